What follows belongs to an exercise in optimizing a design on an open flow for a short achievable clock period and few clock cycles per item; a production flow would make more cautious choices.
Function was checked by simulation only, so behaviour that the tests miss may differ from the original.
The runs stand in the order in which they began. Some may have run side by side, so a run need not build on the results above it, and the first need not be the original design.
The series may have gaps, and a smaller design here may also do less where the tests do not look.
The clock cells of runs 3 to 7 come from the design's own scripts or RTL, not from TritonCTS.
The flow treats the clock pin as an ideal source. Dropping or thinning the clock tree relies on that and would not hold on a real chip.
Power figures rest on the tool's default switching activity, not on a simulated workload.

[flow/config.mk]
export PLATFORM = sky130hd
export DESIGN_NAME = cpuTop
export DESIGN_NICKNAME = cpuTop
export VERILOG_FILES = /design/flow/design.v
export SDC_FILE = /design/flow/constraint.sdc
export NUM_CORES = 4
export LEC_CHECK = 0
export CAP_MARGIN = 20
export CORE_MARGIN = 2
export CORE_UTILIZATION = 40
export SLEW_MARGIN = 20
[flow/constraint.sdc]
create_clock -name core_clock -period 7.5 [get_ports {Clock}]
set_input_delay 1.5000 -clock core_clock [delete_from_list [all_inputs] [get_ports {Clock}]]
set_output_delay 1.5000 -clock core_clock [all_outputs]
set_load 0.01 [all_outputs]
[flow/design.v]
`default_nettype none
package cpuPkg;
    localparam int WordWidth = 32;
    localparam int NumRegs   = 16;
    localparam int OpWidth   = 5;
    localparam int OpMsb = 31;  
    localparam int RaMsb = 26;  
    localparam int RbMsb = 22;  
    localparam int RcMsb = 18;  
    typedef logic [WordWidth-1:0]       wordT;
    typedef logic [$clog2(NumRegs)-1:0] regIdxT;
    typedef logic [NumRegs-1:0]         regMaskT;  
    typedef logic [4:0]                 shiftT;    
    localparam logic [OpWidth-1:0] OpLdw  = 5'd0;
    localparam logic [OpWidth-1:0] OpAdd  = 5'd3;
    localparam logic [OpWidth-1:0] OpSub  = 5'd4;
    localparam logic [OpWidth-1:0] OpAnd  = 5'd5;
    localparam logic [OpWidth-1:0] OpOr   = 5'd6;
    localparam logic [OpWidth-1:0] OpShr  = 5'd7;
    localparam logic [OpWidth-1:0] OpShl  = 5'd8;
    localparam logic [OpWidth-1:0] OpNeg  = 5'd9;
    localparam logic [OpWidth-1:0] OpNot  = 5'd10;
    localparam logic [OpWidth-1:0] OpOutp = 5'd11;
endpackage
`default_nettype wire
`default_nettype none
module regFile (
    input  logic            Clock,
    input  logic            rstN,
    input  cpuPkg::regMaskT wrEn,
    input  cpuPkg::wordT    wrData,
    input  cpuPkg::regMaskT selA,
    input  cpuPkg::regMaskT selB,
    input  cpuPkg::regMaskT selC,
    output cpuPkg::wordT    rdA,
    output cpuPkg::wordT    rdB,
    output cpuPkg::wordT    rdC
);
    logic [cpuPkg::NumRegs*cpuPkg::WordWidth-1:0] regs;
    always_ff @(posedge Clock or negedge rstN) begin
        if (!rstN) begin
            regs <= '0;
        end else begin
            for (int i = 0; i < cpuPkg::NumRegs; i++) begin
                if (wrEn[i]) regs[i*cpuPkg::WordWidth +: cpuPkg::WordWidth] <= wrData;
            end
        end
    end
    busMux uReadA (.sel(selA), .regs(regs), .bus(rdA));
    busMux uReadB (.sel(selB), .regs(regs), .bus(rdB));
    busMux uReadC (.sel(selC), .regs(regs), .bus(rdC));
endmodule
`default_nettype wire
`default_nettype none
module busMux (
    input  cpuPkg::regMaskT                                 sel,
    input  logic [cpuPkg::NumRegs*cpuPkg::WordWidth-1:0]    regs,
    output cpuPkg::wordT                                    bus
);
    always_comb begin
        bus = '0;
        for (int i = 0; i < cpuPkg::NumRegs; i++) begin
            bus = bus | (regs[i*cpuPkg::WordWidth +: cpuPkg::WordWidth] & {cpuPkg::WordWidth{sel[i]}});
        end
    end
endmodule
`default_nettype wire
`default_nettype none
module alu (
    input  cpuPkg::wordT addX,
    input  cpuPkg::wordT addY,
    input  logic         addCin,
    input  cpuPkg::wordT shIn,     
    input  logic [2:0]   shAmt,    
    input  cpuPkg::wordT logicRes,
    input  logic         selAdd,
    input  logic         selShl,
    input  logic         selShr,
    input  logic         selLogic,
    output cpuPkg::wordT result
);
    cpuPkg::wordT sum;
    cpuPkg::wordT shOut;
    cpuPkg::wordT shRev;
    assign sum   = addX + addY + cpuPkg::wordT'(addCin);
    assign shOut = shIn << shAmt;
    always_comb begin
        for (int i = 0; i < cpuPkg::WordWidth; i++) begin
            shRev[i] = shOut[cpuPkg::WordWidth-1-i];
        end
    end
    assign result = (sum      & {cpuPkg::WordWidth{selAdd}})
                  | (shOut    & {cpuPkg::WordWidth{selShl}})
                  | (shRev    & {cpuPkg::WordWidth{selShr}})
                  | (logicRes & {cpuPkg::WordWidth{selLogic}});
endmodule
`default_nettype wire
`default_nettype none
module dataPath (
    input  logic         Clock,
    input  logic         rstN,
    input  logic         ready,
    input  logic         busy,
    input  logic         accept,
    input  cpuPkg::wordT memData,
    output cpuPkg::wordT memAddr,
    output cpuPkg::wordT outPort
);
    cpuPkg::wordT    pc;
    cpuPkg::wordT    mar;
    cpuPkg::wordT    ir;
    cpuPkg::regMaskT selA;
    cpuPkg::regMaskT selB;
    cpuPkg::regMaskT selC;
    cpuPkg::wordT    rdA;
    cpuPkg::wordT    rdB;
    cpuPkg::wordT    rdC;
    cpuPkg::wordT    result;
    cpuPkg::wordT    addX;
    cpuPkg::wordT    addY;
    logic            addCin;
    cpuPkg::wordT    shIn;
    logic [2:0]      shAmt;
    cpuPkg::wordT    logicRes;
    logic            selAdd;
    logic            selShl;
    logic            selShr;
    logic            selLogic;
    cpuPkg::regMaskT wrMask;
    logic            isLdwL;
    logic [cpuPkg::OpWidth-1:0] op;
    cpuPkg::regIdxT  ra;
    logic isLdw, isAdd, isSub, isAnd, isOr, isShr, isShl, isNeg, isNot, isOutp;
    logic isWrite;
    cpuPkg::wordT    shSrc;
    cpuPkg::wordT    shPre;
    cpuPkg::regMaskT decA;
    cpuPkg::regMaskT decB;
    cpuPkg::regMaskT decC;
    logic            loadIr;
    regFile uRegFile (
        .Clock  (Clock),
        .rstN   (rstN),
        .wrEn   (wrMask & {cpuPkg::NumRegs{busy}}),
        .wrData (result),
        .selA   (selA),
        .selB   (selB),
        .selC   (selC),
        .rdA    (rdA),
        .rdB    (rdB),
        .rdC    (rdC)
    );
    alu uAlu (
        .addX     (addX),
        .addY     (addY),
        .addCin   (addCin),
        .shIn     (shIn),
        .shAmt    (shAmt),
        .logicRes (logicRes),
        .selAdd   (selAdd),
        .selShl   (selShl),
        .selShr   (selShr),
        .selLogic (selLogic),
        .result   (result)
    );
    assign op     = ir[cpuPkg::OpMsb -: cpuPkg::OpWidth];
    assign ra     = ir[cpuPkg::RaMsb -: $clog2(cpuPkg::NumRegs)];
    assign isLdw  = (op == cpuPkg::OpLdw);
    assign isAdd  = (op == cpuPkg::OpAdd);
    assign isSub  = (op == cpuPkg::OpSub);
    assign isAnd  = (op == cpuPkg::OpAnd);
    assign isOr   = (op == cpuPkg::OpOr);
    assign isShr  = (op == cpuPkg::OpShr);
    assign isShl  = (op == cpuPkg::OpShl);
    assign isNeg  = (op == cpuPkg::OpNeg);
    assign isNot  = (op == cpuPkg::OpNot);
    assign isOutp = (op == cpuPkg::OpOutp);
    assign isWrite = isLdw | isAdd | isSub | isAnd | isOr | isShr | isShl | isNeg | isNot;
    always_comb begin
        for (int i = 0; i < cpuPkg::NumRegs; i++) begin
            decA[i] = (memData[cpuPkg::RaMsb -: 4] == 4'(i));
            decB[i] = (memData[cpuPkg::RbMsb -: 4] == 4'(i));
            decC[i] = (memData[cpuPkg::RcMsb -: 4] == 4'(i));
        end
    end
    always_comb begin
        for (int i = 0; i < cpuPkg::WordWidth; i++) begin
            shSrc[i] = isShr ? rdB[cpuPkg::WordWidth-1-i] : rdB[i];
        end
    end
    assign shPre = shSrc << {rdC[4:3], 3'b000};
    assign loadIr = busy | ~ready;
    always_ff @(posedge Clock) begin
        if (loadIr) begin
            ir   <= memData;
            selA <= decA;
            selB <= decB;
            selC <= decC;
        end
        if (!busy) begin
            addX     <= isNeg ? '0 : rdB;
            addY     <= (isSub | isNeg) ? ~rdC : rdC;
            addCin   <= isSub | isNeg;
            shIn     <= shPre;
            shAmt    <= rdC[2:0];
            logicRes <= isLdw ? memData :  
                        isAnd ? (rdB & rdC) :
                        isOr  ? (rdB | rdC) : ~rdC;
            selAdd   <= isAdd | isSub | isNeg;
            selShl   <= isShl;
            selShr   <= isShr;
            selLogic <= isLdw | isAnd | isOr | isNot;
            wrMask   <= isWrite ? decodeRa(ra) : '0;
            isLdwL   <= isLdw;
        end
    end
    function automatic cpuPkg::regMaskT decodeRa(input cpuPkg::regIdxT idx);
        decodeRa = '0;
        decodeRa[idx] = 1'b1;
    endfunction
    always_ff @(posedge Clock or negedge rstN) begin
        if (!rstN) begin
            pc      <= '0;
            mar     <= '0;
            outPort <= '0;
        end else begin
            if (busy) pc <= pc + (isLdwL ? 32'd2 : 32'd1);
            if (!ready)                mar <= pc + 32'd1;
            else if (busy)             mar <= pc + (isLdwL ? 32'd3 : 32'd2);
            else if (accept && isLdw)  mar <= pc + 32'd2;
            if (accept && isOutp) outPort <= rdA;
        end
    end
    assign memAddr = mar;
endmodule
`default_nettype wire
`default_nettype none
module controlSequencer (
    input  logic Clock,
    input  logic rstN,
    input  logic start,
    output logic ready,    
    output logic busy,     
    output logic accept,
    output logic done
);
    always_ff @(posedge Clock or negedge rstN) begin
        if (!rstN) begin
            ready <= 1'b0;
            busy  <= 1'b0;
        end else begin
            ready <= 1'b1;  
            busy  <= accept;
        end
    end
    assign accept = start & ready & ~busy;
    assign done   = busy;
endmodule
`default_nettype wire
`default_nettype none
module cpuTop (
    input  logic Clock,
    input  logic rstN,
    input  logic start,
    input  cpuPkg::wordT memData,
    output cpuPkg::wordT memAddr,
    output logic memRead,
    output logic done,
    output cpuPkg::wordT outPort
);
    logic ready;
    logic busy;
    logic accept;
    controlSequencer uSequencer (
        .Clock  (Clock),
        .rstN   (rstN),
        .start  (start),
        .ready  (ready),
        .busy   (busy),
        .accept (accept),
        .done   (done)
    );
    dataPath uDataPath (
        .Clock   (Clock),
        .rstN    (rstN),
        .ready   (ready),
        .busy    (busy),
        .accept  (accept),
        .memData (memData),
        .memAddr (memAddr),
        .outPort (outPort)
    );
    assign memRead = 1'b1;
endmodule
`default_nettype wire
[flow/run.sh]
#!/bin/bash
# synth_recipe.tcl (not shown) runs the flow's synth.tcl, then flattens the netlist and writes it again
# the make line also repeats each setting of config.mk as NAME=value (left out here)
make -C /OpenROAD-flow-scripts/flow DESIGN_CONFIG=/design/flow/config.mk WORK_HOME=/design/flow/orfs CLKGATE_MAP_FILE= SYNTH_SCRIPT=/design/flow/synth_recipe.tcl finish
==> run notes, run 1 <==
Post-synth top cells - nand2_1 (763), dfrtp_1 (610), a22oi_1 (508)
Num CTS Buffers - 96
Finish-stage setup viols - 0
total core area - 0.109 mm²
status - no timing/DRC/antenna violations
Pleak - 20.0 nW
synthesized cell area - 0.0438 mm²
share of flip-flops with an asynchronous set or reset - 74.4%
number of enable flip-flop cells after synthesis - 210
row cnt - 121
Worst-path clk slew - 0.06 ns
Sink Count - 820
synthesized flop and latch total - 820
die area - 0.112 mm²
Pwr Density - 455 mW/mm²
Post-Syn Instances - 4693
kind of critical path - flip-flop to flip-flop
HP Start - uDataPath.mar[27]
CP arrival - 4.48 ns
Yosys top cell area share - 34.9%
post-DR wirelength/cell - 32.9 µm
antenna violation net count after detailed routing - 0
Layout area overhead - 13.2%
Avg Inst Size Synth - 9.33 µm²
total wire length - 202000 µm
peak supply drop - 0.212 mV
H-tree depth - 3
setup tns final - 0 ns
die height - 335 µm
fin. max-slew vios - 0
initial antenna violation count - 5
Setup Skew - 0.0297 ns
worst path required time - 8.03 ns
layout cell share with drive strength beyond 1 - 8.07%
HPWL reported at the end of detailed placement - 116000 µm
Tot Pwr - 0.0226 W
routability cong. - 1.04
Final Instance Area - 0.0495 mm²
Max Cap Viol - 0
DRC violations left - 0
# IOs - 101
largest net degree at the start of global routing - 143
Max Clk Rate - 0.253 GHz
1st-pass router iterations - 11
Cell variety after synth - 77
Initial DRC Count - 8032
DIE WIDTH - 335 µm
post-synthesis sequential area ratio - 49.3%
Critical Path Fanout Max - 16
Final min period - 3.94 ns
global route overflow - 0
top-count cell post-synth - nand2_1
CP startpoint - uDataPath.addCin
Synth Flop Type - dfrtp_1
clk root buf - clkbuf_16
Synth area leader - dfrtp_1
CTS tree - built
RSZ-0062 raised after global routing - no
worst reg2reg startpoint - uDataPath.addCin
GRT Total Usage - 35.1%
post-DR vias/cell - 6.88
DP Area - 0.0462 mm²
Hold Path Class - flip-flop to flip-flop
Final Hold Vio Count - 0
synth warn - 5
I/O Buffers - 99
Hold Buf Count CTS - 0
Slew @ Worst Pin - 1.26 ns
vias in the first global route - 39500
Max-slew headroom - 15.5%
Synth area leaders - dfrtp_1 (35%), edfxtp_1 (14%), a22oi_1 (8.7%)
initial core utilization - 40.3%
CP Capture Type - flip-flop
Final Cycle Share - 52.6%
first-pass GRT wire length - 286000 µm
clock latency (worst-skew pair) - 0.72 ns
nets@finish - 4719
CP Launch Type - flip-flop
Setup Fix Bufs, Post-CTS - 0
via count - 42300
clk buf depth - 3
Util after Layout - 45.6%
CTS-repair resized insts - 0
## stage by stage
step / setup slack, ns / cells / hold WS, ns
floorplan: 2.71 / 4694 / 0.465
global placement: 3.64 / 5955 / 0.468
detailed placement: 3.68 / 5955 / 0.474
CTS: 3.63 / 6136 / 0.487
global route: 3.32 / 6137 / 0.510
finish: 3.56 / 6139 / 0.480
## flip-flops by register name (all words and copies together), names as in the netlist, 32 cells and up
name                     flops
uDataPath.addX              32
uDataPath.addY              32
uDataPath.logicRes          32
uDataPath.mar               32
uDataPath.outPort           32
uDataPath.pc                32
uDataPath.shIn              32
uDataPath.uRegFile.regs    512
## cells in the final DEF, fill, tap and decap left out, types with 10 or more instances in the layout
cell | Yosys | routed
nand2_1 | 763 | 747
dfrtp_1 | 610 | 610
a22oi_1 | 508 | 508
o21ai_0 | 497 | 497
nor2_1 | 342 | 338
edfxtp_1 | 210 | 210
nand3_1 | 182 | 182
a221oi_1 | 134 | 134
buf_4 | 5 | 134
a22o_1 | 133 | 133
a21oi_1 | 116 | 115
clkdlybuf4s50_1 | 0 | 98
clkbuf_16 | 0 | 96
xnor2_1 | 74 | 74
nand4_1 | 73 | 73
o21ai_1 | 65 | 65
nor3_1 | 58 | 58
xor2_1 | 45 | 45
mux2i_1 | 45 | 45
ha_1 | 41 | 41
a211oi_1 | 34 | 34
o31ai_1 | 33 | 33
and2_1 | 28 | 28
inv_1 | 27 | 25
a222oi_1 | 25 | 25
mux2_2 | 22 | 22
o211ai_1 | 22 | 22
a21o_1 | 21 | 21
nand2b_1 | 20 | 20
nor2b_1 | 20 | 20
clkbuf_1 | 330 | 20
clkbuf_8 | 0 | 20
and3_1 | 18 | 18
clkinv_2 | 0 | 17
nand2_2 | 0 | 16
mux4_2 | 15 | 15
a31oi_1 | 10 | 10
bufinv_16 | 0 | 10
## cell type report
cell class                 instances  area, µm²
clock inverter                    45        581
inverter                          30        118
clock buffer                     136       2750
antenna                            2       5.00
sequential                       820      21600
multi-input combinational       3456      20700
tap                             1414       1770
timing repair buffer             236       2060
fill                           10300      59200
## power breakdown
| group | internal, W | leakage, nW | switching [W] |
|---|---|---|---|
| registers | 0.00641 | 10.1 | 0.00187 |
| logic | 0.00328 | 8.25 | 0.00601 |
| clock network | 0.00292 | 1.64 | 0.00207 |
| total | 0.0126 | 20.0 | 0.00995 |
## cell families (layout without fill, tap and decap cells)
| group | Yosys count | count (layout) | share of synthesized area (%) |
|---|---|---|---|
| muxes | 82 | 82 | 2.37 |
| adders and majority gates | 44 | 44 | 1.31 |
| other | 1 | 4 | 0.00857 |
| and+or+nand+nor | 1536 | 1536 | 15.0 |
| buffers and inverters | 418 | 447 | 3.70 |
| AOI/OAI and AO/OA | 1673 | 1673 | 25.9 |
| DFF | 820 | 820 | 49.3 |
| xor gates and xnor gates | 119 | 119 | 2.38 |
## critical path, cell delays in order, from the launching register on
cell      delay (ns)
edfxtp_1        0.41
fa_1            0.49
inv_1           0.10
fa_1            0.21
nor2b_1         0.06
o31ai_1         0.34
a211oi_1        0.16
o311ai_0        0.48
o211a_1         0.28
mux2i_1         0.09
a21oi_1         0.91
o21ai_0         0.24
## worst paths after layout
check	slack, ns	cells after the start	to
setup / recovery	3.56	11	uDataPath.uRegFile.regs[410]
hold / removal	0.48	2	uDataPath.mar[27]
setup reg to reg	3.56	11	uDataPath.uRegFile.regs[410]
hold reg to reg	0.48	2	uDataPath.mar[27]
max in group asynchronous	5.22	2	uDataPath.uRegFile.regs[101]
min in group asynchronous	0.85	1	uDataPath.outPort[24]
## layer usage
| layer | GRT usage, % | part of all wire [%] | wire length [µm] | vias up |
|---|---|---|---|---|
| li1 | - | - | - | 17400 |
| met5 | 0.347 | 0.023 | 46 | - |
| met1 | 45.6 | 37 | 74000 | 20100 |
| met4 | 22.9 | 8.3 | 16800 | 6 |
| met2 | 48.6 | 40 | 80700 | 3703 |
| met3 | 13.0 | 15 | 30600 | 1080 |
Testbench counts, summed over its fixed seeds: cycles 24,000, instructions 12,000.
==> inputs of run 2 (changes only) <==
--- a/flow/design.v
+++ b/flow/design.v
@@ -67,11 +67,11 @@
 `default_nettype wire
 `default_nettype none
 module alu (
-    input  cpuPkg::wordT addX,
-    input  cpuPkg::wordT addY,
-    input  logic         addCin,
+    input  cpuPkg::wordT addP,     
+    input  cpuPkg::wordT addG,     
+    input  logic         addS0,    
     input  cpuPkg::wordT shIn,     
-    input  logic [2:0]   shAmt,    
+    input  logic [1:0]   shAmt,    
     input  cpuPkg::wordT logicRes,
     input  logic         selAdd,
     input  logic         selShl,
@@ -79,10 +79,30 @@
     input  logic         selLogic,
     output cpuPkg::wordT result
 );
+    cpuPkg::wordT gLvl [0:5];
+    cpuPkg::wordT pLvl [0:5];
     cpuPkg::wordT sum;
     cpuPkg::wordT shOut;
     cpuPkg::wordT shRev;
-    assign sum   = addX + addY + cpuPkg::wordT'(addCin);
+    always_comb begin
+        gLvl[0] = addG;
+        pLvl[0] = addP;
+        for (int l = 0; l < 5; l++) begin
+            for (int i = 0; i < cpuPkg::WordWidth; i++) begin
+                if (i >= (1 << l)) begin
+                    gLvl[l+1][i] = gLvl[l][i] | (pLvl[l][i] & gLvl[l][i - (1 << l)]);
+                    pLvl[l+1][i] = pLvl[l][i] & pLvl[l][i - (1 << l)];
+                end else begin
+                    gLvl[l+1][i] = gLvl[l][i];
+                    pLvl[l+1][i] = pLvl[l][i];
+                end
+            end
+        end
+        sum[0] = addS0;
+        for (int i = 1; i < cpuPkg::WordWidth; i++) begin
+            sum[i] = addP[i] ^ gLvl[5][i-1];
+        end
+    end
     assign shOut = shIn << shAmt;
     always_comb begin
         for (int i = 0; i < cpuPkg::WordWidth; i++) begin
@@ -101,6 +121,7 @@
     input  logic         rstN,
     input  logic         ready,
     input  logic         busy,
+    input  logic         fetch,
     input  logic         accept,
     input  cpuPkg::wordT memData,
     output cpuPkg::wordT memAddr,
@@ -116,11 +137,11 @@
     cpuPkg::wordT    rdB;
     cpuPkg::wordT    rdC;
     cpuPkg::wordT    result;
-    cpuPkg::wordT    addX;
-    cpuPkg::wordT    addY;
-    logic            addCin;
+    cpuPkg::wordT    addP;
+    cpuPkg::wordT    addG;
+    logic            addS0;
     cpuPkg::wordT    shIn;
-    logic [2:0]      shAmt;
+    logic [1:0]      shAmt;
     cpuPkg::wordT    logicRes;
     logic            selAdd;
     logic            selShl;
@@ -134,6 +155,11 @@
     logic isWrite;
     cpuPkg::wordT    shSrc;
     cpuPkg::wordT    shPre;
+    cpuPkg::wordT    opX;
+    cpuPkg::wordT    opY;
+    logic            opCin;
+    cpuPkg::wordT    bitP;
+    cpuPkg::wordT    bitG;
     cpuPkg::regMaskT decA;
     cpuPkg::regMaskT decB;
     cpuPkg::regMaskT decC;
@@ -141,7 +167,7 @@
     regFile uRegFile (
         .Clock  (Clock),
         .rstN   (rstN),
-        .wrEn   (wrMask & {cpuPkg::NumRegs{busy}}),
+        .wrEn   (wrMask),
         .wrData (result),
         .selA   (selA),
         .selB   (selB),
@@ -151,9 +177,9 @@
         .rdC    (rdC)
     );
     alu uAlu (
-        .addX     (addX),
-        .addY     (addY),
-        .addCin   (addCin),
+        .addP     (addP),
+        .addG     (addG),
+        .addS0    (addS0),
         .shIn     (shIn),
         .shAmt    (shAmt),
         .logicRes (logicRes),
@@ -188,8 +214,16 @@
             shSrc[i] = isShr ? rdB[cpuPkg::WordWidth-1-i] : rdB[i];
         end
     end
-    assign shPre = shSrc << {rdC[4:3], 3'b000};
-    assign loadIr = busy | ~ready;
+    assign shPre = shSrc << {rdC[4:2], 2'b00};
+    assign opX   = isNeg ? '0 : rdB;
+    assign opY   = (isSub | isNeg) ? ~rdC : rdC;
+    assign opCin = isSub | isNeg;
+    always_comb begin
+        bitP    = opX ^ opY;
+        bitG    = opX & opY;
+        bitG[0] = (opX[0] & opY[0]) | (bitP[0] & opCin);
+    end
+    assign loadIr = fetch;
     always_ff @(posedge Clock) begin
         if (loadIr) begin
             ir   <= memData;
@@ -197,12 +231,12 @@
             selB <= decB;
             selC <= decC;
         end
-        if (!busy) begin
-            addX     <= isNeg ? '0 : rdB;
-            addY     <= (isSub | isNeg) ? ~rdC : rdC;
-            addCin   <= isSub | isNeg;
+        begin
+            addP     <= bitP;
+            addG     <= bitG;
+            addS0    <= bitP[0] ^ opCin;
             shIn     <= shPre;
-            shAmt    <= rdC[2:0];
+            shAmt    <= rdC[1:0];
             logicRes <= isLdw ? memData :  
                         isAnd ? (rdB & rdC) :
                         isOr  ? (rdB | rdC) : ~rdC;
@@ -210,7 +244,6 @@
             selShl   <= isShl;
             selShr   <= isShr;
             selLogic <= isLdw | isAnd | isOr | isNot;
-            wrMask   <= isWrite ? decodeRa(ra) : '0;
             isLdwL   <= isLdw;
         end
     end
@@ -223,10 +256,12 @@
             pc      <= '0;
             mar     <= '0;
             outPort <= '0;
+            wrMask  <= '0;
         end else begin
+            wrMask <= (accept && isWrite) ? decodeRa(ra) : '0;
             if (busy) pc <= pc + (isLdwL ? 32'd2 : 32'd1);
             if (!ready)                mar <= pc + 32'd1;
-            else if (busy)             mar <= pc + (isLdwL ? 32'd3 : 32'd2);
+            else if (fetch)            mar <= pc + (isLdwL ? 32'd3 : 32'd2);
             else if (accept && isLdw)  mar <= pc + 32'd2;
             if (accept && isOutp) outPort <= rdA;
         end
@@ -241,20 +276,23 @@
     input  logic start,
     output logic ready,    
     output logic busy,     
+    output logic fetch,    
     output logic accept,
     output logic done
 );
     always_ff @(posedge Clock or negedge rstN) begin
         if (!rstN) begin
             ready <= 1'b0;
-            busy  <= 1'b0;
+            done  <= 1'b0;
+            fetch <= 1'b1;
         end else begin
             ready <= 1'b1;  
-            busy  <= accept;
+            done  <= accept;
+            fetch <= accept;
         end
     end
-    assign accept = start & ready & ~busy;
-    assign done   = busy;
+    assign busy   = done;
+    assign accept = start & ready & ~done;
 endmodule
 `default_nettype wire
 `default_nettype none
@@ -271,12 +309,14 @@
     logic ready;
     logic busy;
     logic accept;
+    logic fetch;
     controlSequencer uSequencer (
         .Clock  (Clock),
         .rstN   (rstN),
         .start  (start),
         .ready  (ready),
         .busy   (busy),
+        .fetch  (fetch),
         .accept (accept),
         .done   (done)
     );
@@ -285,6 +325,7 @@
         .rstN    (rstN),
         .ready   (ready),
         .busy    (busy),
+        .fetch   (fetch),
         .accept  (accept),
         .memData (memData),
         .memAddr (memAddr),
--- a/flow/config.mk
+++ b/flow/config.mk
@@ -5,7 +5,9 @@
 export SDC_FILE = /design/flow/constraint.sdc
 export NUM_CORES = 4
 export LEC_CHECK = 0
+export ABC_CLOCK_PERIOD_IN_PS = 2000
 export CAP_MARGIN = 20
 export CORE_MARGIN = 2
 export CORE_UTILIZATION = 40
+export SETUP_SLACK_MARGIN = 5
 export SLEW_MARGIN = 20
==> run 2 against run 1 <==
  * Core utilization increased by 4.2 points
  * Worst setup slack improved by 1.1 ns
  * Sequential cell count decreased by 2
  * Cell count about the same
  * Clock power decreased by 5.6%
  * Maximum frequency increased by 36%
  * Register-to-register slack improved by 1.2 ns
  * Non-clock buffer count increased by 212
  * Via count increased by 1.8%
  * Power decreased by 24%
  * Sequential share of layout area decreased by 5.1 points
  * Largest cell class is now multi-input gates
==> run notes, run 2 <==
status - no timing/DRC/antenna violations (unchanged)
clock latency (worst-skew pair) - 0.70 ns (was 0.72 ns)
Synth Flop Type - dfrtp_1 (unchanged)
synthesized cell area - 0.0424 mm² (was 0.0438 mm²)
Max Cap Viol - 0 (unchanged)
Max Clk Rate - 0.346 GHz (was 0.253 GHz)
Final Cycle Share - 38.5% (was 52.6%)
vias in the first global route - 39400 (was 39500)
cell family with most CP delay - flip-flops (was compound AO/OA/AOI/OAI gates)
H-tree depth - 3 (unchanged)
HPWL reported at the end of detailed placement - 110000 µm (was 116000 µm)
top-count cell post-synth - nor2_1 (was nand2_1)
post-DR vias/cell - 7.01 (was 6.88)
largest register by flop count - uDataPath.uRegFile.regs (unchanged)
RSZ-0062 raised after global routing - yes (was no)
Post-Syn Instances - 4542 (was 4693)
post-synthesis sequential area ratio - 47.3% (was 49.3%)
synth warn - 7 (was 5)
Worst-path clk slew - 0.06 ns (about the same)
GRT Total Usage - 35.9% (was 35.1%)
Finish-stage setup viols - 0 (unchanged)
end of the worst register-to-register path - uDataPath.uRegFile.regs[318] (was uDataPath.uRegFile.regs[410])
largest net degree at the start of global routing - 151 (was 143)
Worst path slowest cell - dfrtp_2 (was a21oi_1)
WHS Endpoint - uDataPath.uRegFile.regs[320] (was uDataPath.mar[27])
Num CTS Buffers - 92 (was 96)
via count - 43000 (was 42300)
max FFs per register - 512 (unchanged)
Initial DRC Count - 8618 (was 8032)
fill cell count - 9565 (was 10300)
met2 WL post-DR - 83100 µm (was 80700 µm)
Multi-input gate area - 0.0223 mm² (was 0.0207 mm²)
Hold Path Class - flip-flop to flip-flop (unchanged)
peak supply drop - 0.200 mV (was 0.212 mV)
1st-pass router iterations - 7 (was 11)
most common cell after layout, fill and taps aside - nor2_1 (was nand2_1)
post-DR wirelength/cell - 34.0 µm (was 32.9 µm)
synthesized flop and latch total - 818 (was 820)
Layout area overhead - 23.6% (was 13.2%)
Pwr Density - 325 mW/mm² (was 455 mW/mm²)
Util after Layout - 49.8% (was 45.6%)
Storage cell area - 0.0201 mm² (was 0.0216 mm²)
die height - 330 µm (was 335 µm)
top layer used by detailed routing - met5 (unchanged)
hold_ws - 0.446 ns (was 0.480 ns)
I/O Buffers - 99 (unchanged)
Setup Skew - 0.0252 ns (was 0.0297 ns)
CP Launch Type - flip-flop (unchanged)
number of enable flip-flop cells after synthesis - 57 (was 210)
Final Hold Vio Count - 0 (unchanged)
total wire length - 209000 µm (was 202000 µm)
Sink Count - 818 (was 820)
CP arrival - 1.39 ns (was 4.48 ns)
initial antenna violation count - 8 (was 5)
routed metal-1 wire length - 72300 µm (was 74000 µm)
Yosys top cell area share - 36.9% (was 34.9%)
commonest cells after routing, fill and taps aside - nor2_1 (681), dfrtp_1 (607), a21oi_1 (423), a22oi_1 (372), a22o_1 (200) (was nand2_1 (747), dfrtp_1 (610), a22oi_1 (508), o21ai_0 (497), nor2_1 (338))
Pleak - 21.4 nW (was 20.0 nW)
fin. max-slew vios - 0 (unchanged)
global route overflow - 0 (unchanged)
clk buf depth - 3 (unchanged)
Worst path max stage delay - 0.54 ns (was 0.91 ns)
Synth area leaders - dfrtp_1 (37%), a21oi_1 (6.6%), a22oi_1 (6.6%) (was dfrtp_1 (35%), edfxtp_1 (14%), a22oi_1 (8.7%))
Placement Setup Slack - 3.86 ns (was 3.68 ns)
Synth area leader - dfrtp_1 (unchanged)
initial core utilization - 40.3% (about the same)
Tot Pwr - 0.0170 W (was 0.0226 W)
DRC violations left - 0 (unchanged)
DIE WIDTH - 330 µm (was 335 µm)
worst path required time - 6.00 ns (was 8.03 ns)
Avg Inst Size Synth - 9.34 µm² (was 9.33 µm²)
Slew @ Worst Pin - 1.28 ns (was 1.26 ns)
CTS tree - built (unchanged)
HP Start - uDataPath.wrMask[10] (was uDataPath.mar[27])
row cnt - 119 (was 121)
Critical Path Fanout Max - 2 (was 16)
CP Capture Type - primary output (was flip-flop)
Cell variety after synth - 76 (was 77)
routability cong. - 0.901 (was 1.04)
worst path bufs/invs - 1 (unchanged)
die area - 0.109 mm² (was 0.112 mm²)
reg2reg setup slack - 4.76 ns (was 3.56 ns)
kind of critical path - flip-flop to primary output (was flip-flop to flip-flop)
total core area - 0.105 mm² (was 0.109 mm²)
nets@finish - 4751 (was 4719)
setup tns final - 0 ns (unchanged)
first-pass GRT wire length - 282000 µm (was 286000 µm)
Reg2Reg Depth - 12 (was 11)
clk root buf - clkbuf_16 (unchanged)
Max-slew headroom - 14.9% (was 15.5%)
antenna violation net count after detailed routing - 0 (unchanged)
# IOs - 101 (unchanged)
layout cell share with drive strength beyond 1 - 20.4% (was 8.07%)
wire length on met3 - 32900 µm (was 30600 µm)
Cell Chain, Critical Path - buf_6 (was fa_1, inv_1, fa_1, nor2b_1, o31ai_1, a211oi_1, o311ai_0, o211a_1, mux2i_1, a21oi_1, o21ai_0)
Final min period - 2.89 ns (was 3.94 ns)
Post-synth top cells - nor2_1 (724), dfrtp_1 (626), a21oi_1 (561) (was nand2_1 (763), dfrtp_1 (610), a22oi_1 (508))
hold path depth - 1 (was 2)
worst reg2reg startpoint - uDataPath.addP[1] (was uDataPath.addCin)
final worst slack - 4.61 ns (was 3.56 ns)
share of flip-flops with an asynchronous set or reset - 76.7% (was 74.4%)
-- run 2: cell count changes after synthesis, sizes merged, moves of 57 or more --
cell    delta
a21oi    +443
a221oi    +67
a22o      +67
a22oi    -136
buf       +69
dfxtp    +134
edfxtp   -153
mux2i     +57
nand2    -560
nor2     +382
o21ai    -439
-- run 2: per-layer routing --
metal  global-route usage [%]  vias to the layer above
met4                     25.2                       16
met1                     45.0                    20600
met5                    0.217                        -
met3                     15.3                     1235
met2                     49.5                     3909
li1                         -                    17300
-- run 2: kinds of logic (layout without fill, tap and decap cells) --
logic type,count (synthesis),after routing,synth area share (%)
and+or+nand+nor,1326,1326,13.6
adders and majority gates,43,43,1.29
buffers and inverters,437,636,4.20
muxes,144,144,4.26
other,1,6,0.00884
AOI/OAI and AO/OA,1656,1657,26.8
DFF,818,818,47.3
xor gates and xnor gates,117,117,2.42
-- run 2: metrics by stage --
stage	instances	instance area, µm²
after floorplan	4543	42500
after CTS	6001	49300
after detailed placement	5743	44600
after global placement	5743	44600
final	6138	52400
after global routing	6135	52400
-- run 2: how the worst max path moves through the flow --
stage,start,end,depth (start not counted)
after floorplan,start,uDataPath.outPort[0],5
after global placement,start,uDataPath.outPort[23],7
after detailed placement,start,uDataPath.wrMask[8],7
after CTS,uDataPath.outPort[31],outPort[31],1
after global routing,uDataPath.outPort[31],outPort[31],1
final,uDataPath.outPort[31],outPort[31],1
-- run 2: timing repair --
item	4_1_cts	5_1_grt
setup endpoints to repair	742	448
setup buffers	82	112
hold buffers	0	0
pin swaps	45	194
gates resized for setup	504	411
cloned	12	21
-- run 2: report_power, final --
part / internal, W / switching [W]
combinational: 0.00270 / 0.00356
sequential: 0.00516 / 0.000913
clock: 0.00275 / 0.00196
-- run 2: final cells by class --
type | count | area share (%)
clock buffers | 127 | 5.09
repair buffers | 448 | 9.61
inverters | 24 | 0.172
multi-input cells | 3289 | 42.5
diodes | 4 | 0.0191
flip-flops and latches | 818 | 38.4
clock inverters | 37 | 0.821
well taps | 1391 | 3.32
Testbench counts for the RTL of run 2, summed over its fixed seeds: cycles 24,000, instructions 12,000.
==> inputs of run 3 (changes only) <==
==> flow/flow/run.sh (new file) <==
#!/bin/bash
# Standard layout, except that the clock tree is built by flow/cts_custom.tcl
# (a two-level tree of clkbuf_16: four roots on the clock port, leaves of about
# 24 flip-flops each), hooked in before ORFS's CTS step.
set -euo pipefail
here=$(pwd)
export PRE_CTS_TCL="$here/flow/cts_custom.tcl"
export CTREE_ROOTS=4
export CTREE_SINKS=24
bash standard.sh finish > "$here/standard_flow.log" 2>&1
==> flow/flow/cts_custom.tcl (new file) <==
# Custom clock tree for this design: the clock port feeds a few root buffers,
# which feed (optionally a middle level and then) leaf buffers placed at
# k-means cluster centres of the flip-flops. Replaces clock_tree_synthesis.

proc ctree_env {name default} {
  if {[info exists ::env($name)] && $::env($name) ne ""} { return $::env($name) }
  return $default
}

# points: list of {x y}; returns {assign centres}
proc ctree_kmeans {points k} {
  set n [llength $points]
  set sorted [lsort -integer -index 0 $points]
  set cx {}; set cy {}
  for {set i 0} {$i < $k} {incr i} {
    set s [lindex $sorted [expr {int(($i + 0.5) * $n / $k)}]]
    lappend cx [lindex $s 0]; lappend cy [lindex $s 1]
  }
  for {set iter 0} {$iter < 40} {incr iter} {
    set assign {}
    set sx [lrepeat $k 0.0]; set sy [lrepeat $k 0.0]; set cnt [lrepeat $k 0]
    foreach p $points {
      set x [lindex $p 0]; set y [lindex $p 1]
      set best 0; set bd 1e30
      for {set c 0} {$c < $k} {incr c} {
        set d [expr {abs($x - [lindex $cx $c]) + abs($y - [lindex $cy $c])}]
        if {$d < $bd} { set bd $d; set best $c }
      }
      lappend assign $best
      lset sx $best [expr {[lindex $sx $best] + $x}]
      lset sy $best [expr {[lindex $sy $best] + $y}]
      lset cnt $best [expr {[lindex $cnt $best] + 1}]
    }
    for {set c 0} {$c < $k} {incr c} {
      if {[lindex $cnt $c] > 0} {
        lset cx $c [expr {int([lindex $sx $c] / [lindex $cnt $c])}]
        lset cy $c [expr {int([lindex $sy $c] / [lindex $cnt $c])}]
      }
    }
  }
  set centres {}
  for {set c 0} {$c < $k} {incr c} {
    if {[lindex $cnt $c] > 0} { lappend centres [list [lindex $cx $c] [lindex $cy $c]] } else { lappend centres {} }
  }
  puts "  cluster sizes: $cnt"
  return [list $assign $centres]
}

proc ctree_buffer {name x y innet} {
  set block [ord::get_db_block]
  set master [[ord::get_db] findMaster [ctree_env CTREE_CELL sky130_fd_sc_hd__clkbuf_16]]
  set inst [odb::dbInst_create $block $master $name]
  $inst setLocation $x $y
  $inst setPlacementStatus PLACED
  [$inst findITerm A] connect $innet
  set net [odb::dbNet_create $block "${name}_net"]
  $net setSigType CLOCK
  [$inst findITerm X] connect $net
  return $net
}

# recursive bisection of items {id x y} into k groups of near equal size,
# each split across the longer side of the group's bounding box
proc ctree_bisect {items k} {
  if {$k <= 1} { return [list $items] }
  set xs {}; set ys {}
  foreach it $items { lappend xs [lindex $it 1]; lappend ys [lindex $it 2] }
  set xs [lsort -integer $xs]; set ys [lsort -integer $ys]
  set w [expr {[lindex $xs end] - [lindex $xs 0]}]
  set h [expr {[lindex $ys end] - [lindex $ys 0]}]
  set idx [expr {$w >= $h ? 1 : 2}]
  set sorted [lsort -integer -index $idx $items]
  set k1 [expr {$k / 2}]
  set k2 [expr {$k - $k1}]
  set n [llength $sorted]
  set cut [expr {int(round(double($n) * $k1 / $k))}]
  return [concat [ctree_bisect [lrange $sorted 0 [expr {$cut - 1}]] $k1] \
                 [ctree_bisect [lrange $sorted $cut end] $k2]]
}

proc ctree_centre {items} {
  set sx 0.0; set sy 0.0
  foreach it $items { set sx [expr {$sx + [lindex $it 1]}]; set sy [expr {$sy + [lindex $it 2]}] }
  set n [llength $items]
  return [list [expr {int($sx / $n)}] [expr {int($sy / $n)}]]
}

proc custom_clock_tree {} {
  set nroots  [ctree_env CTREE_ROOTS 4]
  set persink [ctree_env CTREE_SINKS 24]
  set block [ord::get_db_block]
  set clknet [$block findNet Clock]
  $clknet setSigType CLOCK

  set items {}
  foreach it [$clknet getITerms] {
    set bb [[$it getInst] getBBox]
    set x [expr {([$bb xMin] + [$bb xMax]) / 2}]
    set y [expr {([$bb yMin] + [$bb yMax]) / 2}]
    lappend items [list $it $x $y]
  }
  set n [llength $items]
  set perroot [expr {int(ceil(double($n) / $nroots / $persink))}]
  puts "custom clock tree: $n sinks, $nroots roots, $perroot leaves per root"

  set r 0
  set l 0
  foreach group [ctree_bisect $items $nroots] {
    lassign [ctree_centre $group] gx gy
    set leaves [ctree_bisect $group $perroot]
    # root sits at the centre of its leaves
    set lc {}
    foreach leaf $leaves { lappend lc [concat [list x] [ctree_centre $leaf]] }
    lassign [ctree_centre $lc] rx ry
    set rootNet [ctree_buffer "ctree_root_$r" $rx $ry $clknet]
    foreach leaf $leaves {
      lassign [ctree_centre $leaf] lx ly
      set leafNet [ctree_buffer "ctree_leaf_$l" $lx $ly $rootNet]
      foreach it $leaf {
        set iterm [lindex $it 0]
        $iterm disconnect
        $iterm connect $leafNet
      }
      incr l
    }
    incr r
  }
}

rename clock_tree_synthesis __orig_clock_tree_synthesis
proc clock_tree_synthesis {args} {
  custom_clock_tree
  set_propagated_clock [all_clocks]
}
==> flow/standard.sh (new file) <==
#!/bin/bash
# synth_recipe.tcl (not shown) runs the flow's synth.tcl, then flattens the netlist and writes it again
# the make line also repeats each setting of config.mk as NAME=value (left out here)
make -C /OpenROAD-flow-scripts/flow DESIGN_CONFIG=/design/flow/config.mk WORK_HOME=/design/flow/orfs CLKGATE_MAP_FILE= SYNTH_SCRIPT=/design/flow/synth_recipe.tcl "${@:-finish}"
removed: flow/run.sh
==> run 3 against run 2 <==
  * Still clean on timing, DRC and antenna
  * Power shrank 16%
  * Critical path depth is the same
  * Core utilization shrank 2.9 points
  * Sequential share of layout area grew 2.4 points
  * Clock skew grew 0.023 ns
  * Worst setup slack gained 0.23 ns
  * Maximum frequency grew 8.5%
  * Combinational power shrank 6.9%
  * Cell count shrank 2.6%
  * Sequential power shrank 0.7%
  * First-iteration DRC count shrank 2.7%
  * Routed wire length shrank 1.7%
  * Largest power group is now registers
  * Highest routed layer unchanged
==> run notes, run 3 <==
Post-Syn Instances - 4542 (unchanged)
GRT Total Usage - 35.1% (was 35.9%)
post-DR wirelength/cell - 34.3 µm (was 34.0 µm)
most common cell after layout, fill and taps aside - nor2_1 (unchanged)
peak supply drop - 0.180 mV (was 0.200 mV)
DRC violations left - 0 (unchanged)
via count - 42200 (was 43000)
CP arrival - 1.16 ns (was 1.39 ns)
total core area - 0.105 mm² (unchanged)
largest net degree at the start of global routing - 151 (unchanged)
share of flip-flops with an asynchronous set or reset - 76.7% (unchanged)
synth warn - 7 (unchanged)
row cnt - 119 (unchanged)
Max-slew headroom - 17.8% (was 14.9%)
post-DR vias/cell - 7.07 (was 7.01)
die height - 330 µm (unchanged)
status - no timing/DRC/antenna violations (unchanged)
number of enable flip-flop cells after synthesis - 57 (unchanged)
commonest cells after routing, fill and taps aside - nor2_1 (681), dfrtp_1 (607), a21oi_1 (497), a22oi_1 (372), a22o_1 (200) (was nor2_1 (681), dfrtp_1 (607), a21oi_1 (423), a22oi_1 (372), a22o_1 (200))
Hold Path Class - flip-flop to flip-flop (unchanged)
top-count cell post-synth - nor2_1 (unchanged)
worst path required time - 6.00 ns (about the same)
Slew @ Worst Pin - 1.23 ns (was 1.28 ns)
vias in the first global route - 38700 (was 39400)
Yosys top cell area share - 36.9% (unchanged)
CP Capture Type - primary output (unchanged)
Final Cycle Share - 35.5% (was 38.5%)
nets@finish - 4664 (was 4751)
Synth area leader - dfrtp_1 (unchanged)
layout cell share with drive strength beyond 1 - 16.6% (was 20.4%)
Final min period - 2.66 ns (was 2.89 ns)
die area - 0.109 mm² (unchanged)
clock latency (worst-skew pair) - 0.47 ns (was 0.70 ns)
synthesized cell area - 0.0424 mm² (unchanged)
worst path bufs/invs - 1 (unchanged)
antenna violation net count after detailed routing - 0 (unchanged)
Non-Filler Instances - 5978 (was 6138)
Avg Inst Size Synth - 9.34 µm² (unchanged)
setup tns final - 0 ns (unchanged)
Synth Flop Type - dfrtp_1 (unchanged)
Worst path max stage delay - 0.56 ns (was 0.54 ns)
largest register by flop count - uDataPath.uRegFile.regs (unchanged)
I/O Buffers - 99 (unchanged)
Setup Skew - 0.0487 ns (was 0.0252 ns)
total wire length - 205000 µm (was 209000 µm)
HPWL reported at the end of detailed placement - 110000 µm (unchanged)
# IOs - 101 (unchanged)
post-synthesis sequential area ratio - 47.3% (unchanged)
cell family with most CP delay - flip-flops (unchanged)
Final Hold Vio Count - 0 (unchanged)
fin. max-slew vios - 0 (unchanged)
1st-pass router iterations - 13 (was 7)
Hold Buf Count CTS - 0 (unchanged)
Max Clk Rate - 0.375 GHz (was 0.346 GHz)
initial core utilization - 40.3% (unchanged)
global route overflow - 0 (unchanged)
first-pass GRT wire length - 278000 µm (was 282000 µm)
Layout area overhead - 16.4% (was 23.6%)
Initial DRC Count - 8384 (was 8618)
Worst-path clk slew - 0.10 ns (was 0.06 ns)
Pleak - 20.2 nW (was 21.4 nW)
RSZ-0062 raised after global routing - yes (unchanged)
CP Launch Type - flip-flop (unchanged)
Synth area leaders - dfrtp_1 (37%), a21oi_1 (6.6%), a22oi_1 (6.6%) (unchanged)
Post-synth top cells - nor2_1 (724), dfrtp_1 (626), a21oi_1 (561) (unchanged)
synthesized flop and latch total - 818 (unchanged)
Pwr Density - 289 mW/mm² (was 325 mW/mm²)
initial antenna violation count - 8 (unchanged)
kind of critical path - flip-flop to primary output (unchanged)
placed instance count - 5743 (unchanged)
Worst path slowest cell - dfrtp_2 (unchanged)
Finish-stage setup viols - 0 (unchanged)
max FFs per register - 512 (unchanged)
Critical Path Fanout Max - 2 (unchanged)
DIE WIDTH - 330 µm (unchanged)
Max Cap Viol - 0 (unchanged)
routability cong. - 0.901 (unchanged)
Cell Chain, Critical Path - buf_6 (unchanged)
Cell variety after synth - 76 (unchanged)
==> run 3: cell counts after synthesis <==
No cell type changed its count.
==> run 3: path summary, 6_finish.rpt <==
kind	end	depth (start not counted)	slack, ns	start
worst min-delay path	uDataPath.uRegFile.regs[320]	1	0.45	uDataPath.wrMask[10]
worst max register to register	uDataPath.uRegFile.regs[318]	12	4.90	uDataPath.addP[1]
worst max-delay path	outPort[31]	1	4.84	uDataPath.outPort[31]
min in group asynchronous	uDataPath.uRegFile.regs[49]	1	0.99	rstN
worst min register to register	uDataPath.uRegFile.regs[320]	1	0.45	uDataPath.wrMask[10]
max in group asynchronous	uDataPath.uRegFile.regs[483]	2	5.29	rstN
==> run 3: area by class of cell <==
type / instances / area [µm²]
diodes: 3 / 7.51
plain buffers: 40 / 1000
flip-flops and latches: 818 / 20100
multi-input cells: 3290 / 21900
well taps: 1391 / 1740
inverters: 24 / 92.6
repair buffers: 412 / 4500
fillers: 9898 / 55900
==> run 3: per-layer routing <==
metal / GRT usage [%] / vias up / wire (µm)
li1: - / 17000 / -
met1: 45.4 / 20200 / 72400
met2: 48.9 / 3787 / 82200
met3: 12.8 / 1216 / 31000
met4: 23.7 / 14 / 19400
met5: 0 / - / 218
==> run 3: power breakdown <==
group          switching, W  internal (W)  leakage (nW)  total, W
combinational       0.00338       0.00245          9.59   0.00583
clock               0.00145      0.000959         0.493   0.00241
sequential         0.000879       0.00516          10.1   0.00604
==> run 3: logic make-up after synthesis <==
kind of cell	count (synthesis)	synth area share [%]
DFF	818	47.3
AOI/OAI and AO/OA	1656	26.8
and+or+nand+nor	1326	13.6
muxes	144	4.26
buffers and inverters	437	4.20
adders and majority gates	43	1.29
other	1	0.00884
xor gates and xnor gates	117	2.42
==> run 3: through the flow <==
stage	worst slack (ns)	cell area (µm²)	total power, W	util (%)	hold WS [ns]
5_1_grt	4.84	49400	0.0147	46.9	0.458
2_1_floorplan	4.97	42500	0.00866	-	0.464
3_5_place_dp	3.86	44600	0.0104	42.3	0.439
6_report	4.84	49400	0.0143	46.9	0.452
4_1_cts	4.85	47200	0.0134	44.8	0.452
3_3_place_gp	3.88	44600	0.0104	42.3	0.433
==> run 3: what timing repair did <==
| item | 4_1_cts | 5_1_grt |
|---|---|---|
| setup buffers | 86 | 75 |
| hold endpoints to repair | 0 | 0 |
| pin swaps | 43 | 98 |
| gates resized for setup | 492 | 312 |
| cloned | 12 | 19 |
| endpoints found under the setup margin | 758 | 463 |
==> run 3: worst register-to-register path, delay by kind of cell (launching register included) <==
| family | cells | cell delay [ns] |
|---|---|---|
| AOI/OAI and AO/OA | 7 | 1.30 |
| adders and majority gates | 1 | 0.14 |
| DFF | 1 | 0.38 |
| buffers and inverters | 3 | 0.47 |
| xor gates and xnor gates | 1 | 0.21 |
==> inputs of run 4 (changes only) <==
--- a/flow/design.v
+++ b/flow/design.v
@@ -27,11 +27,14 @@
 module regFile (
     input  logic            Clock,
     input  logic            rstN,
-    input  cpuPkg::regMaskT wrEn,
-    input  cpuPkg::wordT    wrData,
+    input  cpuPkg::regMaskT wrLate,
+    input  cpuPkg::wordT    resData,
     input  cpuPkg::regMaskT selA,
     input  cpuPkg::regMaskT selB,
     input  cpuPkg::regMaskT selC,
+    input  logic            fwdA,
+    input  logic            fwdB,
+    input  logic            fwdC,
     output cpuPkg::wordT    rdA,
     output cpuPkg::wordT    rdB,
     output cpuPkg::wordT    rdC
@@ -42,23 +45,25 @@
             regs <= '0;
         end else begin
             for (int i = 0; i < cpuPkg::NumRegs; i++) begin
-                if (wrEn[i]) regs[i*cpuPkg::WordWidth +: cpuPkg::WordWidth] <= wrData;
+                if (wrLate[i]) regs[i*cpuPkg::WordWidth +: cpuPkg::WordWidth] <= resData;
             end
         end
     end
-    busMux uReadA (.sel(selA), .regs(regs), .bus(rdA));
-    busMux uReadB (.sel(selB), .regs(regs), .bus(rdB));
-    busMux uReadC (.sel(selC), .regs(regs), .bus(rdC));
+    busMux uReadA (.sel(selA), .fwd(fwdA), .regs(regs), .fwdData(resData), .bus(rdA));
+    busMux uReadB (.sel(selB), .fwd(fwdB), .regs(regs), .fwdData(resData), .bus(rdB));
+    busMux uReadC (.sel(selC), .fwd(fwdC), .regs(regs), .fwdData(resData), .bus(rdC));
 endmodule
 `default_nettype wire
 `default_nettype none
 module busMux (
     input  cpuPkg::regMaskT                                 sel,
+    input  logic                                            fwd,
     input  logic [cpuPkg::NumRegs*cpuPkg::WordWidth-1:0]    regs,
+    input  cpuPkg::wordT                                    fwdData,
     output cpuPkg::wordT                                    bus
 );
     always_comb begin
-        bus = '0;
+        bus = fwdData & {cpuPkg::WordWidth{fwd}};
         for (int i = 0; i < cpuPkg::NumRegs; i++) begin
             bus = bus | (regs[i*cpuPkg::WordWidth +: cpuPkg::WordWidth] & {cpuPkg::WordWidth{sel[i]}});
         end
@@ -71,19 +76,24 @@
     input  cpuPkg::wordT addG,     
     input  logic         addS0,    
     input  cpuPkg::wordT shIn,     
-    input  logic [1:0]   shAmt,    
-    input  cpuPkg::wordT logicRes,
-    input  logic         selAdd,
+    input  logic [2:0]   shAmt,    
+    input  cpuPkg::wordT ldData,   
+    input  logic         selAdd,   
     input  logic         selShl,
     input  logic         selShr,
-    input  logic         selLogic,
+    input  logic         selAnd,
+    input  logic         selOr,
+    input  logic         selNot,   
+    input  logic         selLdw,
     output cpuPkg::wordT result
 );
     cpuPkg::wordT gLvl [0:5];
     cpuPkg::wordT pLvl [0:5];
     cpuPkg::wordT sum;
+    cpuPkg::wordT andV;
     cpuPkg::wordT shOut;
     cpuPkg::wordT shRev;
+    cpuPkg::wordT other;
     always_comb begin
         gLvl[0] = addG;
         pLvl[0] = addP;
@@ -103,16 +113,20 @@
             sum[i] = addP[i] ^ gLvl[5][i-1];
         end
     end
+    assign andV  = addG;  
     assign shOut = shIn << shAmt;
     always_comb begin
         for (int i = 0; i < cpuPkg::WordWidth; i++) begin
             shRev[i] = shOut[cpuPkg::WordWidth-1-i];
         end
     end
-    assign result = (sum      & {cpuPkg::WordWidth{selAdd}})
-                  | (shOut    & {cpuPkg::WordWidth{selShl}})
-                  | (shRev    & {cpuPkg::WordWidth{selShr}})
-                  | (logicRes & {cpuPkg::WordWidth{selLogic}});
+    assign other  = (shOut          & {cpuPkg::WordWidth{selShl}})
+                  | (shRev          & {cpuPkg::WordWidth{selShr}})
+                  | (andV           & {cpuPkg::WordWidth{selAnd}})
+                  | ((addP | andV)  & {cpuPkg::WordWidth{selOr}})
+                  | (addP           & {cpuPkg::WordWidth{selNot}})
+                  | (ldData         & {cpuPkg::WordWidth{selLdw}});
+    assign result = (sum & {cpuPkg::WordWidth{selAdd}}) | other;
 endmodule
 `default_nettype wire
 `default_nettype none
@@ -133,6 +147,14 @@
     cpuPkg::regMaskT selA;
     cpuPkg::regMaskT selB;
     cpuPkg::regMaskT selC;
+    logic            fwdA;
+    logic            fwdB;
+    logic            fwdC;
+    cpuPkg::regMaskT wrLate;   
+    cpuPkg::wordT    resReg;   
+    logic            postFetch;  
+    cpuPkg::wordT    npc;      
+    cpuPkg::wordT    npc1;     
     cpuPkg::wordT    rdA;
     cpuPkg::wordT    rdB;
     cpuPkg::wordT    rdC;
@@ -141,14 +163,19 @@
     cpuPkg::wordT    addG;
     logic            addS0;
     cpuPkg::wordT    shIn;
-    logic [1:0]      shAmt;
-    cpuPkg::wordT    logicRes;
+    logic [2:0]      shAmt;
+    cpuPkg::wordT    ldData;
     logic            selAdd;
     logic            selShl;
     logic            selShr;
-    logic            selLogic;
+    logic            selAnd;
+    logic            selOr;
+    logic            selNot;
+    logic            selLdw;
+    cpuPkg::wordT    pcInc1;
+    cpuPkg::wordT    pcInc2;
+    cpuPkg::wordT    pcInc3;
     cpuPkg::regMaskT wrMask;
-    logic            isLdwL;
     logic [cpuPkg::OpWidth-1:0] op;
     cpuPkg::regIdxT  ra;
     logic isLdw, isAdd, isSub, isAnd, isOr, isShr, isShl, isNeg, isNot, isOutp;
@@ -167,11 +194,14 @@
     regFile uRegFile (
         .Clock  (Clock),
         .rstN   (rstN),
-        .wrEn   (wrMask),
-        .wrData (result),
-        .selA   (selA),
-        .selB   (selB),
-        .selC   (selC),
+        .wrLate  (wrLate),
+        .resData (resReg),
+        .selA    (selA),
+        .selB    (selB),
+        .selC    (selC),
+        .fwdA    (fwdA),
+        .fwdB    (fwdB),
+        .fwdC    (fwdC),
         .rdA    (rdA),
         .rdB    (rdB),
         .rdC    (rdC)
@@ -182,11 +212,14 @@
         .addS0    (addS0),
         .shIn     (shIn),
         .shAmt    (shAmt),
-        .logicRes (logicRes),
+        .ldData   (ldData),
         .selAdd   (selAdd),
         .selShl   (selShl),
         .selShr   (selShr),
-        .selLogic (selLogic),
+        .selAnd   (selAnd),
+        .selOr    (selOr),
+        .selNot   (selNot),
+        .selLdw   (selLdw),
         .result   (result)
     );
     assign op     = ir[cpuPkg::OpMsb -: cpuPkg::OpWidth];
@@ -214,37 +247,54 @@
             shSrc[i] = isShr ? rdB[cpuPkg::WordWidth-1-i] : rdB[i];
         end
     end
-    assign shPre = shSrc << {rdC[4:2], 2'b00};
-    assign opX   = isNeg ? '0 : rdB;
-    assign opY   = (isSub | isNeg) ? ~rdC : rdC;
+    assign shPre = shSrc << {rdC[4:3], 3'b000};
+    assign opX   = (isNeg | isNot) ? '0 : rdB;
+    assign opY   = (isSub | isNeg | isNot) ? ~rdC : rdC;
     assign opCin = isSub | isNeg;
     always_comb begin
         bitP    = opX ^ opY;
         bitG    = opX & opY;
         bitG[0] = (opX[0] & opY[0]) | (bitP[0] & opCin);
     end
+    assign pcInc1 = pc + 32'd1;
+    assign pcInc2 = pc + 32'd2;
+    assign pcInc3 = pc + 32'd3;
     assign loadIr = fetch;
     always_ff @(posedge Clock) begin
         if (loadIr) begin
-            ir   <= memData;
-            selA <= decA;
-            selB <= decB;
-            selC <= decC;
+            ir     <= memData;
+            selA   <= decA & ~wrMask;
+            selB   <= decB & ~wrMask;
+            selC   <= decC & ~wrMask;
+            fwdA   <= |(decA & wrMask);
+            fwdB   <= |(decB & wrMask);
+            fwdC   <= |(decC & wrMask);
+        end else if (postFetch) begin
+            selA   <= selA | (wrLate & {cpuPkg::NumRegs{fwdA}});
+            selB   <= selB | (wrLate & {cpuPkg::NumRegs{fwdB}});
+            selC   <= selC | (wrLate & {cpuPkg::NumRegs{fwdC}});
+            fwdA   <= 1'b0;
+            fwdB   <= 1'b0;
+            fwdC   <= 1'b0;
         end
+        postFetch <= fetch;
+        resReg    <= result;
         begin
             addP     <= bitP;
             addG     <= bitG;
             addS0    <= bitP[0] ^ opCin;
             shIn     <= shPre;
-            shAmt    <= rdC[1:0];
-            logicRes <= isLdw ? memData :  
-                        isAnd ? (rdB & rdC) :
-                        isOr  ? (rdB | rdC) : ~rdC;
+            shAmt    <= rdC[2:0];
+            ldData   <= memData;  
             selAdd   <= isAdd | isSub | isNeg;
             selShl   <= isShl;
             selShr   <= isShr;
-            selLogic <= isLdw | isAnd | isOr | isNot;
-            isLdwL   <= isLdw;
+            selAnd   <= isAnd;
+            selOr    <= isOr;
+            selNot   <= isNot;
+            selLdw   <= isLdw;
+            npc      <= isLdw ? pcInc2 : pcInc1;
+            npc1     <= isLdw ? pcInc3 : pcInc2;
         end
     end
     function automatic cpuPkg::regMaskT decodeRa(input cpuPkg::regIdxT idx);
@@ -257,12 +307,14 @@
             mar     <= '0;
             outPort <= '0;
             wrMask  <= '0;
+            wrLate  <= '0;
         end else begin
+            wrLate <= wrMask;
             wrMask <= (accept && isWrite) ? decodeRa(ra) : '0;
-            if (busy) pc <= pc + (isLdwL ? 32'd2 : 32'd1);
-            if (!ready)                mar <= pc + 32'd1;
-            else if (fetch)            mar <= pc + (isLdwL ? 32'd3 : 32'd2);
-            else if (accept && isLdw)  mar <= pc + 32'd2;
+            if (fetch && ready) pc <= npc;  
+            if (!ready)                mar <= 32'd1;  
+            else if (fetch)            mar <= npc1;
+            else if (accept && isLdw)  mar <= pcInc2;
             if (accept && isOutp) outPort <= rdA;
         end
     end
@@ -292,7 +344,7 @@
         end
     end
     assign busy   = done;
-    assign accept = start & ready & ~done;
+    assign accept = start & ready & ~fetch;
 endmodule
 `default_nettype wire
 `default_nettype none
==> flow/flow/run.sh (replaced) <==
#!/bin/bash
# The standard layout (standard.sh: the ORFS flow and synthesis), with hooks:
#  - before CTS (flow/pre_cts.tcl): output buffers moved next to the flip-flops
#    driving them, and a two-level clock tree of clkbuf_16 built by
#    flow/cts_custom.tcl (four roots on the clock port, leaves of about 24
#    flip-flops each, placed by recursive bisection) in place of TritonCTS;
#  - the setup repair after CTS and after global route aims at a 5.4 ns margin.
# make's full output goes to standard_flow.log here; ORFS keeps each step's log
# under orfs/logs.
set -euo pipefail
here=$(pwd)
export PRE_CTS_TCL="$here/flow/pre_cts.tcl"
export PRE_GLOBAL_ROUTE_TCL="$here/flow/pre_grt.tcl"
export CTREE_ROOTS=4
export CTREE_SINKS=24
export CTREE_MOVE_OBUF=1
export CTREE_MARGIN=5.4
bash standard.sh finish > "$here/standard_flow.log" 2>&1
--- a/flow/flow/cts_custom.tcl
+++ b/flow/flow/cts_custom.tcl
@@ -127,8 +127,41 @@
   }
 }
 
+
+# Move each output port's buffer next to the cell that drives it, so that the
+# driver (a flip-flop) sees a short wire and the buffer drives the long one.
+proc ctree_move_output_buffers {} {
+  set block [ord::get_db_block]
+  set moved 0
+  foreach bt [$block getBTerms] {
+    if {[$bt getIoType] ne "OUTPUT"} { continue }
+    set net [$bt getNet]
+    if {$net eq "NULL" || $net eq ""} { continue }
+    set drv {}
+    foreach it [$net getITerms] { if {[$it isOutputSignal]} { set drv $it } }
+    if {$drv eq {}} { continue }
+    set buf [$drv getInst]
+    # the buffer's input net and its driver
+    set src {}
+    foreach it [$buf getITerms] {
+      if {[$it isInputSignal] && [$it getNet] ne "NULL"} {
+        foreach it2 [[$it getNet] getITerms] { if {[$it2 isOutputSignal]} { set src [$it2 getInst] } }
+      }
+    }
+    if {$src eq {} || [$src getMaster] eq "NULL" || [[$src getMaster] isBlock]} { continue }
+    set sname [[$src getMaster] getName]
+    if {![string match "*df*" $sname]} { continue }
+    lassign [$src getLocation] sx sy
+    $buf setLocation $sx $sy
+    $buf setPlacementStatus PLACED
+    incr moved
+  }
+  puts "moved $moved output buffers next to their flip-flops"
+}
+
 rename clock_tree_synthesis __orig_clock_tree_synthesis
 proc clock_tree_synthesis {args} {
+  if {[ctree_env CTREE_MOVE_OBUF 0]} { ctree_move_output_buffers }
   custom_clock_tree
   set_propagated_clock [all_clocks]
 }
==> flow/flow/pre_cts.tcl (new file) <==
set ::env(SETUP_SLACK_MARGIN) $::env(CTREE_MARGIN)
source [file join [file dirname [info script]] cts_custom.tcl]
==> flow/flow/pre_grt.tcl (new file) <==
# Runs at the start of ORFS's global route step: the same repair margin as CTS.
set ::env(SETUP_SLACK_MARGIN) $::env(CTREE_MARGIN)
==> run 4 against run 3 <==
  * Sequential power shrank 4.6%
  * Clock skew shrank 0.0053 ns
  * Global-route usage grew 1.1 points
  * Synthesized cell count shrank 3.6%
  * Cell count grew 2.7%
  * Still clean
  * Worst setup slack gained 0.13 ns
  * Sequential cell count grew 121
  * Highest routed layer unchanged
==> run notes, run 4 <==
synthesized cell area - 0.0477 mm² (was 0.0424 mm²)
Layout area overhead - 27.4% (was 16.4%)
HPWL reported at the end of detailed placement - 111000 µm (was 110000 µm)
Pint - 0.00775 W (was 0.00856 W)
Worst path slowest cell - dfrtp_1 (was dfrtp_2)
routed metal-1 wire length - 81300 µm (was 72400 µm)
Post-Syn Instances - 4379 (was 4542)
sequential power share - 49.1% (was 42.3%)
RSZ-0062 raised after global routing - yes (unchanged)
setup tns final - 0 ns (unchanged)
Pleak - 25.9 nW (was 20.2 nW)
GRT Total Usage - 36.2% (was 35.1%)
Sw Share - 33.9% (was 40.0%)
hold path depth - 1 (unchanged)
nets@finish - 4673 (was 4664)
Worst-path clk slew - 0.10 ns (about the same)
Max Clk Rate - 0.394 GHz (was 0.375 GHz)
largest net degree at the start of global routing - 100 (was 151)
first-pass GRT wire length - 320000 µm (was 278000 µm)
Synth area leader - dfrtp_1 (unchanged)
Comb pwr share - 27.9% (was 40.8%)
kind of critical path - flip-flop to primary output (unchanged)
Final min period - 2.54 ns (was 2.66 ns)
die area - 0.122 mm² (was 0.109 mm²)
post-DR vias/cell - 7.36 (was 7.07)
Critical Path Fanout Max - 2 (unchanged)
Hold Path Class - flip-flop to flip-flop (unchanged)
1st-pass router iterations - 17 (was 13)
Post-synth top cells - dfrtp_1 (642), mux2_2 (579), a22oi_1 (517) (was nor2_1 (724), dfrtp_1 (626), a21oi_1 (561))
post-synthesis sequential area ratio - 47.4% (was 47.3%)
Final Cycle Share - 33.8% (was 35.5%)
DIE WIDTH - 349 µm (was 330 µm)
initial antenna violation count - 8 (unchanged)
die height - 349 µm (was 330 µm)
cell family with most CP delay - flip-flops (unchanged)
Max Cap Viol - 0 (unchanged)
antenna violation net count after detailed routing - 0 (unchanged)
status - no timing/DRC/antenna violations (unchanged)
number of enable flip-flop cells after synthesis - 60 (was 57)
layout cell share with drive strength beyond 1 - 40.3% (was 16.6%)
commonest cells after routing, fill and taps aside - dfrtp_1 (600), mux2_2 (556), a22oi_1 (500), buf_4 (252), dfxtp_1 (212) (was nor2_1 (681), dfrtp_1 (607), a21oi_1 (497), a22oi_1 (372), a22o_1 (200))
reg2reg setup slack - 4.97 ns (was 4.90 ns)
post-DR wirelength/cell - 37.8 µm (was 34.3 µm)
share of flip-flops with an asynchronous set or reset - 68.5% (was 76.7%)
clock latency (worst-skew pair) - 0.46 ns (was 0.47 ns)
top-count cell post-synth - dfrtp_1 (was nor2_1)
part of the power in the clock network - 23.1% (was 16.9%)
Cell variety after synth - 83 (was 76)
placed instance count - 5658 (was 5743)
routability cong. - 0.911 (was 0.901)
initial core utilization - 40.4% (was 40.3%)
Synth area leaders - dfrtp_1 (34%), mux2_2 (14%), dfxtp_1 (9.9%) (was dfrtp_1 (37%), a21oi_1 (6.6%), a22oi_1 (6.6%))
row cnt - 126 (was 119)
I/O Buffers - 99 (unchanged)
largest register by flop count - uDataPath.uRegFile.regs (unchanged)
Avg Inst Size Synth - 10.9 µm² (was 9.34 µm²)
Finish-stage setup viols - 0 (unchanged)
DRC violations left - 0 (unchanged)
Placement Setup Slack - 3.92 ns (was 3.86 ns)
HP Start - uDataPath.npc[23] (was uDataPath.wrMask[10])
Max-slew headroom - 24.9% (was 17.8%)
Synth Flop Type - dfrtp_1 (unchanged)
Initial DRC Count - 9151 (was 8384)
global route overflow - 0 (unchanged)
via count - 45200 (was 42200)
most common cell after layout, fill and taps aside - dfrtp_1 (was nor2_1)
Non-Filler Instances - 6140 (was 5978)
wire length on met3 - 38400 µm (was 31000 µm)
vias in the first global route - 42100 (was 38700)
Yosys top cell area share - 33.7% (was 36.9%)
WHS Endpoint - uDataPath.pc[23] (was uDataPath.uRegFile.regs[320])
final worst slack - 4.96 ns (was 4.84 ns)
fin. max-slew vios - 0 (unchanged)
end of the worst register-to-register path - uDataPath.shIn[30] (was uDataPath.uRegFile.regs[318])
worst reg2reg startpoint - uDataPath.selB[0] (was uDataPath.addP[1])
CP Launch Type - flip-flop (unchanged)
Cell Chain, Critical Path - buf_6 (unchanged)
Worst path max stage delay - 0.42 ns (was 0.56 ns)
# IOs - 101 (unchanged)
Slew @ Worst Pin - 1.13 ns (was 1.23 ns)
CP arrival - 1.04 ns (was 1.16 ns)
total core area - 0.118 mm² (was 0.105 mm²)
synth warn - 7 (unchanged)
worst path required time - 6.00 ns (about the same)
top layer used by detailed routing - met5 (unchanged)
CP Capture Type - primary output (unchanged)
Hold Buf Count CTS - 0 (unchanged)
worst path bufs/invs - 1 (unchanged)
met2 WL post-DR - 89600 µm (was 82200 µm)
peak supply drop - 0.151 mV (was 0.180 mV)
Final Hold Vio Count - 0 (unchanged)
synthesized flop and latch total - 939 (was 818)
Setup Skew - 0.0434 ns (was 0.0487 ns)
total wire length - 232000 µm (was 205000 µm)
max FFs per register - 512 (unchanged)
Reg2Reg Depth - 11 (was 12)
Psw - 0.00398 W (was 0.00571 W)
Pwr Density - 193 mW/mm² (was 289 mW/mm²)
[run 4: cell types whose count changed in the layout (fill, tap and decap cells not counted), moves of 113 or more]
cell | before | now
buf_6 | 43 | 156
a22oi_1 | 372 | 500
mux2_2 | 12 | 556
a221oi_1 | 169 | 18
a21oi_1 | 497 | 102
nor2_1 | 681 | 154
a22o_1 | 200 | 74
[run 4: power by group through the flow]
stage | Clock (W) | Sequential (W) | Combinational [W]
after global placement | 0 | 0.00587 | 0.00179
after CTS | 0.00269 | 0.00571 | 0.00276
after global routing | 0.00288 | 0.00578 | 0.00327
final | 0.00271 | 0.00576 | 0.00327
after floorplan | 0 | 0.00562 | 0.00111
after detailed placement | 0 | 0.00587 | 0.00181
[run 4: worst max path at each step]
stage	start	endpoint	slack [ns]	cells past startpoint
after floorplan	memData[16]	uDataPath.fwdC	4.91	6
after detailed placement	start	uDataPath.outPort[16]	3.92	5
after CTS	uDataPath.outPort[24]	outPort[24]	4.99	1
after global placement	start	uDataPath.outPort[19]	3.97	6
final	uDataPath.outPort[24]	outPort[24]	4.96	1
after global routing	uDataPath.outPort[24]	outPort[24]	4.96	1
[run 4: cells by family (layout without fill, tap and decap cells)]
| group | count (synthesis) | count (layout) | share of synthesized area, % |
|---|---|---|---|
| buffers and inverters | 480 | 690 | 3.94 |
| other | 1 | 12 | 0.00787 |
| xor gates and xnor gates | 135 | 135 | 2.48 |
| AOI/OAI and AO/OA | 1220 | 1220 | 19.5 |
| and+or+nand+nor | 871 | 875 | 9.02 |
| adders and majority gates | 42 | 42 | 1.12 |
| DFF | 939 | 939 | 47.4 |
| muxes | 691 | 691 | 16.5 |
[run 4: layer usage]
metal | GRT usage [%] | up-vias
met3 | 17.2 | 1345
met2 | 48.2 | 4431
met4 | 25.2 | 12
li1 | - | 17200
met1 | 45.6 | 22200
met5 | 0.840 | -
[run 4: area by class of cell]
type,instances,area (µm²)
Sequential cell,939,22700
Timing Repair Buffer,620,8030
Timing Repair inverter,1,7.51
Antenna cell,10,25.0
Buffer,44,1100
Inverter,25,118
Tap cell,1536,1920
Multi-Input combinational cell,2965,26800
Fill cell,9924,57300
[run 4: worst register-to-register path, delay by kind of cell, from the launching register on]
| kind | cells | cell delay, ns |
|---|---|---|
| muxes | 3 | 0.67 |
| buffers and inverters | 4 | 0.58 |
| DFF | 1 | 0.44 |
| AOI/OAI and AO/OA | 2 | 0.40 |
| and+or+nand+nor | 2 | 0.37 |
[run 4: timing repair]
action / CTS / global route
cloned: 57 / 6
gates resized for setup: 1180 / 402
pin swaps: 223 / 288
endpoints found under the setup margin: 1028 / 653
setup buffers: 250 / 115
[run 4: per-stage QoR]
step                power, W  hold WS (ns)  area (µm²)  utilization (%)
CTS                   0.0112         0.470       57900             49.0
global route          0.0119         0.481       60700             51.4
finish                0.0117         0.460       60800             51.4
detailed placement   0.00768         0.446       49700             42.1
floorplan            0.00673         0.401       47800                -
global placement     0.00767         0.441       49700             42.1
Testbench counts for the RTL of run 4, summed over its fixed seeds: cycles 24,000, instructions 12,000.
==> inputs of run 5 (changes only) <==
==> flow/flow/run.sh (replaced) <==
#!/bin/bash
# The standard layout (standard.sh: the ORFS flow and synthesis), with hooks:
#  - before CTS (flow/pre_cts.tcl): output buffers moved next to the flip-flops
#    driving them, and a two-level clock tree built by flow/cts_custom.tcl
#    (four buf_16 roots on the clock port, buf_12 leaves of about 24
#    flip-flops each, placed by recursive bisection) in place of TritonCTS;
#  - the setup repair after CTS and after global route aims at a 5.4 ns margin.
# make's full output goes to standard_flow.log here; ORFS keeps each step's log
# under orfs/logs.
set -euo pipefail
here=$(pwd)
export PRE_CTS_TCL="$here/flow/pre_cts.tcl"
export PRE_GLOBAL_ROUTE_TCL="$here/flow/pre_grt.tcl"
export CTREE_ROOTS=4
export CTREE_SINKS=24
export CTREE_ROOT_CELL=sky130_fd_sc_hd__buf_16
export CTREE_LEAF_CELL=sky130_fd_sc_hd__buf_12
export CTREE_MOVE_OBUF=1
export CTREE_MARGIN=5.4
bash standard.sh finish > "$here/standard_flow.log" 2>&1
--- a/flow/flow/cts_custom.tcl
+++ b/flow/flow/cts_custom.tcl
@@ -46,9 +46,9 @@
   return [list $assign $centres]
 }
 
-proc ctree_buffer {name x y innet} {
+proc ctree_buffer {name x y innet {cellvar CTREE_CELL}} {
   set block [ord::get_db_block]
-  set master [[ord::get_db] findMaster [ctree_env CTREE_CELL sky130_fd_sc_hd__clkbuf_16]]
+  set master [[ord::get_db] findMaster [ctree_env $cellvar [ctree_env CTREE_CELL sky130_fd_sc_hd__clkbuf_16]]]
   set inst [odb::dbInst_create $block $master $name]
   $inst setLocation $x $y
   $inst setPlacementStatus PLACED
@@ -112,10 +112,10 @@
     set lc {}
     foreach leaf $leaves { lappend lc [concat [list x] [ctree_centre $leaf]] }
     lassign [ctree_centre $lc] rx ry
-    set rootNet [ctree_buffer "ctree_root_$r" $rx $ry $clknet]
+    set rootNet [ctree_buffer "ctree_root_$r" $rx $ry $clknet CTREE_ROOT_CELL]
     foreach leaf $leaves {
       lassign [ctree_centre $leaf] lx ly
-      set leafNet [ctree_buffer "ctree_leaf_$l" $lx $ly $rootNet]
+      set leafNet [ctree_buffer "ctree_leaf_$l" $lx $ly $rootNet CTREE_LEAF_CELL]
       foreach it $leaf {
         set iterm [lindex $it 0]
         $iterm disconnect
==> run 5 against run 4 <==
  * Die area is the same
  * First-iteration DRC count rose by 3.6%
  * Clock skew up 0.013 ns
  * Critical path depth unchanged
  * Maximum frequency grew 0.32%
  * Power shrank 0.74%
  * Via count is essentially flat
  * Synthesized cell count unchanged
  * Clock power is 3% lower
  * Core utilization increased by 0.12 points
==> run notes, run 5 <==
Synth Flop Type - dfrtp_1 (unchanged)
synthesized cell area - 0.0477 mm² (unchanged)
fill cell count - 9918 (was 9924)
vias in the first global route - 42000 (was 42100)
Multi-input gate area - 0.0269 mm² (was 0.0268 mm²)
row cnt - 126 (unchanged)
Finish-stage setup viols - 0 (unchanged)
Synth area leaders - dfrtp_1 (34%), mux2_2 (14%), dfxtp_1 (9.9%) (unchanged)
Max Clk Rate - 0.396 GHz (was 0.394 GHz)
Post-Syn Instances - 4379 (unchanged)
part of the power in the clock network - 22.5% (was 23.1%)
peak supply drop - 0.167 mV (was 0.151 mV)
Reg2Reg Depth - 10 (was 11)
synthesized flop and latch total - 939 (unchanged)
GRT Total Usage - 36.1% (was 36.2%)
die height - 349 µm (unchanged)
final worst slack - 4.97 ns (was 4.96 ns)
Worst-path clk slew - 0.10 ns (about the same)
setup tns final - 0 ns (unchanged)
RSZ-0062 raised after global routing - yes (unchanged)
CP Launch Type - flip-flop (unchanged)
# IOs - 101 (unchanged)
fin. max-slew vios - 0 (unchanged)
Hold Buf Count CTS - 0 (unchanged)
Slew @ Worst Pin - 1.13 ns (about the same)
Pwr Density - 191 mW/mm² (was 193 mW/mm²)
Storage cell area - 0.0227 mm² (about the same)
Final Hold Vio Count - 0 (unchanged)
via count - 45300 (was 45200)
antenna violation net count after detailed routing - 0 (unchanged)
Worst path slowest cell - dfrtp_1 (unchanged)
number of enable flip-flop cells after synthesis - 60 (unchanged)
total wire length - 235000 µm (was 232000 µm)
Yosys top cell area share - 33.7% (unchanged)
most common cell after layout, fill and taps aside - dfrtp_1 (unchanged)
first-pass GRT wire length - 319000 µm (was 320000 µm)
Post-synth top cells - dfrtp_1 (642), mux2_2 (579), a22oi_1 (517) (unchanged)
Setup Skew - 0.0563 ns (was 0.0434 ns)
1st-pass router iterations - 17 (unchanged)
initial antenna violation count - 9 (was 8)
post-DR vias/cell - 7.36 (about the same)
layout cell share with drive strength beyond 1 - 40.6% (was 40.3%)
Hold Path Class - flip-flop to flip-flop (unchanged)
largest net degree at the start of global routing - 100 (unchanged)
Pint - 0.00763 W (was 0.00775 W)
Cell Chain, Critical Path - buf_6 (unchanged)
largest register by flop count - uDataPath.uRegFile.regs (unchanged)
reg2reg setup slack - 5.00 ns (was 4.97 ns)
synth warn - 7 (unchanged)
initial core utilization - 40.4% (unchanged)
end of the worst register-to-register path - uDataPath.shIn[24] (was uDataPath.shIn[30])
Worst path max stage delay - 0.44 ns (was 0.42 ns)
post-DR wirelength/cell - 38.1 µm (was 37.8 µm)
HPWL reported at the end of detailed placement - 111000 µm (unchanged)
worst path required time - 6.00 ns (about the same)
Critical Path Fanout Max - 2 (unchanged)
worst path bufs/invs - 1 (unchanged)
cell family with most CP delay - flip-flops (unchanged)
Cell variety after synth - 83 (unchanged)
Final Cycle Share - 33.7% (was 33.8%)
top-count cell post-synth - dfrtp_1 (unchanged)
Pleak - 25.9 nW (about the same)
Sw Share - 34.5% (was 33.9%)
Max-slew headroom - 24.5% (was 24.9%)
global route overflow - 0 (unchanged)
CP Capture Type - primary output (unchanged)
share of flip-flops with an asynchronous set or reset - 68.5% (unchanged)
Avg Inst Size Synth - 10.9 µm² (unchanged)
hold path depth - 1 (unchanged)
sequential power share - 49.4% (was 49.1%)
DRC violations left - 0 (unchanged)
Layout area overhead - 27.7% (was 27.4%)
routability cong. - 0.911 (unchanged)
WHS Endpoint - uDataPath.pc[23] (unchanged)
commonest cells after routing, fill and taps aside - dfrtp_1 (602), mux2_2 (560), a22oi_1 (496), buf_4 (255), dfxtp_1 (215) (was dfrtp_1 (600), mux2_2 (556), a22oi_1 (500), buf_4 (252), dfxtp_1 (212))
kind of critical path - flip-flop to primary output (unchanged)
worst reg2reg startpoint - uDataPath.selB[2] (was uDataPath.selB[0])
Max Cap Viol - 0 (unchanged)
CP arrival - 1.03 ns (was 1.04 ns)
DIE WIDTH - 349 µm (unchanged)
clock latency (worst-skew pair) - 0.44 ns (was 0.46 ns)
total core area - 0.118 mm² (unchanged)
Synth area leader - dfrtp_1 (unchanged)
I/O Buffers - 99 (unchanged)
CP startpoint - uDataPath.outPort[0] (was uDataPath.outPort[24])
max FFs per register - 512 (unchanged)
HP Start - uDataPath.npc[23] (unchanged)
die area - 0.122 mm² (unchanged)
Psw - 0.00402 W (was 0.00398 W)
Comb pwr share - 28.1% (was 27.9%)
Placement Setup Slack - 3.92 ns (unchanged)
Initial DRC Count - 9477 (was 9151)
post-synthesis sequential area ratio - 47.4% (unchanged)
status - no timing/DRC/antenna violations (unchanged)
nets@finish - 4688 (was 4673)
Final min period - 2.53 ns (was 2.54 ns)
==> run 5: changes by cell type in the layout (fill, tap and decap cells not counted), moves of 6 or more <==
cell	delta
nand2_1	-8
buf_6	+11
clkbuf_16	-40
nand2_2	+6
buf_8	-10
buf_12	+48
==> run 5: area by class of cell <==
type / instances / share of cell area [%]
Antenna cell: 7 / 0.0288
Buffer: 44 / 1.50
Sequential cell: 939 / 37.3
Tap cell: 1536 / 3.16
Multi-Input combinational cell: 2965 / 44.2
Timing Repair inverter: 2 / 0.0247
Inverter: 25 / 0.193
Timing Repair Buffer: 634 / 13.5
==> run 5: metal layers <==
layer / up-vias / track usage, % / share of wire (%) / wire [µm]
li1: 17200 / - / - / -
met1: 22200 / 45.5 / 35 / 81100
met2: 4450 / 48.2 / 38 / 89800
met3: 1355 / 17.0 / 17 / 39800
met4: 23 / 24.9 / 9.8 / 23100
met5: - / 0 / 0.35 / 829
==> run 5: per-stage QoR <==
step                total power [W]  cell area [µm²]  std cells  hold WS, ns  utilization (%)
floorplan                   0.00673            47800       4380        0.401                -
global placement            0.00767            49700       5656        0.441             42.1
detailed placement          0.00768            49700       5658        0.446             42.1
CTS                          0.0111            57700       5997        0.471             48.9
global route                 0.0118            60900       6145        0.477             51.6
finish                       0.0116            60900       6152        0.458             51.6
==> run 5: how the worst max path moves through the flow <==
| stage | to | slack (ns) | depth (start not counted) |
|---|---|---|---|
| floorplan | uDataPath.fwdC | 4.91 | 6 |
| global placement | uDataPath.outPort[19] | 3.97 | 6 |
| detailed placement | uDataPath.outPort[16] | 3.92 | 5 |
| CTS | outPort[24] | 5.03 | 1 |
| global route | uDataPath.resReg[18] | 4.97 | 9 |
| finish | outPort[0] | 4.97 | 1 |
==> run 5: kinds of logic after synthesis <==
| kind of cell | Yosys count | share of synthesized area [%] |
|---|---|---|
| compound gates | 1220 | 19.5 |
| xor+xnor | 135 | 2.48 |
| buf+inv | 480 | 3.94 |
| simple gates | 871 | 9.02 |
| mux | 691 | 16.5 |
| fa+ha+maj | 42 | 1.12 |
| other cells | 1 | 0.00787 |
| flops | 939 | 47.4 |
==> run 5: power by group through the flow <==
| stage | clock [W] | sequential, W | combinational (W) |
|---|---|---|---|
| 2_1_floorplan | 0 | 0.00562 | 0.00111 |
| 3_3_place_gp | 0 | 0.00587 | 0.00179 |
| 3_5_place_dp | 0 | 0.00587 | 0.00181 |
| 4_1_cts | 0.00262 | 0.00572 | 0.00281 |
| 5_1_grt | 0.00279 | 0.00577 | 0.00326 |
| 6_report | 0.00262 | 0.00575 | 0.00328 |
==> run 5: what timing repair did <==
action / 4_1_cts / 5_1_grt
gates resized for setup: 1223 / 380
pin swaps: 269 / 274
cloned: 55 / 14
setup endpoints to repair: 1030 / 681
setup buffers: 240 / 134
==> inputs of run 6 (changes only) <==
--- a/flow/design.v
+++ b/flow/design.v
@@ -29,12 +29,18 @@
     input  logic            rstN,
     input  cpuPkg::regMaskT wrLate,
     input  cpuPkg::wordT    resData,
-    input  cpuPkg::regMaskT selA,
-    input  cpuPkg::regMaskT selB,
-    input  cpuPkg::regMaskT selC,
-    input  logic            fwdA,
-    input  logic            fwdB,
-    input  logic            fwdC,
+    input  cpuPkg::regMaskT selALo,
+    input  cpuPkg::regMaskT selBLo,
+    input  cpuPkg::regMaskT selCLo,
+    input  cpuPkg::regMaskT selAHiN,
+    input  cpuPkg::regMaskT selBHiN,
+    input  cpuPkg::regMaskT selCHiN,
+    input  logic            fwdALo,
+    input  logic            fwdBLo,
+    input  logic            fwdCLo,
+    input  logic            fwdAHiN,
+    input  logic            fwdBHiN,
+    input  logic            fwdCHiN,
     output cpuPkg::wordT    rdA,
     output cpuPkg::wordT    rdB,
     output cpuPkg::wordT    rdC
@@ -49,23 +55,34 @@
             end
         end
     end
-    busMux uReadA (.sel(selA), .fwd(fwdA), .regs(regs), .fwdData(resData), .bus(rdA));
-    busMux uReadB (.sel(selB), .fwd(fwdB), .regs(regs), .fwdData(resData), .bus(rdB));
-    busMux uReadC (.sel(selC), .fwd(fwdC), .regs(regs), .fwdData(resData), .bus(rdC));
+    busMux #(.Lsb(0),  .Width(16), .ActiveLow(1'b0)) uReadALo (.sel(selALo),  .fwd(fwdALo),  .regs(regs), .fwdData(resData), .bus(rdA[15:0]));
+    busMux #(.Lsb(16), .Width(16), .ActiveLow(1'b1)) uReadAHi (.sel(selAHiN), .fwd(fwdAHiN), .regs(regs), .fwdData(resData), .bus(rdA[31:16]));
+    busMux #(.Lsb(0),  .Width(16), .ActiveLow(1'b0)) uReadBLo (.sel(selBLo),  .fwd(fwdBLo),  .regs(regs), .fwdData(resData), .bus(rdB[15:0]));
+    busMux #(.Lsb(16), .Width(16), .ActiveLow(1'b1)) uReadBHi (.sel(selBHiN), .fwd(fwdBHiN), .regs(regs), .fwdData(resData), .bus(rdB[31:16]));
+    busMux #(.Lsb(0),  .Width(16), .ActiveLow(1'b0)) uReadCLo (.sel(selCLo),  .fwd(fwdCLo),  .regs(regs), .fwdData(resData), .bus(rdC[15:0]));
+    busMux #(.Lsb(16), .Width(16), .ActiveLow(1'b1)) uReadCHi (.sel(selCHiN), .fwd(fwdCHiN), .regs(regs), .fwdData(resData), .bus(rdC[31:16]));
 endmodule
 `default_nettype wire
 `default_nettype none
-module busMux (
+module busMux #(
+    parameter int Lsb       = 0,
+    parameter int Width     = 16,
+    parameter bit ActiveLow = 1'b0
+) (
     input  cpuPkg::regMaskT                                 sel,
     input  logic                                            fwd,
     input  logic [cpuPkg::NumRegs*cpuPkg::WordWidth-1:0]    regs,
     input  cpuPkg::wordT                                    fwdData,
-    output cpuPkg::wordT                                    bus
+    output logic [Width-1:0]                                bus
 );
+    cpuPkg::regMaskT selOn;
+    logic            fwdOn;
+    assign selOn = ActiveLow ? ~sel : sel;
+    assign fwdOn = ActiveLow ? ~fwd : fwd;
     always_comb begin
-        bus = fwdData & {cpuPkg::WordWidth{fwd}};
+        bus = fwdData[Lsb +: Width] & {Width{fwdOn}};
         for (int i = 0; i < cpuPkg::NumRegs; i++) begin
-            bus = bus | (regs[i*cpuPkg::WordWidth +: cpuPkg::WordWidth] & {cpuPkg::WordWidth{sel[i]}});
+            bus = bus | (regs[i*cpuPkg::WordWidth + Lsb +: Width] & {Width{selOn[i]}});
         end
     end
 endmodule
@@ -143,13 +160,25 @@
 );
     cpuPkg::wordT    pc;
     cpuPkg::wordT    mar;
-    cpuPkg::wordT    ir;
-    cpuPkg::regMaskT selA;
-    cpuPkg::regMaskT selB;
-    cpuPkg::regMaskT selC;
-    logic            fwdA;
-    logic            fwdB;
-    logic            fwdC;
+    cpuPkg::regMaskT raDec;    
+    cpuPkg::regMaskT selALo;
+    cpuPkg::regMaskT selBLo;
+    cpuPkg::regMaskT selCLo;
+    cpuPkg::regMaskT selAHiN;
+    cpuPkg::regMaskT selBHiN;
+    cpuPkg::regMaskT selCHiN;
+    logic            fwdALo;
+    logic            fwdBLo;
+    logic            fwdCLo;
+    logic            fwdAHiN;
+    logic            fwdBHiN;
+    logic            fwdCHiN;
+    cpuPkg::regMaskT selANext;
+    cpuPkg::regMaskT selBNext;
+    cpuPkg::regMaskT selCNext;
+    logic            fwdANext;
+    logic            fwdBNext;
+    logic            fwdCNext;
     cpuPkg::regMaskT wrLate;   
     cpuPkg::wordT    resReg;   
     logic            postFetch;  
@@ -177,7 +206,6 @@
     cpuPkg::wordT    pcInc3;
     cpuPkg::regMaskT wrMask;
     logic [cpuPkg::OpWidth-1:0] op;
-    cpuPkg::regIdxT  ra;
     logic isLdw, isAdd, isSub, isAnd, isOr, isShr, isShl, isNeg, isNot, isOutp;
     logic isWrite;
     cpuPkg::wordT    shSrc;
@@ -196,12 +224,18 @@
         .rstN   (rstN),
         .wrLate  (wrLate),
         .resData (resReg),
-        .selA    (selA),
-        .selB    (selB),
-        .selC    (selC),
-        .fwdA    (fwdA),
-        .fwdB    (fwdB),
-        .fwdC    (fwdC),
+        .selALo  (selALo),
+        .selBLo  (selBLo),
+        .selCLo  (selCLo),
+        .selAHiN (selAHiN),
+        .selBHiN (selBHiN),
+        .selCHiN (selCHiN),
+        .fwdALo  (fwdALo),
+        .fwdBLo  (fwdBLo),
+        .fwdCLo  (fwdCLo),
+        .fwdAHiN (fwdAHiN),
+        .fwdBHiN (fwdBHiN),
+        .fwdCHiN (fwdCHiN),
         .rdA    (rdA),
         .rdB    (rdB),
         .rdC    (rdC)
@@ -222,19 +256,23 @@
         .selLdw   (selLdw),
         .result   (result)
     );
-    assign op     = ir[cpuPkg::OpMsb -: cpuPkg::OpWidth];
-    assign ra     = ir[cpuPkg::RaMsb -: $clog2(cpuPkg::NumRegs)];
-    assign isLdw  = (op == cpuPkg::OpLdw);
-    assign isAdd  = (op == cpuPkg::OpAdd);
-    assign isSub  = (op == cpuPkg::OpSub);
-    assign isAnd  = (op == cpuPkg::OpAnd);
-    assign isOr   = (op == cpuPkg::OpOr);
-    assign isShr  = (op == cpuPkg::OpShr);
-    assign isShl  = (op == cpuPkg::OpShl);
-    assign isNeg  = (op == cpuPkg::OpNeg);
-    assign isNot  = (op == cpuPkg::OpNot);
-    assign isOutp = (op == cpuPkg::OpOutp);
-    assign isWrite = isLdw | isAdd | isSub | isAnd | isOr | isShr | isShl | isNeg | isNot;
+    assign op = memData[cpuPkg::OpMsb -: cpuPkg::OpWidth];
+    always_ff @(posedge Clock) begin
+        if (loadIr) begin
+            isLdw   <= (op == cpuPkg::OpLdw);
+            isAdd   <= (op == cpuPkg::OpAdd);
+            isSub   <= (op == cpuPkg::OpSub);
+            isAnd   <= (op == cpuPkg::OpAnd);
+            isOr    <= (op == cpuPkg::OpOr);
+            isShr   <= (op == cpuPkg::OpShr);
+            isShl   <= (op == cpuPkg::OpShl);
+            isNeg   <= (op == cpuPkg::OpNeg);
+            isNot   <= (op == cpuPkg::OpNot);
+            isOutp  <= (op == cpuPkg::OpOutp);
+            isWrite <= (op == cpuPkg::OpLdw) || ((op >= cpuPkg::OpAdd) && (op <= cpuPkg::OpNot));
+            raDec   <= decA;
+        end
+    end
     always_comb begin
         for (int i = 0; i < cpuPkg::NumRegs; i++) begin
             decA[i] = (memData[cpuPkg::RaMsb -: 4] == 4'(i));
@@ -260,23 +298,43 @@
     assign pcInc2 = pc + 32'd2;
     assign pcInc3 = pc + 32'd3;
     assign loadIr = fetch;
-    always_ff @(posedge Clock) begin
+    always_comb begin
         if (loadIr) begin
-            ir     <= memData;
-            selA   <= decA & ~wrMask;
-            selB   <= decB & ~wrMask;
-            selC   <= decC & ~wrMask;
-            fwdA   <= |(decA & wrMask);
-            fwdB   <= |(decB & wrMask);
-            fwdC   <= |(decC & wrMask);
+            selANext = decA & ~wrMask;
+            selBNext = decB & ~wrMask;
+            selCNext = decC & ~wrMask;
+            fwdANext = |(decA & wrMask);
+            fwdBNext = |(decB & wrMask);
+            fwdCNext = |(decC & wrMask);
         end else if (postFetch) begin
-            selA   <= selA | (wrLate & {cpuPkg::NumRegs{fwdA}});
-            selB   <= selB | (wrLate & {cpuPkg::NumRegs{fwdB}});
-            selC   <= selC | (wrLate & {cpuPkg::NumRegs{fwdC}});
-            fwdA   <= 1'b0;
-            fwdB   <= 1'b0;
-            fwdC   <= 1'b0;
+            selANext = selALo | (wrLate & {cpuPkg::NumRegs{fwdALo}});
+            selBNext = selBLo | (wrLate & {cpuPkg::NumRegs{fwdBLo}});
+            selCNext = selCLo | (wrLate & {cpuPkg::NumRegs{fwdCLo}});
+            fwdANext = 1'b0;
+            fwdBNext = 1'b0;
+            fwdCNext = 1'b0;
+        end else begin
+            selANext = selALo;
+            selBNext = selBLo;
+            selCNext = selCLo;
+            fwdANext = fwdALo;
+            fwdBNext = fwdBLo;
+            fwdCNext = fwdCLo;
         end
+    end
+    always_ff @(posedge Clock) begin
+        selALo  <= selANext;
+        selBLo  <= selBNext;
+        selCLo  <= selCNext;
+        fwdALo  <= fwdANext;
+        fwdBLo  <= fwdBNext;
+        fwdCLo  <= fwdCNext;
+        selAHiN <= ~selANext;
+        selBHiN <= ~selBNext;
+        selCHiN <= ~selCNext;
+        fwdAHiN <= ~fwdANext;
+        fwdBHiN <= ~fwdBNext;
+        fwdCHiN <= ~fwdCNext;
         postFetch <= fetch;
         resReg    <= result;
         begin
@@ -297,10 +355,6 @@
             npc1     <= isLdw ? pcInc3 : pcInc2;
         end
     end
-    function automatic cpuPkg::regMaskT decodeRa(input cpuPkg::regIdxT idx);
-        decodeRa = '0;
-        decodeRa[idx] = 1'b1;
-    endfunction
     always_ff @(posedge Clock or negedge rstN) begin
         if (!rstN) begin
             pc      <= '0;
@@ -310,7 +364,7 @@
             wrLate  <= '0;
         end else begin
             wrLate <= wrMask;
-            wrMask <= (accept && isWrite) ? decodeRa(ra) : '0;
+            wrMask <= (accept && isWrite) ? raDec : '0;
             if (fetch && ready) pc <= npc;  
             if (!ready)                mar <= 32'd1;  
             else if (fetch)            mar <= npc1;
==> run 6 against run 5 <==
  * Clock skew is 0.0060 ns lower
  * Sequential cell count is 69 higher
  * Hold slack worse by 0.099 ns
  * First-iteration DRC count up 6.8%
  * Register-to-register slack improved by 0.02 ns
  * Highest routed layer unchanged
  * Power up 78%
  * Still clean on timing, DRC and antenna
  * Die area up 3.1%
==> run notes, run 6 <==
status - no timing/DRC/antenna violations (unchanged)
die height - 355 µm (was 349 µm)
Worst path max stage delay - 0.42 ns (was 0.44 ns)
Layout area overhead - 22.6% (was 27.7%)
Hold Buf Count CTS - 0 (unchanged)
Post-Syn Instances - 5094 (was 4379)
Yosys top cell area share - 32.7% (was 33.7%)
CP Capture Type - primary output (unchanged)
max FFs per register - 512 (unchanged)
Worst path slowest cell - dfrtp_1 (unchanged)
fin. max-slew vios - 0 (unchanged)
post-DR vias/cell - 6.86 (was 7.36)
Cell variety after synth - 80 (was 83)
Pwr Density - 343 mW/mm² (was 191 mW/mm²)
CP Launch Type - flip-flop (unchanged)
largest register by flop count - uDataPath.uRegFile.regs (unchanged)
Worst-path clk slew - 0.11 ns (was 0.10 ns)
Reg2Reg Depth - 8 (was 10)
number of enable flip-flop cells after synthesis - 27 (was 60)
initial core utilization - 40.3% (was 40.4%)
kind of critical path - flip-flop to primary output (unchanged)
Max Cap Viol - 0 (unchanged)
Avg Inst Size Synth - 9.65 µm² (was 10.9 µm²)
1st-pass router iterations - 14 (was 17)
synth warn - 8 (was 7)
Pleak - 24.2 nW (was 25.9 nW)
die area - 0.126 mm² (was 0.122 mm²)
# IOs - 101 (unchanged)
routability cong. - 0.976 (was 0.911)
Final Cycle Share - 33.5% (was 33.7%)
clock latency (worst-skew pair) - 0.44 ns (about the same)
HPWL reported at the end of detailed placement - 135000 µm (was 111000 µm)
I/O Buffers - 99 (unchanged)
DRC violations left - 0 (unchanged)
share of flip-flops with an asynchronous set or reset - 63.8% (was 68.5%)
Cell Chain, Critical Path - buf_6 (unchanged)
Hold Path Class - flip-flop to flip-flop (unchanged)
initial antenna violation count - 17 (was 9)
via count - 47700 (was 45300)
Synth area leaders - dfrtp_1 (33%), dfxtp_1 (14%), mux2_2 (7.6%) (was dfrtp_1 (34%), mux2_2 (14%), dfxtp_1 (9.9%))
antenna violation net count after detailed routing - 0 (unchanged)
peak supply drop - 0.232 mV (was 0.167 mV)
Finish-stage setup viols - 0 (unchanged)
Max Clk Rate - 0.399 GHz (was 0.396 GHz)
Slew @ Worst Pin - 1.20 ns (was 1.13 ns)
CP arrival - 1.01 ns (was 1.03 ns)
post-DR wirelength/cell - 34.3 µm (was 38.1 µm)
setup tns final - 0 ns (unchanged)
synthesized cell area - 0.0492 mm² (was 0.0477 mm²)
synthesized flop and latch total - 1008 (was 939)
worst path bufs/invs - 1 (unchanged)
Post-synth top cells - dfrtp_1 (642), nand2_1 (418), clkbuf_1 (387) (was dfrtp_1 (642), mux2_2 (579), a22oi_1 (517))
RSZ-0062 raised after global routing - yes (unchanged)
most common cell after layout, fill and taps aside - dfrtp_1 (unchanged)
nets@finish - 5397 (was 4688)
Non-Filler Instances - 6951 (was 6152)
Final Hold Vio Count - 0 (unchanged)
Critical Path Fanout Max - 2 (unchanged)
commonest cells after routing, fill and taps aside - dfrtp_1 (605), nand2_1 (404), buf_4 (365), inv_1 (362), mux2_2 (317) (was dfrtp_1 (602), mux2_2 (560), a22oi_1 (496), buf_4 (255), dfxtp_1 (215))
Initial DRC Count - 10100 (was 9477)
DIE WIDTH - 355 µm (was 349 µm)
Final min period - 2.51 ns (was 2.53 ns)
largest net degree at the start of global routing - 87 (was 100)
global route overflow - 0 (unchanged)
vias in the first global route - 43900 (was 42000)
first-pass GRT wire length - 330000 µm (was 319000 µm)
Synth Flop Type - dfrtp_1 (unchanged)
post-synthesis sequential area ratio - 48.1% (was 47.4%)
worst path required time - 6.00 ns (about the same)
GRT Total Usage - 35.9% (was 36.1%)
Tot Pwr - 0.0207 W (was 0.0116 W)
total wire length - 239000 µm (was 235000 µm)
total core area - 0.122 mm² (was 0.118 mm²)
Setup Skew - 0.0503 ns (was 0.0563 ns)
hold path depth - 0 (was 1)
hold_ws - 0.359 ns (was 0.458 ns)
Synth area leader - dfrtp_1 (unchanged)
placed instance count - 6482 (was 5658)
cell family with most CP delay - flip-flops (unchanged)
row cnt - 128 (was 126)
layout cell share with drive strength beyond 1 - 29.3% (was 40.6%)
CP Depth - 1 (unchanged)
Max-slew headroom - 19.7% (was 24.5%)
top-count cell post-synth - dfrtp_1 (unchanged)
Util after Layout - 49.4% (was 51.6%)
## run 6: layout make-up
type / count / area [µm²]
Timing Repair Buffer: 637 / 6790
Fill cell: 11100 / 61600
Antenna cell: 4 / 10.0
Multi-Input combinational cell: 3243 / 25000
Sequential cell: 1008 / 23900
Inverter: 386 / 1520
Buffer: 48 / 991
Tap cell: 1625 / 2030
## run 6: stage by stage
stage / cell area (µm²) / setup WS (ns)
CTS: 57100 / 5.01
global placement: 51500 / 3.52
finish: 60300 / 4.99
detailed placement: 51500 / 3.43
floorplan: 49300 / 4.88
global route: 60200 / 4.99
## run 6: what timing repair did
action,in CTS,in global routing
pin swaps,115,141
cloned,21,7
gates resized for setup,1002,385
setup endpoints to repair,1011,527
setup buffers,218,171
## run 6: per-layer routing
layer	vias to the layer above	track usage [%]	routed length (µm)
met5	-	1.09	252
met4	20	21.3	20500
met3	1326	15.1	38100
met2	4272	50.4	94300
met1	23000	45.7	85300
li1	19000	-	-
## run 6: worst paths after layout
check	slack, ns	to	startpoint
max reg2reg	5.02	uDataPath.resReg[29]	uDataPath.addP[1]
max in group asynchronous	5.51	uDataPath.pc[5]	rstN
min in group asynchronous	0.95	uDataPath.uRegFile.regs[191]	rstN
min reg2reg	0.36	uDataPath.selAnd	uDataPath.isAnd
min	0.36	uDataPath.selAnd	uDataPath.isAnd
max	4.99	outPort[16]	uDataPath.outPort[16]
## run 6: power by group
group / switching (W) / total, W / internal, W
combinational: 0.00480 / 0.00863 / 0.00383
clock: 0.00179 / 0.00282 / 0.00103
sequential: 0.00213 / 0.00922 / 0.00709
total: 0.00873 / 0.0207 / 0.0119
## run 6: cell families after synthesis
family                     Yosys count  synth area share, %
and+or+nand+nor                   1126                 10.9
buffers and inverters              857                 6.71
other                                1              0.00763
muxes                              431                 10.0
adders and majority gates           38                0.982
DFF                               1008                 48.1
AOI/OAI and AO/OA                 1503                 20.9
xor gates and xnor gates           130                 2.32
Testbench counts for the RTL of run 6, summed over its fixed seeds: cycles 24,000, instructions 12,000.
==> inputs of run 7 (changes only) <==
--- a/flow/design.v
+++ b/flow/design.v
@@ -91,6 +91,8 @@
 module alu (
     input  cpuPkg::wordT addP,     
     input  cpuPkg::wordT addG,     
+    input  cpuPkg::wordT addG1,    
+    input  cpuPkg::wordT addP1,    
     input  logic         addS0,    
     input  cpuPkg::wordT shIn,     
     input  logic [2:0]   shAmt,    
@@ -114,7 +116,9 @@
     always_comb begin
         gLvl[0] = addG;
         pLvl[0] = addP;
-        for (int l = 0; l < 5; l++) begin
+        gLvl[1] = addG1;
+        pLvl[1] = addP1;
+        for (int l = 1; l < 5; l++) begin
             for (int i = 0; i < cpuPkg::WordWidth; i++) begin
                 if (i >= (1 << l)) begin
                     gLvl[l+1][i] = gLvl[l][i] | (pLvl[l][i] & gLvl[l][i - (1 << l)]);
@@ -160,6 +164,7 @@
 );
     cpuPkg::wordT    pc;
     cpuPkg::wordT    mar;
+    cpuPkg::wordT    outHold;
     cpuPkg::regMaskT raDec;    
     cpuPkg::regMaskT selALo;
     cpuPkg::regMaskT selBLo;
@@ -190,6 +195,8 @@
     cpuPkg::wordT    result;
     cpuPkg::wordT    addP;
     cpuPkg::wordT    addG;
+    cpuPkg::wordT    addG1;
+    cpuPkg::wordT    addP1;
     logic            addS0;
     cpuPkg::wordT    shIn;
     logic [2:0]      shAmt;
@@ -243,6 +250,8 @@
     alu uAlu (
         .addP     (addP),
         .addG     (addG),
+        .addG1    (addG1),
+        .addP1    (addP1),
         .addS0    (addS0),
         .shIn     (shIn),
         .shAmt    (shAmt),
@@ -340,6 +349,8 @@
         begin
             addP     <= bitP;
             addG     <= bitG;
+            addG1    <= {bitG[cpuPkg::WordWidth-1:1] | (bitP[cpuPkg::WordWidth-1:1] & bitG[cpuPkg::WordWidth-2:0]), bitG[0]};
+            addP1    <= {bitP[cpuPkg::WordWidth-1:1] & bitP[cpuPkg::WordWidth-2:0], bitP[0]};
             addS0    <= bitP[0] ^ opCin;
             shIn     <= shPre;
             shAmt    <= rdC[2:0];
@@ -369,9 +380,13 @@
             if (!ready)                mar <= 32'd1;  
             else if (fetch)            mar <= npc1;
             else if (accept && isLdw)  mar <= pcInc2;
-            if (accept && isOutp) outPort <= rdA;
+            outPort <= (accept && isOutp) ? rdA : outHold;
         end
     end
+    always_ff @(posedge Clock) begin
+        if (!rstN)                 outHold <= '0;
+        else if (accept && isOutp) outHold <= rdA;
+    end
     assign memAddr = mar;
 endmodule
 `default_nettype wire
--- a/flow/flow/cts_custom.tcl
+++ b/flow/flow/cts_custom.tcl
@@ -112,6 +112,14 @@
     set lc {}
     foreach leaf $leaves { lappend lc [concat [list x] [ctree_centre $leaf]] }
     lassign [ctree_centre $lc] rx ry
+    if {[ctree_env CTREE_ROOT_BBOX 0]} {
+      # root at the centre of its leaves' bounding box
+      set xs {}; set ys {}
+      foreach c $lc { lappend xs [lindex $c 1]; lappend ys [lindex $c 2] }
+      set xs [lsort -integer $xs]; set ys [lsort -integer $ys]
+      set rx [expr {([lindex $xs 0] + [lindex $xs end]) / 2}]
+      set ry [expr {([lindex $ys 0] + [lindex $ys end]) / 2}]
+    }
     set rootNet [ctree_buffer "ctree_root_$r" $rx $ry $clknet CTREE_ROOT_CELL]
     foreach leaf $leaves {
       lassign [ctree_centre $leaf] lx ly
@@ -151,9 +159,24 @@
     if {$src eq {} || [$src getMaster] eq "NULL" || [[$src getMaster] isBlock]} { continue }
     set sname [[$src getMaster] getName]
     if {![string match "*df*" $sname]} { continue }
-    lassign [$src getLocation] sx sy
-    $buf setLocation $sx $sy
-    $buf setPlacementStatus PLACED
+    if {[ctree_env CTREE_MOVE_OBUF 0] == 2} {
+      # move the flip-flop and its buffer to the port, just inside the core
+      set bb [$bt getBBox]
+      set px [expr {([$bb xMin] + [$bb xMax]) / 2}]
+      set py [expr {([$bb yMin] + [$bb yMax]) / 2}]
+      set core [$block getCoreArea]
+      set m 4000
+      set px [expr {max([$core xMin] + $m, min([$core xMax] - 3 * $m, $px))}]
+      set py [expr {max([$core yMin] + $m, min([$core yMax] - $m, $py))}]
+      $src setLocation $px $py
+      $src setPlacementStatus PLACED
+      $buf setLocation $px $py
+      $buf setPlacementStatus PLACED
+    } else {
+      lassign [$src getLocation] sx sy
+      $buf setLocation $sx $sy
+      $buf setPlacementStatus PLACED
+    }
     incr moved
   }
   puts "moved $moved output buffers next to their flip-flops"
==> run 7 against run 6 <==
  * Still clean on timing, DRC and antenna
  * Via count up 3.2%
  * Area after synthesis up 3.9%
  * Register-to-register slack worse by 0.03 ns
  * Sequential power up 6.6%
  * First-iteration DRC count down 1.4%
  * Critical endpoint is now uDataPath.resReg[29]
  * Largest power group unchanged
==> run notes, run 7 <==
post-synthesis sequential area ratio - 49.9% (was 48.1%)
Pleak - 26.8 nW (was 24.2 nW)
I/O Buffers - 99 (unchanged)
worst path required time - 7.76 ns (was 6.00 ns)
post-DR vias/cell - 6.81 (was 6.86)
Post-synth top cells - dfrtp_1 (642), nand2_1 (442), dfxtp_1 (429) (was dfrtp_1 (642), nand2_1 (418), clkbuf_1 (387))
share of flip-flops with an asynchronous set or reset - 58.5% (was 63.8%)
Max Clk Rate - 0.398 GHz (was 0.399 GHz)
Setup Skew - 0.0432 ns (was 0.0503 ns)
Slew @ Worst Pin - 1.21 ns (was 1.20 ns)
total wire length - 249000 µm (was 239000 µm)
hold_ws - 0.354 ns (was 0.359 ns)
die height - 361 µm (was 355 µm)
DRC violations left - 0 (unchanged)
clock latency (worst-skew pair) - 0.45 ns (was 0.44 ns)
Initial DRC Count - 9973 (was 10100)
initial antenna violation count - 14 (was 17)
simple-gate share of the synthesized area - 10.9% (about the same)
largest register by flop count - uDataPath.uRegFile.regs (unchanged)
Critical Path Fanout Max - 4 (was 2)
RSZ-0062 raised after global routing - yes (unchanged)
Hold Buf Count CTS - 0 (unchanged)
commonest cells after routing, fill and taps aside - dfrtp_1 (602), buf_4 (426), nand2_1 (417), dfxtp_1 (348), mux2_2 (335) (was dfrtp_1 (605), nand2_1 (404), buf_4 (365), inv_1 (362), mux2_2 (317))
Tot Pwr - 0.0221 W (was 0.0207 W)
kind of critical path - flip-flop to flip-flop (was flip-flop to primary output)
post-synthesis adder-cell area fraction - 0.921% (was 0.982%)
setup tns final - 0 ns (unchanged)
vias in the first global route - 45300 (was 43900)
Layout area overhead - 29.9% (was 22.6%)
Hold Path Class - flip-flop to flip-flop (unchanged)
sequential power share - 44.6% (about the same)
multiplexer area fraction after synthesis - 9.96% (was 10.0%)
XOR/XNOR Fraction of Synth Area - 2.33% (was 2.32%)
nets@finish - 5629 (was 5397)
fin. max-slew vios - 0 (unchanged)
antenna violation net count after detailed routing - 0 (unchanged)
HPWL reported at the end of detailed placement - 137000 µm (was 135000 µm)
via count - 49200 (was 47700)
reg2reg setup slack - 4.99 ns (was 5.02 ns)
Final Hold Vio Count - 0 (unchanged)
Max-slew headroom - 19.4% (was 19.7%)
top-count cell post-synth - dfrtp_1 (unchanged)
GRT Total Usage - 35.4% (was 35.9%)
Pint - 0.0129 W (was 0.0119 W)
CP Launch Type - flip-flop (unchanged)
first-pass GRT wire length - 337000 µm (was 330000 µm)
number of enable flip-flop cells after synthesis - 27 (unchanged)
Synth area leader - dfrtp_1 (unchanged)
Max Cap Viol - 0 (unchanged)
largest family of logic cells by synthesized area - compound AO/OA/AOI/OAI gates (unchanged)
total core area - 0.127 mm² (was 0.122 mm²)
Synth area leaders - dfrtp_1 (31%), dfxtp_1 (17%), mux2_2 (7.8%) (was dfrtp_1 (33%), dfxtp_1 (14%), mux2_2 (7.6%))
CP Capture Type - flip-flop (was primary output)
1st-pass router iterations - 15 (was 14)
peak supply drop - 0.206 mV (was 0.232 mV)
Avg Inst Size Synth - 9.89 µm² (was 9.65 µm²)
Cell variety after synth - 72 (was 80)
Synth Flop Type - dfrtp_1 (unchanged)
most common cell after layout, fill and taps aside - dfrtp_1 (unchanged)
max FFs per register - 512 (unchanged)
Final min period - 2.51 ns (about the same)
synth warn - 8 (unchanged)
Psw - 0.00911 W (was 0.00873 W)
Yosys top cell area share - 31.4% (was 32.7%)
synthesized flop and latch total - 1099 (was 1008)
Sw Share - 41.3% (was 42.2%)
Final Cycle Share - 33.5% (about the same)
row cnt - 131 (was 128)
synthesized cell area - 0.0511 mm² (was 0.0492 mm²)
DIE WIDTH - 361 µm (was 355 µm)
CP arrival - 2.77 ns (was 1.01 ns)
Compound-Gate Fraction of Synth Area - 19.9% (was 20.9%)
Finish-stage setup viols - 0 (unchanged)
Worst-path clk slew - 0.10 ns (was 0.11 ns)
part of the power in the clock network - 13.9% (was 13.7%)
die area - 0.131 mm² (was 0.126 mm²)
global route overflow - 0 (unchanged)
status - no timing/DRC/antenna violations (unchanged)
routability cong. - 0.988 (was 0.976)
Comb pwr share - 41.6% (was 41.7%)
largest net degree at the start of global routing - 66 (was 87)
# IOs - 101 (unchanged)
Post-Syn Instances - 5164 (was 5094)
layout cell share with drive strength beyond 1 - 35.2% (was 29.3%)
initial core utilization - 40.2% (was 40.3%)
post-DR wirelength/cell - 34.5 µm (was 34.3 µm)
Pwr Density - 332 mW/mm² (was 343 mW/mm²)
-- run 7: critical path, cell delays in order, from the launching register on --
cell and delay, ns:
dfxtp_2 0.36, and4_4 0.18, a21oi_4 0.17, nor4bb_4 0.27, o211ai_1 0.25, a31o_2 0.29
and2_4 0.14, o211ai_1 0.67
-- run 7: cells by family (layout without fill, tap and decap cells) --
group                    Yosys count  in the layout
AO/OA/AOI/OAI                   1456           1456
XOR/XNOR                         136            136
adder cells (fa/ha/maj)           37             37
buffers and inverters            817           1196
flip-flops                      1099           1099
multiplexers                     449            449
other                              1             12
AND/OR/NAND/NOR                 1169           1180
-- run 7: worst paths after layout --
path | from | end | depth (start not counted)
max in group asynchronous | rstN | uDataPath.pc[8] | 3
min in group asynchronous | rstN | uDataPath.uRegFile.regs[73] | 1
min | uDataPath.isOr | uDataPath.selOr | 0
min reg2reg | uDataPath.isOr | uDataPath.selOr | 0
max reg2reg | uDataPath.addP1[14] | uDataPath.resReg[29] | 7
max | uDataPath.addP1[14] | uDataPath.resReg[29] | 7
-- run 7: what timing repair did --
item	in CTS	in global routing
resized for setup	1279	530
setup endpoints to repair	1143	467
cloned	24	14
pin swaps	281	240
setup buffers	332	185
-- run 7: power groups by stage --
stage | sequential [W] | combinational, W | clock [W]
2_1_floorplan | 0.00869 | 0.00435 | 0
3_3_place_gp | 0.00967 | 0.00600 | 0
3_5_place_dp | 0.00967 | 0.00606 | 0
4_1_cts | 0.00962 | 0.00757 | 0.00306
5_1_grt | 0.00994 | 0.00945 | 0.00325
6_report | 0.00983 | 0.00917 | 0.00305
-- run 7: per-stage QoR --
stage | instances | setup slack, ns | util [%] | cell area (µm²)
floorplan | 5165 | 4.97 | - | 51300
CTS | 7018 | 5.02 | 48.7 | 61900
finish | 7227 | 4.99 | 52.2 | 66400
detailed placement | 6610 | 3.40 | 42.1 | 53600
global route | 7221 | 5.00 | 52.2 | 66400
global placement | 6610 | 3.52 | 42.1 | 53600
-- run 7: layout make-up --
cell class | count | area [µm²]
inverters | 370 | 1510
flip-flops and latches | 1099 | 25700
repair buffers | 774 | 8650
multi-input cells | 3260 | 27300
fillers | 11000 | 60800
plain buffers | 52 | 1070
diodes | 10 | 25.0
well taps | 1662 | 2080
-- run 7: per-layer routing --
metal  vias up  track usage, %  share of wire (%)
met1     23800            45.3                 36
met4        10            20.7                8.5
met5         -           0.629              0.072
li1      19500               -                  -
met3      1443            15.2                 17
met2      4406            49.4                 39
Testbench counts for the RTL of run 7, summed over its fixed seeds: cycles 24,000, instructions 12,000.

[separate check: timing with driven ports]
The flow's constraints put no driver on any port. The routed layouts listed below were extracted and timed again, unchanged, in two steps.
Step 1 assumes that a clkbuf_16 drives the clock port and a buf_2 every other input.
Step 2, shift: input delay + t, output delay - t, t = (earliest + latest rising clock arrival at the registers) / 2. This alone moves slack from input paths to output paths.
Three values: ideal, step 1, step 2; two values: the first two.
run | shift t [ns] | setup WS [ns] | cell pins on the clock port's net
run 1 | 0.772 | 3.555 / 3.555 / 3.496 | 1
run 2 | 0.758 | 4.610 / 4.538 / 4.360 | 1
run 3 | 0.591 | 4.836 / 4.688 / 4.608 | 4
run 4 | 0.625 | 4.964 / 4.782 / 4.705 | 4
run 5 | 0.583 | 4.972 / 4.804 / 4.672 | 4
run 6 | 0.602 | 4.991 / 4.804 / 4.467 | 4
run 7 | 0.625 | 4.989 / 4.836 / 4.531 | 4
After both steps setup and hold are still met in every run listed. For run 6, which loses most, drivers alone change the setup slack by -0.187 ns; drivers and shift together by -0.524 ns.
